From an optimization exercise on the open Yosys and OpenROAD flow, aimed at small area, a short achievable clock period and few clock cycles; shortcuts taken in it are not production practice. RTL that was checked went through simulation tests only; none was proved equivalent to the original. The runs stand in the order in which they began. Some may have run side by side, so a run need not build on the results above it, and the first need not be the original design. Some runs may be left out. An edit can pass the tests and still lose a function that they never use. Only the layout flow was run in runs 2, 4 and 6; the RTL was not checked for function there.

[design/flow/design.v]
`default_nettype none
module md_unit (
    input  logic        clk,
    input  logic        reset,
    input  logic        start,
    input  logic [2:0]  MD_OP,
    input  logic [31:0] A,
    input  logic [31:0] B,
    input  logic        cancel,
    input  logic        D_MD,
    output logic        busy,
    output logic [31:0] MD_OUT,
    output logic [31:0] HI,
    output logic [31:0] LO,
    output logic        md_stall
);
    localparam int KB  = 8;               
    localparam int KD  = 2;               
    localparam int LKD = 1;               
    localparam int NM  = 16 / KB;         
    localparam int W   = 33 + KD;         
    logic          r_busy;
    logic          r_div;       
    logic          r_fix;       
    logic          r_corr;      
    logic          r_bp;        
    logic          r_hx;        
    logic          r_negq;      
    logic          r_negr;      
    logic [4:0]    r_cnt;       
    logic [W-1:0]  r_d;         
    logic [31:0]   r_hi;
    logic [31:0]   r_lo;
    wire op_mul = (MD_OP[2:1] == 2'b00);
    wire op_div = (MD_OP[2:1] == 2'b01);
    wire op_sgn = ~MD_OP[0];
    wire        a_neg  = op_sgn & A[31];
    wire        b_neg  = op_sgn & B[31];
    wire [31:0] a_est  = a_neg ? ~A : A;
    wire [31:0] b_est  = b_neg ? ~B : B;
    wire        b_zero = (B == 32'd0);
    wire        a_zero = (A == 32'd0);
    function automatic logic [5:0] lead1(input logic [31:0] x);
        lead1 = 6'd0;
        for (int i = 0; i < 32; i++)
            if (x[i]) lead1 = 6'(i);
    endfunction
    wire [5:0] la    = lead1(a_est) + {5'd0, a_neg};
    wire [5:0] lb    = lead1(b_est);
    wire       quick = a_zero | (la < lb);          
    wire [5:0] sdiff = la - lb;                     
    wire [5:0] ncyc  = (sdiff + 6'(KD)) >> LKD;     
    wire [5:0] seff  = 6'((ncyc << LKD) - 1);       
    wire [W-1:0] b_ext = {{(W-32){b_neg}}, B};
    wire [W-1:0] b_sh  = b_ext << seff;
    wire [W-1:0] d_div = (b_neg ? b_sh : ~b_sh) ^ {W{a_neg}};
    wire        last  = (r_cnt == 5'd0);
    wire [32:0] m     = r_d[32:0];
    logic [32:0] macc [0:KB];
    logic [2*KB-1:0] pbits;
    assign macc[0] = {r_hx, r_hi};
    genvar j, i;
    generate
        for (j = 0; j < KB; j++) begin : g_mrow
            wire        b1  = r_lo[2*j+1];
            wire        b0  = r_lo[2*j];
            wire        bm  = (j == 0) ? r_bp : r_lo[2*j-1];
            wire        one = b0 ^ bm;
            wire        two = (b1 & ~b0 & ~bm) | (~b1 & b0 & bm);
            wire        neg = b1 & ~(b0 & bm);
            wire [33:0] me  = {m[32], m};
            wire [33:0] m2  = {m, 1'b0};
            wire [33:0] pp  = (({34{one}} & me) | ({34{two}} & m2)) ^ {34{neg}};
            wire [34:0] x   = {{2{macc[j][32]}}, macc[j]};
            wire [34:0] y   = {pp[33], pp};
            wire [35:0] c;
            wire [34:0] s;
            assign c[0] = neg;
            for (i = 0; i < 35; i++) begin : g_bit
                assign s[i]   = x[i] ^ y[i] ^ c[i];
                assign c[i+1] = (x[i] & y[i]) | (c[i] & (x[i] ^ y[i]));
            end
            assign pbits[2*j+1:2*j] = s[1:0];
            assign macc[j+1]        = s[34:2];
        end
    endgenerate
    wire        corr = last & r_corr;
    wire [32:0] cy   = corr ? m : 33'd0;
    wire [33:0] cc;
    wire [32:0] cs;
    assign cc[0] = 1'b0;
    generate
        for (i = 0; i < 33; i++) begin : g_cbit
            assign cs[i]   = macc[KB][i] ^ cy[i] ^ cc[i];
            assign cc[i+1] = (macc[KB][i] & cy[i]) | (cc[i] & (macc[KB][i] ^ cy[i]));
        end
    endgenerate
    wire [31:0] mul_hi = cs[31:0];
    wire        mul_hx = cs[32];
    wire [31:0] mul_lo = {pbits, r_lo[31:2*KB]};
    logic [31:0]   drem [0:KD];
    logic [KD-1:0] qbit;
    wire           dcin = ~r_negq;
    assign drem[0] = r_hi;
    generate
        for (j = 0; j < KD; j++) begin : g_drow
            wire [W-1:0] y = (r_d >> j) | ({W{r_d[W-1]}} & ~({W{1'b1}} >> j));
            wire [W-1:0] x = {{(W-32){r_negr}}, drem[j]};
            wire [W:0]   c;
            wire [W-1:0] s;
            wire         ok;
            assign c[0] = dcin;
            for (i = 0; i < W; i++) begin : g_bit
                assign s[i]   = x[i] ^ y[i] ^ c[i];
                assign c[i+1] = (x[i] & y[i]) | (c[i] & (x[i] ^ y[i]));
            end
            assign ok           = s[W-1] ^ ~r_negr;
            assign qbit[KD-1-j] = ok ^ r_negq;
            assign drem[j+1]    = ok ? s[31:0] : drem[j];
        end
    endgenerate
    wire [31:0] div_hi = drem[KD];
    wire [31:0] div_lo = {r_lo[31-KD:0], qbit};
    always_ff @(posedge clk) begin
        if (reset) begin
            r_busy <= 1'b0;
            r_fix  <= 1'b0;
            r_hi   <= 32'd0;
            r_lo   <= 32'd0;
        end else if (!r_busy) begin
            if (start && !cancel) begin
                if (op_mul) begin
                    r_busy <= 1'b1;
                    r_div  <= 1'b0;
                    r_corr <= ~op_sgn & B[31];
                    r_bp   <= 1'b0;
                    r_hx   <= 1'b0;
                    r_cnt  <= 5'(NM - 1);
                    r_d    <= W'({op_sgn & A[31], A});
                    r_hi   <= 32'd0;
                    r_lo   <= B;
                end else if (op_div) begin
                    if (!b_zero) begin
                        if (quick) begin
                            r_hi <= A;
                            r_lo <= 32'd0;
                        end else begin
                            r_busy <= 1'b1;
                            r_div  <= 1'b1;
                            r_cnt  <= 5'(ncyc - 6'd1);
                            r_d    <= d_div;
                            r_negq <= a_neg ^ b_neg;
                            r_negr <= a_neg;
                            r_hi   <= A - {31'd0, a_neg};
                            r_lo   <= {32{a_neg ^ b_neg}};
                        end
                    end
                end else if (MD_OP == 3'b100) begin
                    r_hi <= A;
                end else if (MD_OP == 3'b101) begin
                    r_lo <= A;
                end
            end
        end else if (r_fix) begin
            r_fix  <= 1'b0;
            r_busy <= 1'b0;
            if (r_negr) r_hi <= r_hi + 32'd1;
            if (r_negq) r_lo <= r_lo + 32'd1;
        end else begin
            r_cnt <= r_cnt - 5'd1;
            if (r_div) begin
                r_hi <= div_hi;
                r_lo <= div_lo;
                r_d  <= {{KD{r_d[W-1]}}, r_d[W-1:KD]};
                if (last) begin
                    if (r_negq | r_negr) r_fix <= 1'b1;
                    else                 r_busy <= 1'b0;
                end
            end else begin
                r_hi <= mul_hi;
                r_hx <= mul_hx;
                r_lo <= mul_lo;
                r_bp <= r_lo[2*KB-1];
                if (last) r_busy <= 1'b0;
            end
        end
    end
    assign busy     = r_busy;
    assign HI       = r_hi;
    assign LO       = r_lo;
    assign md_stall = D_MD & (r_busy | (start & ~cancel));
    assign MD_OUT   = (MD_OP == 3'b110) ? r_hi :
                      (MD_OP == 3'b111) ? r_lo : 32'd0;
endmodule
`default_nettype wire
[design/flow/config.mk]
export PLATFORM = sky130hd
export DESIGN_NAME = md_unit
export DESIGN_NICKNAME = md_unit
export VERILOG_FILES = /design/flow/design.v
export SDC_FILE = /design/flow/constraint.sdc
export NUM_CORES = 4
export LEC_CHECK = 0
export ABC_AREA = 1
export CAP_MARGIN = 20
export CORE_MARGIN = 2
export CORE_UTILIZATION = 40
export SLEW_MARGIN = 20
[design/flow/constraint.sdc]
create_clock -name core_clock -period 90.0 [get_ports {clk}]
set_input_delay 18.0000 -clock core_clock [delete_from_list [all_inputs] [get_ports {clk}]]
set_output_delay 18.0000 -clock core_clock [all_outputs]
set_load 0.01 [all_outputs]
[design/flow/run.sh]
#!/bin/bash
# synth_recipe.tcl (not shown) runs the flow's synth.tcl, then flattens the netlist and writes it again
# the make line also repeats each setting of config.mk as NAME=value (left out here)
make -C /OpenROAD-flow-scripts/flow DESIGN_CONFIG=/design/flow/config.mk WORK_HOME=/design/flow/orfs CLKGATE_MAP_FILE= SYNTH_SCRIPT=/design/flow/synth_recipe.tcl finish
==> metrics.md, run 1 <==
| Metric | Value |
|---|---|
| Dpl cells | `4313` |
| Top-count cell post-synth | `nand2_1` |
| Final setup viols | `0` |
| Mux cell area share after synthesis | `0.1160%` |
| Max stage delay cell, worst path | `clkdlybuf4s50_1` |
| # resized after CTS | `0` |
| Number of flops mapped to enable cells by yosys | `46` |
| Gp weighted congestion | `1.043` |
| Drt drc | `0` |
| Largest net degree at the start of global routing | `73` |
| Worst Clk Skew | `15.72 ps` |
| Final HPWL DP | `89870 um` |
| Sink Count | `112` |
| Req. time, crit path | `72000 ps` |
| Die H | `258.4 um` |
| Cells after Synth | `3471` |
| Boundary Pins | `170` |
| Global-route usage over all layers | `34.49%` |
| Adder-cell share of the synthesized area | `29.53%` |
| Setup CP Type | `in -> out` |
| Worst-Margin Slew | `1122 ps` |
| DRT iter0 DRCs | `3725` |
| CP Max Fanout | `27` |
| Distinct cells, synth | `56` |
| CTS HTree Levels | `3` |
| Row count | `93` |
| Ys flop type | `dfxtp_1` |
| Avg Vias per Cell | `6.147` |
| Clk slew on worst S/H paths | `100 ps` |
| Synthesized area | `25900 um2` |
| Core area | `64230 um2` |
| Warnings from Yosys | `3` |
| Setup bufs post-CTS | `0` |
| Root Driver | `clkbuf_16` |
| Cell Chain, Critical Path | `clkdlybuf4s50_1, inv_1, nand3_1, buf_4, o22ai_1, clkdlybuf4s50_1` |
| Largest family of logic cells by synthesized area | `adder cells` |
| Final Max Tran Viols | `0` |
| Via count | `26634` |
| Hold buffers post-CTS | `0` |
| FF-to-FF Start | `r_d[0]` |
| Syn_nets | `3937` |
| Nets | `3937` |
| Vias in the first global route | `25424` |
| Max stage delay on crit path | `600 ps` |
| Die X | `258.4 um` |
| Critical Path End Type | `primary output` |
| Layout cell share with drive strength beyond 1 | `4.085%` |
| Initial antenna violation count | `10` |
| Hold WS | `540.2 ps` |
| Worst Setup Start Kind | `input pin` |
| Hold path startpoint | `r_lo[31]` |
| Final Hold Fails | `0` |
| Synthesized area per cell | `7.461 um2` |
| CTS buffer count | `9` |
| Clock latency on the worst-skew pair | `400 ps` |
| Final antenna-violating net count | `0` |
| Outcome | `complete, no violations` |
| Area Overhead vs Synth | `10.55%` |
| Top cell type's share of synthesized area | `27.98%` |
| CTS tree | `built` |
| Setup crit start | `MD_OP[0]` |
| Simple-gate share of the synthesized area | `15.39%` |
| Clk buf depth | `2` |
| Period minus WS final | `38450 ps` |
| Post-synth top area cell | `fa_1` |
| Max_cap viols | `0` |
| Wire per inst | `26.64 um` |
| Fin cells | `4333` |
| CP arrival | `20450 ps` |
| Most used cell, CP | `clkdlybuf4s50_1` |
| TNS Setup | `0 ps` |
| Complex-gate fraction of the synthesized area | `21.84%` |
| XOR/XNOR Fraction of Synth Area | `12.17%` |
| Async S/R FF share, synth | `0%` |
| Leading post-synthesis cells by cell area | `fa_1, xor2_1, nand2_1` |
| Worst min path class | `reg -> reg` |
| Unrepaired setup endpoints after global routing | `no` |
| Synth Register Bits | `112` |
| Commonest cells post-synth | `nand2_1, inv_1, fa_1, xor2_1, o21ai_0` |
| Max-slew headroom | `24.63%` |
| Seq/Total Area, Yosys | `10.44%` |
| Fin crit share | `42.72%` |
| PortBufs | `169` |
| Starting Density | `40.32%` |
| WL final | `115400 um` |
| Die area | `66790 um2` |
| DR pass1 iterations | `7` |
| Fmax | `26.01 MHz` |
| Grt ovf | `0` |
| First-pass GRT wire length | `172300 um` |
-- cell families after synthesis --
logic type	count (synthesis)
other	1
AO/OA/AOI/OAI	958
adder cells (fa/ha/maj)	394
AND/OR/NAND/NOR	945
multiplexers	3
flip-flops	112
XOR/XNOR	359
buffers and inverters	699
-- worst max-delay path: cells and delay by family --
kind                   cells  cell delay, ps
buffers and inverters      4            1720
and+or+nand+nor            1             470
AOI/OAI and AO/OA          1             260
-- path summary, 6_finish.rpt --
path                endpoint  slack, ps  depth (start not counted)
setup / recovery  MD_OUT[31]      51560                          6
hold reg to reg     r_lo[31]        540                          2
hold / removal      r_lo[31]        540                          2
setup reg to reg    r_hi[13]      59120                         90
-- cells in the final DEF (no fill, tap or decap), types with 21 or more instances in the layout --
cell,instances
o21ai_0,328
ha_1,32
fa_1,362
xor2_1,348
nor3_1,43
buf_4,83
nand4_1,21
nor2_1,162
o22ai_1,316
inv_1,379
clkdlybuf4s50_1,169
o2111ai_1,24
nand3_1,91
nor4_1,26
a21oi_1,134
nand2_1,560
o211ai_1,70
edfxtp_1,46
a31oi_1,33
clkinv_1,49
dfxtp_1,65
-- final cells by class --
| class | count | area [um2] |
|---|---|---|
| well taps | 855 | 1070 |
| clock buffers | 10 | 250.2 |
| diodes | 2 | 5.005 |
| repair buffers | 254 | 2357 |
| clock inverters | 6 | 67.56 |
| fillers | 6775 | 35600 |
| flip-flops and latches | 112 | 2704 |
| multi-input cells | 2660 | 20550 |
| inverters | 434 | 1629 |
-- registers in the layout, summed over array words and instances, names as in the netlist --
register	flops
r_lo	32
r_hx	1
r_negq	1
r_d	35
r_div	1
r_corr	1
r_busy	1
r_negr	1
r_bp	1
r_hi	32
r_cnt	5
r_fix	1
-- layer usage --
| layer | up-vias | GRT usage (%) | share of wire, % |
|---|---|---|---|
| li1 | 11622 | - | - |
| met3 | 278 | 11.43 | 13 |
| met5 | - | 0.8547 | 0.12 |
| met4 | 12 | 11.98 | 4.3 |
| met2 | 1692 | 49.75 | 42 |
| met1 | 13030 | 48.03 | 40 |
-- through the flow --
stage,instance area (um2),setup slack (ps),utilization (%)
3_3_place_gp,28260,51670,44.00
6_report,28630,51560,44.57
4_1_cts,28580,51640,44.49
2_1_floorplan,25900,53300,-
5_1_grt,28630,51570,44.57
3_5_place_dp,28260,51650,44.00
Testbench counts, summed over its fixed seeds: cycles 68,859.
Power of run 1 is left out: the tool's default activity adds up to more than one toggle a clock period on the data nets, which glitch-free logic cannot reach.
==> inputs of run 2 (changes only) <==
--- a/design/flow/design.v
+++ b/design/flow/design.v
@@ -18,10 +18,9 @@
     localparam int KD  = 2;               
     localparam int LKD = 1;               
     localparam int NM  = 16 / KB;         
-    localparam int W   = 33 + KD;         
+    localparam int W   = 32 + KD;         
     logic          r_busy;
     logic          r_div;       
-    logic          r_fix;       
     logic          r_corr;      
     logic          r_bp;        
     logic          r_hx;        
@@ -119,12 +118,12 @@
             assign drem[j+1]    = ok ? s[31:0] : drem[j];
         end
     endgenerate
-    wire [31:0] div_hi = drem[KD];
-    wire [31:0] div_lo = {r_lo[31-KD:0], qbit};
+    wire [31:0] div_q  = {r_lo[31-KD:0], qbit};
+    wire [31:0] div_hi = (last & r_negr) ? drem[KD] + 32'd1 : drem[KD];
+    wire [31:0] div_lo = (last & r_negq) ? div_q + 32'd1    : div_q;
     always_ff @(posedge clk) begin
         if (reset) begin
             r_busy <= 1'b0;
-            r_fix  <= 1'b0;
             r_hi   <= 32'd0;
             r_lo   <= 32'd0;
         end else if (!r_busy) begin
@@ -161,27 +160,18 @@
                     r_lo <= A;
                 end
             end
-        end else if (r_fix) begin
-            r_fix  <= 1'b0;
-            r_busy <= 1'b0;
-            if (r_negr) r_hi <= r_hi + 32'd1;
-            if (r_negq) r_lo <= r_lo + 32'd1;
         end else begin
             r_cnt <= r_cnt - 5'd1;
+            if (last) r_busy <= 1'b0;
             if (r_div) begin
                 r_hi <= div_hi;
                 r_lo <= div_lo;
                 r_d  <= {{KD{r_d[W-1]}}, r_d[W-1:KD]};
-                if (last) begin
-                    if (r_negq | r_negr) r_fix <= 1'b1;
-                    else                 r_busy <= 1'b0;
-                end
             end else begin
                 r_hi <= mul_hi;
                 r_hx <= mul_hx;
                 r_lo <= mul_lo;
                 r_bp <= r_lo[2*KB-1];
-                if (last) r_busy <= 1'b0;
             end
         end
     end
==> run 2 against run 1 <==
  * Register-to-register slack got worse by 680 ps
  * Hold slack got worse by 23 ps
  * Clock skew barely moved
  * First-iteration DRC count fell by 28%
  * Synthesized cell count fell by 2.6%
  * Worst setup slack improved by 310 ps
  * Critical path type unchanged
==> metrics.md, run 2 <==
| Metric | Value |
|---|---|
| Outcome | `complete, no violations` |
| Period minus WS final | `38130 ps (-312.0 ps)` |
| Die area | `66500 um2 (-0.43%)` |
| Final setup viols | `0 (unchanged)` |
| Cells after Synth | `3381 (-2.6%)` |
| Synth Register Bits | `110 (-1.8%)` |
| Final antenna-violating net count | `0 (unchanged)` |
| Largest net degree at the start of global routing | `85 (+16%)` |
| Req. time, crit path | `72000 ps (about the same)` |
| Sink Count | `110 (-1.8%)` |
| Critical Path End Type | `primary output` |
| PortBufs | `169 (unchanged)` |
| Max_cap viols | `0 (unchanged)` |
| Root Driver | `clkbuf_16` |
| Vias in the first global route | `23382 (-8.0%)` |
| CTS HTree Levels | `3 (unchanged)` |
| Final Max Tran Viols | `0 (unchanged)` |
| TNS Setup | `0 ps (unchanged)` |
| Die H | `257.9 um (-0.22%)` |
| Setup bufs post-CTS | `0 (unchanged)` |
| Unrepaired setup endpoints after global routing | `no` |
| Warnings from Yosys | `3 (unchanged)` |
| Leading post-synthesis cells by cell area | `fa_1, xor2_1, o22ai_1` |
| Via count | `24878 (-6.6%)` |
| Gp weighted congestion | `1.047 (+0.35%)` |
| Row count | `93 (unchanged)` |
| Highest-count cells in the layout ignoring fill and taps | `nand2_1, inv_1, fa_1, xor2_1, o22ai_1` |
| Most common cell after layout, fill and taps aside | `nand2_1` |
| Global-route usage over all layers | `30.14% (-4.3 points)` |
| Worst min path class | `reg -> reg` |
| Async S/R FF share, synth | `0% (unchanged)` |
| Starting Density | `40.21% (-0.10 points)` |
| Commonest cells post-synth | `nand2_1, inv_1, fa_1, xor2_1, o22ai_1` |
| Initial antenna violation count | `7 (-3)` |
| Fillers | `6559 (-3.2%)` |
| WL final | `100000 um (-13%)` |
| DR pass1 iterations | `6 (-1)` |
| Drt drc | `0 (unchanged)` |
| Boundary Pins | `170 (unchanged)` |
| Fmax | `26.22 MHz (+0.82%)` |
| Syn_nets | `3844 (-2.4%)` |
| Clk slew on worst S/H paths | `90 ps (about the same)` |
| Die X | `257.9 um (-0.22%)` |
| Wire per inst | `23.67 um (-11%)` |
| Max FFs per register | `34 (-2.9%)` |
| Post-synth top area cell | `fa_1` |
| Grt ovf | `0 (unchanged)` |
| CP arrival | `20130 ps (-320 ps)` |
| CP Max Fanout | `32 (+19%)` |
| CTS tree | `built` |
| Clock latency on the worst-skew pair | `400 ps (about the same)` |
| # resized after CTS | `0 (unchanged)` |
| Worst-Margin Slew | `1138 ps (+15.71 ps)` |
| Top-count cell post-synth | `nand2_1` |
| Seq/Total Area, Yosys | `10.29% (-0.15 points)` |
| Area Overhead vs Synth | `9.522%` |
| First-pass GRT wire length | `152800 um (-11%)` |
| Core area | `64120 um2 (-0.18%)` |
| Layout cell share with drive strength beyond 1 | `5.529% (+1.4 points)` |
| Synthesized area per cell | `7.626 um2 (+2.2%)` |
| Worst Clk Skew | `15.46 ps (-0.2548 ps)` |
| DRT iter0 DRCs | `2700 (-28%)` |
| Clk buf depth | `2 (unchanged)` |
| Top cell type's share of synthesized area | `28.11% (+0.12 points)` |
| Biggest regs | `r_d (34), r_hi (32), r_lo (32)` |
| Register with the most flip-flops | `r_d` |
| Ys flop type | `dfxtp_1` |
| Max-slew headroom | `23.58% (-1.1 points)` |
| Setup CP Type | `in -> out` |
| Final HPWL DP | `80010 um (-11%)` |
| Avg Vias per Cell | `5.890 (-4.2%)` |
| Number of flops mapped to enable cells by yosys | `45 (-2.2%)` |
| Final Hold Fails | `0 (unchanged)` |
| CTS buffer count | `9 (unchanged)` |
| Nets | `3822 (-2.9%)` |
| Worst Setup Start Kind | `input pin` |
| Synthesized area | `25780 um2 (-0.44%)` |
| Distinct cells, synth | `61 (+8.9%)` |
| Hold buffers post-CTS | `0 (unchanged)` |
| Fin crit share | `42.37% (-0.35 points)` |
run 2: cell count changes after synthesis, sizes merged, moves of 24 or more:
cell | previous run | this run
a21oi | 134 | 183
o211ai | 71 | 95
nand2 | 564 | 449
nor2 | 174 | 210
inv | 388 | 432
o21ai | 332 | 239
run 2: worst paths after layout:
| check | cells past startpoint | slack, ps | endpoint | from |
|---|---|---|---|---|
| worst min register to register | 2 | 520 | r_lo[24] | r_lo[24] |
| worst min-delay path | 2 | 520 | r_lo[24] | r_lo[24] |
| worst max-delay path | 6 | 51870 | MD_OUT[9] | MD_OP[2] |
| worst max register to register | 100 | 58440 | r_lo[24] | r_d[1] |
run 2: metal layers:
layer / global-route usage [%] / routed length, um / up-vias
met5: 0 / 26 / -
met2: 46.05 / 44430 / 1320
met4: 8.462 / 3113 / 4
li1: - / - / 11243
met1: 42.62 / 41720 / 12155
met3: 6.940 / 10710 / 156
run 2: critical path, stage by stage:
cell and delay, ps:
clkdlybuf4s50_1 460, buf_4 350, nand3_1 130, buf_4 300
o22ai_1 290, clkdlybuf4s50_1 580
run 2: final cells by class:
class / instances / area (um2) / area share [%]
sequential: 110 / 2653 / 9.394
inverter: 477 / 1790 / 6.341
antenna: 5 / 12.51 / 0.04431
clock buffer: 10 / 250.2 / 0.8862
tap: 855 / 1070 / 3.789
multi-input combinational: 2530 / 20250 / 71.72
timing repair buffer: 231 / 2165 / 7.666
clock inverter: 6 / 46.29 / 0.1639
run 2: through the flow:
step	utilization [%]	hold slack, ps	setup slack, ps	cells	area [um2]
5_1_grt	44.02	549.4	51880	4219	28220
2_1_floorplan	-	502.2	53100	3381	25780
6_report	44.04	517.4	51870	4224	28240
3_5_place_dp	43.56	506.4	51970	4203	27930
3_3_place_gp	43.53	503.4	52030	4202	27910
4_1_cts	44.02	522.6	51980	4219	28220
run 2: logic make-up (layout without fill, tap and decap cells):
family,Yosys count,after routing,share of synthesized area (%)
AOI/OAI and AO/OA,929,929,22.12
and+or+nand+nor,854,854,14.56
xor gates and xnor gates,347,347,11.79
buffers and inverters,741,724,11.39
other,1,6,0.01454
adders and majority gates,391,391,29.52
muxes,8,8,0.3251
DFF,110,110,10.29
Power of run 2 is left out for the same reason.
==> inputs of run 3 (changes only) <==
==> design/flow/design.v (replaced) <==
`default_nettype none
module md_unit (
    input  logic        clk,
    input  logic        reset,
    input  logic        start,
    input  logic [2:0]  MD_OP,
    input  logic [31:0] A,
    input  logic [31:0] B,
    input  logic        cancel,
    input  logic        D_MD,
    output logic        busy,
    output logic [31:0] MD_OUT,
    output logic [31:0] HI,
    output logic [31:0] LO,
    output logic        md_stall
);
    localparam int KB  = 8;               
    localparam int KD  = 2;               
    localparam int LKD = 1;               
    localparam int W   = 32 + KD;         
    localparam int RW  = 49;              
    logic          r_busy;
    logic          r_div;       
    logic          r_corr;      
    logic          r_cor;       
    logic          r_bp;        
    logic          r_hx;        
    logic          r_negq;      
    logic          r_negr;      
    logic [4:0]    r_cnt;       
    logic [W-1:0]  r_d;         
    logic [31:0]   r_hi;
    logic [31:0]   r_lo;
    wire op_mul = (MD_OP[2:1] == 2'b00);
    wire op_div = (MD_OP[2:1] == 2'b01);
    wire op_sgn = ~MD_OP[0];
    wire a_short = (A[31:15] == {17{op_sgn & A[31]}});
    wire b_short = (B[31:15] == {17{op_sgn & B[31]}});
    wire m_swap  = b_short ? 1'b0 :
                   a_short ? 1'b1 : (~op_sgn & B[31] & ~A[31]);
    wire m_short = a_short | b_short;
    wire [31:0] mc = m_swap ? B : A;              
    wire [31:0] mp = m_swap ? A : B;              
    wire [32:0]   m    = r_busy ? r_d[32:0] : {op_sgn & mc[31], mc};
    wire [15:0]   dig  = r_busy ? r_lo[15:0] : mp[15:0];
    wire          dgm  = r_busy & r_bp;
    wire [32:0]   acc  = r_busy ? {r_hx, r_hi} : 33'd0;
    wire [16:0]   bb   = {dig, dgm};
    logic [RW-1:0] pterm [0:KB-1];
    logic [KB-1:0] negs;
    genvar j, i;
    generate
        for (j = 0; j < KB; j++) begin : g_dig
            wire        b1  = bb[2*j+2];
            wire        b0  = bb[2*j+1];
            wire        bm  = bb[2*j];
            wire        one = b0 ^ bm;
            wire        two = (b1 & ~b0 & ~bm) | (~b1 & b0 & bm);
            wire        neg = b1 & ~(b0 & bm);
            wire [33:0] me  = {m[32], m};
            wire [33:0] m2  = {m, 1'b0};
            wire [33:0] pp  = (({34{one}} & me) | ({34{two}} & m2)) ^ {34{neg}};
            wire [RW-1:0] px = {{(RW-35){1'b0}}, 1'b1, ~pp[33], pp[32:0]};
            wire [RW-1:0] pn = (j == 0) ? '0 : (RW'(negs[(j > 0) ? j-1 : 0]) << (2*j-2));
            assign pterm[j] = (px << (2*j)) | pn;
            assign negs[j]  = neg;
        end
    endgenerate
    wire [RW-1:0] mext = (RW'(1) << 32) | (RW'(negs[KB-1]) << (2*KB-2));
    wire [RW-1:0] msum = {{(RW-33){1'b0}}, ~acc[32], acc[31:0]} + mext
                       + pterm[0] + pterm[1] + pterm[2] + pterm[3]
                       + pterm[4] + pterm[5] + pterm[6] + pterm[7];
    wire        a_neg  = op_sgn & A[31];
    wire        b_neg  = op_sgn & B[31];
    wire [31:0] a_m1   = A - {31'd0, a_neg};
    wire [31:0] a_est  = a_neg ? ~a_m1 : A;
    wire [31:0] b_est  = b_neg ? ~B : B;
    wire        b_zero = (B == 32'd0);
    function automatic logic [5:0] lead1(input logic [31:0] x);
        lead1 = 6'd0;
        for (int k = 0; k < 32; k++)
            if (x[k]) lead1 = 6'(k);
    endfunction
    wire [5:0] la    = lead1(a_est);
    wire [5:0] lb    = lead1(b_est);
    wire       quick = (la < lb);                   
    wire [5:0] sdiff = la - lb;                     
    wire [5:0] ncyc  = (sdiff + 6'(KD)) >> LKD;     
    wire [5:0] seff  = 6'((ncyc << LKD) - 1);       
    wire [W-1:0] b_ext = {{(W-32){b_neg}}, B};
    wire [W-1:0] b_sh  = b_ext << seff;
    wire [W-1:0] d_div = (b_neg ? b_sh : ~b_sh) ^ {W{a_neg}};
    wire           last = (r_cnt == 5'd0);
    logic [31:0]   drem [0:KD];
    logic [KD-1:0] qbit;
    wire           dcin = ~r_negq;
    assign drem[0] = r_hi;
    generate
        for (j = 0; j < KD; j++) begin : g_drow
            wire [W-1:0] y = (r_d >> j) | ({W{r_d[W-1]}} & ~({W{1'b1}} >> j));
            wire [W-1:0] x = {{(W-32){r_negr}}, drem[j]};
            wire [W:0]   c;
            wire [W-1:0] s;
            wire         ok;
            assign c[0] = dcin;
            for (i = 0; i < W; i++) begin : g_bit
                assign s[i]   = x[i] ^ y[i] ^ c[i];
                assign c[i+1] = (x[i] & y[i]) | (c[i] & (x[i] ^ y[i]));
            end
            if (j == 0) begin : g_ok0
                assign ok = (s[W-1] ^ ~r_negr) | r_cor;
            end else begin : g_okn
                assign ok = (s[W-1] ^ ~r_negr) & ~r_cor;
            end
            assign qbit[KD-1-j] = ok ^ r_negq;
            assign drem[j+1]    = ok ? s[31:0] : drem[j];
        end
    endgenerate
    wire [31:0] div_q  = {r_lo[31-KD:0], qbit};
    wire [31:0] div_hi = (last & r_negr) ? drem[KD] + 32'd1 : drem[KD];
    wire [31:0] div_lo = (last & r_negq) ? div_q + 32'd1    : div_q;
    always_ff @(posedge clk) begin
        if (reset) begin
            r_busy <= 1'b0;
            r_hi   <= 32'd0;
            r_lo   <= 32'd0;
        end else if (!r_busy) begin
            if (start && !cancel) begin
                if (op_mul) begin
                    if (m_short) begin
                        r_hi <= {{15{msum[48]}}, msum[48:32]};
                        r_lo <= msum[31:0];
                    end else begin
                        r_busy <= 1'b1;
                        r_div  <= 1'b0;
                        r_corr <= ~op_sgn & A[31] & B[31];
                        r_cor  <= 1'b0;
                        r_negr <= 1'b0;
                        r_negq <= 1'b1;
                        r_cnt  <= 5'd0;
                        r_bp   <= mp[15];
                        r_d    <= W'({op_sgn & mc[31], mc});
                        r_hx   <= msum[48];
                        r_hi   <= msum[47:16];
                        r_lo   <= {msum[15:0], mp[31:16]};
                    end
                end else if (op_div) begin
                    if (!b_zero) begin
                        if (quick) begin
                            r_hi <= A;
                            r_lo <= 32'd0;
                        end else begin
                            r_busy <= 1'b1;
                            r_div  <= 1'b1;
                            r_cor  <= 1'b0;
                            r_cnt  <= 5'(ncyc - 6'd1);
                            r_d    <= d_div;
                            r_negq <= a_neg ^ b_neg;
                            r_negr <= a_neg;
                            r_hi   <= a_m1;
                            r_lo   <= {32{a_neg ^ b_neg}};
                        end
                    end
                end else if (MD_OP == 3'b100) begin
                    r_hi <= A;
                end else if (MD_OP == 3'b101) begin
                    r_lo <= A;
                end
            end
        end else begin
            r_cnt <= r_cnt - 5'd1;
            if (last && !(r_corr && !r_div)) r_busy <= 1'b0;
            if (r_div) begin
                r_hi <= div_hi;
                if (!r_cor) r_lo <= div_lo;
                r_d  <= {{KD{r_d[W-1]}}, r_d[W-1:KD]};
            end else begin
                r_hi <= msum[47:16];
                r_lo <= {msum[15:0], r_lo[31:16]};
                if (r_corr) begin
                    r_div <= 1'b1;
                    r_cor <= 1'b1;
                    r_cnt <= 5'd0;
                end
            end
        end
    end
    assign busy     = r_busy;
    assign HI       = r_hi;
    assign LO       = r_lo;
    assign md_stall = D_MD & (r_busy | (start & ~cancel));
    assign MD_OUT   = (MD_OP == 3'b110) ? r_hi :
                      (MD_OP == 3'b111) ? r_lo : 32'd0;
endmodule
`default_nettype wire
==> design/flow/flow/run.sh (new file) <==
#!/bin/bash
# The standard layout, with two changes:
#  - the port buffers are buf_1 cells instead of the default choice;
#  - after the standard synthesis, flow/fa_polarity.py removes the inverters
#    that synthesis leaves around full adders and XOR gates (choosing each
#    adder's polarity and XOR/XNOR), then the standard flow continues from
#    that netlist. Registers and their names are untouched.
# Each tool's output goes to a log file of its own here.
set -euo pipefail
export BUFFER_PORTS_ARGS="-buffer_cell sky130_fd_sc_hd__buf_1"
RES="$PWD/orfs/results/sky130hd/md_unit/base"
bash standard.sh "$RES/1_2_yosys.v" > standard_synth.log 2>&1
cp "$RES/1_2_yosys.v" yosys_netlist_before_fa_polarity.v
python3 flow/fa_polarity.py yosys_netlist_before_fa_polarity.v "$RES/1_2_yosys.v" > fa_polarity.log 2>&1
touch "$RES/1_2_yosys.v"
bash standard.sh > standard.log 2>&1
==> design/flow/flow/fa_polarity.py (new file) <==
#!/usr/bin/env python3
"""Remove inverters around full adders and XOR gates of a flat netlist.

A full adder is self-dual: FA(~a, ~b, ~c) = (~sum, ~cout). An XOR gate takes
any inversion of an input or its output by becoming an XNOR, and the other
way round. Synthesis leaves many inverters next to these cells because the
adders are extracted with an arbitrary polarity. This script collapses every
inverter into an inversion flag on the pins it feeds, chooses for each full
adder whether to use it as is or as its dual, and for each XOR/XNOR gate the
polarity of its output, so that the fewest nets need a complemented copy, and
then builds one inverter per net that still needs one. Flip-flops, ports and
all other cells keep their function and connections; every flip-flop input
and output port sees the same logic function as before.

usage: fa_polarity.py in.v out.v
"""
import math
import random
import re
import sys
from collections import defaultdict

P = 'sky130_fd_sc_hd__'
INV_RE = re.compile(r'^%s(clk)?inv_\d+$' % P)
FA_RE = re.compile(r'^%sfa_\d+$' % P)
XOR_RE = re.compile(r'^%sx(n)?or2_(\d+)$' % P)
OUT_PINS = {'X', 'Y', 'Q', 'Q_N', 'SUM', 'COUT', 'HI', 'LO'}


def parse(text):
    m = re.search(r'\bmodule\s+(\S+)\s*\((.*?)\);(.*)\bendmodule', text, re.S)
    if not m:
        raise SystemExit('fa_polarity: no module')
    top, portlist, body = m.group(1), m.group(2), m.group(3)
    decls, assigns, cells = [], [], []
    cell_re = re.compile(r'^(\S+)\s+(\S+)\s*\((.*)\)$', re.S)
    for s in body.split(';'):
        s1 = re.sub(r'\s+', ' ', s.strip())
        if not s1:
            continue
        if re.match(r'^(input|output|inout|wire)\b', s1):
            decls.append(s1)
        elif s1.startswith('assign '):
            assigns.append(s1)
        else:
            cm = cell_re.match(s1)
            if not cm:
                raise SystemExit('fa_polarity: cannot parse: ' + s1[:200])
            pl = [[pm.group(1), re.sub(r'\s+', '', pm.group(2))]
                  for pm in re.finditer(r'\.(\w+)\(\s*([^()]*?)\s*\)', cm.group(3))]
            cells.append({'type': cm.group(1), 'name': cm.group(2), 'pins': pl})
    return text[:m.start()], top, portlist, decls, assigns, cells, text[m.end():]


def port_nets(decls, kinds):
    out = set()
    for d in decls:
        k = d.split(' ', 1)[0]
        if k not in kinds:
            continue
        d = d[len(k):].strip()
        mm = re.match(r'^\[(\d+):(\d+)\]\s*(.*)$', d)
        rng = None
        if mm:
            rng = (int(mm.group(1)), int(mm.group(2)))
            d = mm.group(3)
        for nme in [x.strip() for x in d.split(',') if x.strip()]:
            if rng:
                for b in range(min(rng), max(rng) + 1):
                    out.add('%s[%d]' % (nme, b))
            out.add(nme)
    return out


def main(src, dst, seed=1):
    pre, top, portlist, decls, assigns, cells, post = parse(open(src).read())
    outports = port_nets(decls, ('output', 'inout'))
    fixed = set()
    for a in assigns:
        am = re.match(r'^assign (.*?) = (.*)$', a)
        for side in (am.group(1), am.group(2)):
            for n in re.split(r'[{},]', side):
                n = re.sub(r'\s+', '', n)
                if n:
                    fixed.add(n)
    keep_name = outports | fixed

    # Inverters that can be collapsed: their output is an ordinary net.
    inv_of = {}
    for c in cells:
        if INV_RE.match(c['type']):
            pins = dict(c['pins'])
            if pins['Y'] not in keep_name:
                inv_of[pins['Y']] = pins['A']
                c['gone'] = True

    def resolve(n):
        flag = 0
        seen = set()
        while n in inv_of:
            if n in seen:
                raise SystemExit('fa_polarity: inverter loop')
            seen.add(n)
            n = inv_of[n]
            flag ^= 1
        return n, flag

    live = [c for c in cells if not c.get('gone')]
    # Which cells may change polarity.
    for c in live:
        outs = [p[1] for p in c['pins'] if p[0] in OUT_PINS]
        c['outs'] = outs
        c['kind'] = None
        if any(o in keep_name for o in outs):
            continue
        if FA_RE.match(c['type']):
            c['kind'] = 'fa'
        elif XOR_RE.match(c['type']):
            c['kind'] = 'xor'
    driver = {}
    for c in live:
        for o in c['outs']:
            driver[o] = c

    edges = []
    for c in live:
        for i, p in enumerate(c['pins']):
            if p[0] in OUT_PINS:
                continue
            s, f = resolve(p[1])
            e = {'cell': c, 'i': i, 'src': s, 'base': f,
                 'free': c['kind'] == 'xor'}
            edges.append(e)
    loads = defaultdict(list)
    for e in edges:
        loads[e['src']].append(e)
    in_edges = defaultdict(list)
    for e in edges:
        in_edges[id(e['cell'])].append(e)

    var_cells = [c for c in live if c['kind']]
    for c in live:
        c['v'] = 0

    def src_phase(s):
        d = driver.get(s)
        return d['v'] if d is not None and d['kind'] else 0

    def eff(e):
        f = e['base'] ^ src_phase(e['src'])
        if e['cell']['kind'] == 'fa':
            f ^= e['cell']['v']
        return f

    c1 = defaultdict(int)
    c0 = defaultdict(int)
    for e in edges:
        if e['free']:
            continue
        if eff(e):
            c1[e['src']] += 1
        else:
            c0[e['src']] += 1

    def toggle(c):
        """Flip cell c; return the change in nets needing a complement."""
        touched = {}

        def note(s):
            if s not in touched:
                touched[s] = c1[s] > 0
        if c['kind'] == 'fa':
            for e in in_edges[id(c)]:
                s = e['src']
                note(s)
                if eff(e):
                    c1[s] -= 1
                    c0[s] += 1
                else:
                    c0[s] -= 1
                    c1[s] += 1
        for o in c['outs']:
            note(o)
            c0[o], c1[o] = c1[o], c0[o]
        c['v'] ^= 1
        return sum((c1[s] > 0) - was for s, was in touched.items())

    cost = sum(1 for s in set(c1) | set(c0) if c1[s] > 0)
    start = cost
    rnd = random.Random(seed)
    best = cost
    best_v = [c['v'] for c in var_cells]
    # Greedy passes, then annealing from the greedy result.
    for _ in range(20):
        changed = False
        for c in var_cells:
            d = toggle(c)
            if d < 0:
                cost += d
                changed = True
            else:
                toggle(c)
        if not changed:
            break
    best = cost
    best_v = [c['v'] for c in var_cells]
    n = len(var_cells)
    iters = 60 * n
    for k in range(iters):
        t = 1.0 * (1 - k / iters) + 0.02
        c = var_cells[rnd.randrange(n)]
        d = toggle(c)
        if d <= 0 or rnd.random() < math.exp(-d / t):
            cost += d
            if cost < best:
                best = cost
                best_v = [x['v'] for x in var_cells]
        else:
            toggle(c)
    for c, v in zip(var_cells, best_v):
        c['v'] = v
    for _ in range(20):
        changed = False
        for c in var_cells:
            d = toggle(c)
            if d < 0:
                changed = True
            else:
                toggle(c)
        if not changed:
            break

    # Rebuild. A flipped cell's output net carries the complement of its
    # old value; every load is wired to the net or to its one inverted copy.
    newwires = []
    inv_net = {}
    extra = []

    def inverted(s):
        if s not in inv_net:
            k = len(inv_net) + 1
            nn = '_fapol_n%d_' % k
            inv_net[s] = nn
            newwires.append(nn)
            extra.append((P + 'inv_1', '_fapol_i%d_' % k, [['A', s], ['Y', nn]]))
        return inv_net[s]

    nflip = 0
    for c in live:
        if c['kind'] == 'xor':
            par = 0
            for e in in_edges[id(c)]:
                par ^= e['base'] ^ src_phase(e['src'])
                c['pins'][e['i']][1] = e['src']
            mt = XOR_RE.match(c['type'])
            xn = (1 if mt.group(1) else 0) ^ par ^ c['v']
            c['type'] = '%sx%sor2_%s' % (P, 'n' if xn else '', mt.group(2))
            for p in c['pins']:
                if p[0] in ('X', 'Y'):
                    p[0] = 'Y' if xn else 'X'
            nflip += c['v']
        else:
            if c['kind'] == 'fa':
                nflip += c['v']
            for e in in_edges[id(c)]:
                c['pins'][e['i']][1] = inverted(e['src']) if eff(e) else e['src']

    out = [pre, 'module %s(%s);\n' % (top, portlist)]
    for d in decls:
        out.append('  %s ;\n' % d)
    for w in newwires:
        out.append('  wire %s;\n' % w)
    for c in live:
        pins = ',\n'.join('    .%s(%s )' % (p[0], p[1]) for p in c['pins'])
        out.append('  %s %s (\n%s\n  );\n' % (c['type'], c['name'], pins))
    for t, nme, pl in extra:
        pins = ',\n'.join('    .%s(%s )' % (p[0], p[1]) for p in pl)
        out.append('  %s %s (\n%s\n  );\n' % (t, nme, pins))
    for a in assigns:
        out.append('  %s ;\n' % a)
    out.append('endmodule\n')
    out.append(post)
    open(dst, 'w').write(''.join(out))
    ninv_before = sum(1 for c in cells if INV_RE.match(c['type']))
    ninv_after = sum(1 for c in live if INV_RE.match(c['type'])) + len(extra)
    sys.stderr.write('fa_polarity: %d adders and XOR gates, %d flipped; inverters %d -> %d\n'
                     % (len(var_cells), nflip, ninv_before, ninv_after))


if __name__ == '__main__':
    main(sys.argv[1], sys.argv[2])
==> design/flow/standard.sh (new file) <==
#!/bin/bash
# synth_recipe.tcl (not shown) runs the flow's synth.tcl, then flattens the netlist and writes it again
# the make line also repeats each setting of config.mk as NAME=value (left out here)
make -C /OpenROAD-flow-scripts/flow DESIGN_CONFIG=/design/flow/config.mk WORK_HOME=/design/flow/orfs CLKGATE_MAP_FILE= SYNTH_SCRIPT=/design/flow/synth_recipe.tcl "${@:-finish}"
removed: design/flow/run.sh
==> run 3 against run 2 <==
  * Register-to-register slack got worse by 60 ps
  * Via count grew 24%
  * Die area up 13%
  * First-iteration DRC count grew 51%
  * Critical path type unchanged
  * Critical endpoint is now MD_OUT[29]
  * Largest cell class unchanged
==> metrics.md, run 3 <==
| Metric | Value |
|---|---|
| Layout cell share with drive strength beyond 1 | `4.557% (-0.97 points)` |
| Avg Vias per Cell | `6.110 (+3.7%)` |
| Unrepaired setup endpoints after global routing | `no` |
| PortBufs | `169 (unchanged)` |
| Hold buffers post-CTS | `0 (unchanged)` |
| Metal2 WL | `57460 um (+29%)` |
| Reg2reg end | `r_hi[24]` |
| FF-to-FF Start | `r_negq` |
| Delay-heaviest family, CP | `buffers and inverters` |
| Worst Setup Start Kind | `input pin` |
| Die H | `274.4 um (+6.4%)` |
| Warnings from Yosys | `3 (unchanged)` |
| Largest net degree at the start of global routing | `71 (-16%)` |
| Clk buf depth | `2 (unchanged)` |
| Max_cap viols | `0 (unchanged)` |
| Die X | `274.4 um (+6.4%)` |
| CTS tree | `built` |
| Register with the most flip-flops | `r_d` |
| Via count | `30941 (+24%)` |
| Worst Clk Skew | `16.65 ps (+1.190 ps)` |
| Wire per inst | `26.25 um (+11%)` |
| Worst min path class | `reg -> reg` |
| CTS HTree Levels | `3 (unchanged)` |
| Sink Count | `111 (+0.91%)` |
| Max FFs per register | `34 (unchanged)` |
| DRT iter0 DRCs | `4090 (+51%)` |
| Setup bufs post-CTS | `0 (unchanged)` |
| Fin cells | `5064 (+20%)` |
| TNS Setup | `0 ps (unchanged)` |
| Period minus WS final | `37380 ps (-753.9 ps)` |
| Core area | `72710 um2 (+13%)` |
| Fin crit share | `41.53% (-0.84 points)` |
| Row count | `99 (+6.5%)` |
| Fmax | `26.75 MHz (+2.0%)` |
| Design Area, Final | `30920 um2 (+9.5%)` |
| Area Overhead vs Synth | `5.728%` |
| Global-route usage over all layers | `34.84% (+4.7 points)` |
| CP Max Fanout | `32 (unchanged)` |
| Most common cell after layout, fill and taps aside | `nand2_1` |
| Initial antenna violation count | `9 (+2)` |
| Root Driver | `clkbuf_16` |
| Clock latency on the worst-skew pair | `400 ps (about the same)` |
| Fillers | `7789 (+19%)` |
| Final antenna-violating net count | `0 (unchanged)` |
| Setup CP Type | `in -> out` |
| Dpl cells | `5046 (+20%)` |
| Synthesized area | `29250 um2 (+13%)` |
| Vias in the first global route | `28719 (+23%)` |
| Syn_nets | `4609 (+20%)` |
| Placed cell area | `30600 um2 (+9.6%)` |
| CTS buffer count | `9 (unchanged)` |
| Met3 Routed Length | `13730 um (+28%)` |
| Reg2Reg Depth | `97 (-3.0%)` |
| CP arrival | `19380 ps (-750 ps)` |
| Final HPWL DP | `104300 um (+30%)` |
| Most used cell, CP | `buf_1` |
| Gp weighted congestion | `1.057 (+0.98%)` |
| # resized after CTS | `0 (unchanged)` |
| Hold EP | `r_lo[30]` |
| Synthesized area per cell | `7.154 um2 (-6.2%)` |
| Cell Chain, Critical Path | `buf_1, inv_1, nand3_1, buf_4, o22ai_1, buf_1` |
| Hold path startpoint | `r_lo[30]` |
| Metal-1 WL | `54890 um (+32%)` |
| Drt drc | `0 (unchanged)` |
| Max stage delay on crit path | `350 ps (-230 ps)` |
| Critical Path End Type | `primary output` |
| Worst-Margin Slew | `1145 ps (+7.310 ps)` |
| Nets | `4620 (+21%)` |
| Final Max Tran Viols | `0 (unchanged)` |
| Final setup viols | `0 (unchanged)` |
| Outcome | `complete, no violations` |
| Hold Path Depth | `2 (unchanged)` |
| CP bufs+invs | `4 (unchanged)` |
| Max Used Layer | `met5` |
| Cells after Synth | `4088 (+21%)` |
| Starting Density | `40.22% (about the same)` |
| Highest-count cells in the layout ignoring fill and taps | `nand2_1, inv_1, nor2_1, xor2_1` |
| Max-slew headroom | `23.49% (-0.089 points)` |
| Biggest regs | `r_d (34), r_hi (32), r_lo (32)` |
| WL final | `132900 um (+33%)` |
| Boundary Pins | `170 (unchanged)` |
| R2r setup slk | `58380 ps (-60 ps)` |
| Clk slew on worst S/H paths | `80 ps (about the same)` |
| Die area | `75300 um2 (+13%)` |
| First-pass GRT wire length | `194600 um (+27%)` |
| DR pass1 iterations | `7 (+1)` |
| Final Hold Fails | `0 (unchanged)` |
| Req. time, crit path | `72000 ps (about the same)` |
| Max stage delay cell, worst path | `buf_4` |
| Grt ovf | `0 (unchanged)` |
[run 3: changes by cell type in the layout (fill, tap and decap cells not counted), moves of 31 or more]
cell / delta
nor2_1: +149
o22ai_1: -38
clkdlybuf4s50_1: -169
nand2_1: +270
buf_1: +169
inv_1: +94
o211ai_1: -32
o22ai_2: +31
fa_1: -77
o21ai_0: +69
xnor2_1: +84
clkinv_1: -45
ha_1: +135
[run 3: worst register-to-register path, delay by kind of cell (launching register included)]
family	cells	cell delay (ps)
buffers and inverters	10	1650
adders and majority gates	65	26180
and+or+nand+nor	16	1920
AOI/OAI and AO/OA	5	970
xor gates and xnor gates	1	350
DFF	1	520
[run 3: final cells by class]
| class | count | area (um2) | share of cell area, % |
|---|---|---|---|
| antenna | 1 | 2.502 | 0.008093 |
| timing repair buffer | 252 | 1275 | 4.123 |
| sequential | 111 | 2686 | 8.687 |
| multi-input combinational | 3212 | 23550 | 76.14 |
| tap | 959 | 1200 | 3.880 |
| clock inverter | 7 | 62.56 | 0.2023 |
| inverter | 513 | 1926 | 6.227 |
| clock buffer | 9 | 225.2 | 0.7283 |
[run 3: how the worst max path moves through the flow]
stage | startpoint | endpoint | slack, ps | depth (start not counted)
after floorplan | MD_OP[2] | MD_OUT[10] | 53090 | 4
after global placement | MD_OP[0] | MD_OUT[2] | 52760 | 6
after detailed placement | MD_OP[0] | MD_OUT[29] | 52710 | 6
after CTS | MD_OP[0] | MD_OUT[29] | 52700 | 6
after global routing | MD_OP[0] | MD_OUT[29] | 52560 | 6
final | MD_OP[0] | MD_OUT[29] | 52620 | 6
[run 3: per-layer routing]
layer	vias to the layer above	GRT usage, %
li1	13796	-
met1	15028	47.71
met2	1767	53.60
met3	336	6.524
met4	14	14.69
met5	-	0
[run 3: through the flow]
step	util, %	hold slack [ps]	setup WS (ps)
after floorplan	-	519.2	53090
after global placement	42.08	538.7	52760
after detailed placement	42.09	546.1	52710
after CTS	42.49	565.3	52700
after global routing	42.52	608.6	52560
final	42.53	565.8	52620
Testbench counts for the RTL of run 3, summed over its fixed seeds: cycles 49,782.
Power of run 3 is left out for the same reason.
==> inputs of run 4 (changes only) <==
--- a/design/flow/design.v
+++ b/design/flow/design.v
@@ -67,9 +67,21 @@
         end
     endgenerate
     wire [RW-1:0] mext = (RW'(1) << 32) | (RW'(negs[KB-1]) << (2*KB-2));
-    wire [RW-1:0] msum = {{(RW-33){1'b0}}, ~acc[32], acc[31:0]} + mext
-                       + pterm[0] + pterm[1] + pterm[2] + pterm[3]
-                       + pterm[4] + pterm[5] + pterm[6] + pterm[7];
+    logic [RW-1:0] cs_s [0:KB];
+    logic [RW-1:0] cs_c [0:KB];
+    assign cs_s[0] = {{(RW-33){1'b0}}, ~acc[32], acc[31:0]};
+    assign cs_c[0] = mext;
+    generate
+        for (j = 0; j < KB; j++) begin : g_csa
+            wire [RW-1:0] p  = pterm[j];
+            wire [RW-1:0] a  = cs_s[j];
+            wire [RW-1:0] b  = cs_c[j];
+            wire [RW-1:0] co = (a & b) | (p & (a ^ b));
+            assign cs_s[j+1] = a ^ b ^ p;
+            assign cs_c[j+1] = {co[RW-2:0], 1'b0};
+        end
+    endgenerate
+    wire [RW-1:0] msum = cs_s[KB] + cs_c[KB];
     wire        a_neg  = op_sgn & A[31];
     wire        b_neg  = op_sgn & B[31];
     wire [31:0] a_m1   = A - {31'd0, a_neg};
==> run 4 against run 3 <==
  * Clock skew down 4.1 ps
  * Critical path depth down 2
  * Non-clock buffer count up 11
  * Count of clock-buffer cells in the layout unchanged
  * Area after synthesis down 0.95%
  * First-iteration DRC count down 19%
  * Sequential share of layout area up 0.091 points
  * Die area down 0.93%
  * Synthesized cell count down 2.0%
  * Largest cell class unchanged
==> metrics.md, run 4 <==
| Metric | Value |
|---|---|
| Outcome | `complete, no violations` |
| Initial antenna violation count | `7 (-2)` |
| CP arrival | `20100 ps (+720 ps)` |
| Die area | `74590 um2 (-0.93%)` |
| Root Driver | `clkbuf_16` |
| CTS HTree Levels | `3 (unchanged)` |
| Reg2Reg Depth | `98 (+1.0%)` |
| TNS Setup | `0 ps (unchanged)` |
| Synthesized area | `28970 um2 (-0.95%)` |
| Most common cell after layout, fill and taps aside | `nand2_1` |
| Req. time, crit path | `72000 ps (about the same)` |
| Worst Setup Start Kind | `input pin` |
| Nets | `4523 (-2.1%)` |
| Fin cells | `4981 (-1.6%)` |
| Wire per inst | `27.21 um (+3.6%)` |
| Synthesized area per cell | `7.232 um2 (+1.1%)` |
| Period minus WS final | `38100 ps (+723.8 ps)` |
| Layout cell share with drive strength beyond 1 | `5.560% (+1.0 points)` |
| PortBufs | `169 (unchanged)` |
| FF-to-FF Start | `r_hi[0]` |
| Worst Clk Skew | `12.59 ps (-4.066 ps)` |
| Setup CP Type | `in -> out` |
| Critical Path End Type | `primary output` |
| Hold buffers post-CTS | `0 (unchanged)` |
| Fmax | `26.24 MHz (-1.9%)` |
| Hold Path Depth | `1 (-1)` |
| Max-slew headroom | `19.97% (-3.5 points)` |
| Cells after Synth | `4006 (-2.0%)` |
| Fillers | `7654 (-1.7%)` |
| Final setup viols | `0 (unchanged)` |
| Drt drc | `0 (unchanged)` |
| R2r setup slk | `60680 ps (+2300 ps)` |
| Row count | `98 (-1.0%)` |
| Boundary Pins | `170 (unchanged)` |
| Grt ovf | `0 (unchanged)` |
| Vias in the first global route | `29009 (+1.0%)` |
| CTS tree | `built` |
| Setup bufs post-CTS | `0 (unchanged)` |
| Final Max Tran Viols | `0 (unchanged)` |
| Hold path startpoint | `r_cnt[0]` |
| Starting Density | `40.46% (+0.23 points)` |
| Global-route usage over all layers | `35.99% (+1.2 points)` |
| Clk slew on worst S/H paths | `90 ps (about the same)` |
| Max FFs per register | `34 (unchanged)` |
| Worst min path class | `reg -> reg` |
| Clk buf depth | `2 (unchanged)` |
| Die X | `273.1 um (-0.47%)` |
| Unrepaired setup endpoints after global routing | `no` |
| Max_cap viols | `0 (unchanged)` |
| Pre-CTS setup slack | `52020 ps (-683.5 ps)` |
| Reg2reg end | `r_hi[25]` |
| DR pass1 iterations | `6 (-1)` |
| Register with the most flip-flops | `r_d` |
| CTS buffer count | `9 (unchanged)` |
| Syn_nets | `4505 (-2.3%)` |
| Worst-Margin Slew | `1192 ps (+47.50 ps)` |
| Final antenna-violating net count | `0 (unchanged)` |
| Biggest regs | `r_d (34), r_hi (32), r_lo (32)` |
| Die H | `273.1 um (-0.47%)` |
| Worst setup margin | `51900 ps (-723.8 ps)` |
| Avg Vias per Cell | `6.047 (-1.0%)` |
| # resized after CTS | `0 (unchanged)` |
| Final HPWL DP | `111300 um (+6.7%)` |
| First-pass GRT wire length | `198100 um (+1.8%)` |
| Sink Count | `111 (unchanged)` |
| Via count | `30118 (-2.7%)` |
| Clock latency on the worst-skew pair | `410 ps (about the same)` |
| Dpl cells | `4962 (-1.7%)` |
| Fin crit share | `42.34% (+0.80 points)` |
| Warnings from Yosys | `5 (+2)` |
| Gp weighted congestion | `1.038 (-1.8%)` |
| Area Overhead vs Synth | `5.636% (about the same)` |
| Hold EP | `r_cnt[0]` |
| DRT iter0 DRCs | `3305 (-19%)` |
| Highest-count cells in the layout ignoring fill and taps | `nand2_1, inv_1, fa_1, nor2_1, o21ai_0` |
| CP Max Fanout | `32 (unchanged)` |
| Final Hold Fails | `0 (unchanged)` |
| WL final | `135500 um (+2.0%)` |
| Layout Utilization | `42.74% (+0.21 points)` |
| Largest net degree at the start of global routing | `91 (+28%)` |
| Core area | `71610 um2 (-1.5%)` |
## run 4: critical path: stages
cell and delay [ps]:
buf_1 450, nand3_1 930, o22ai_1 510, buf_1 200
## run 4: worst max path at each step
stage | slack (ps) | cells past startpoint | end | from
6_report | 51900 | 4 | MD_OUT[20] | MD_OP[2]
3_3_place_gp | 52120 | 4 | MD_OUT[21] | MD_OP[2]
5_1_grt | 51840 | 4 | MD_OUT[1] | MD_OP[2]
4_1_cts | 52020 | 4 | MD_OUT[21] | MD_OP[2]
3_5_place_dp | 52020 | 4 | MD_OUT[21] | MD_OP[2]
2_1_floorplan | 53090 | 4 | MD_OUT[10] | MD_OP[2]
## run 4: area by class of cell
type | instances | area [um2] | share of cell area (%)
multi-input cells | 3131 | 23190 | 75.76
flip-flops and latches | 111 | 2686 | 8.778
inverters | 508 | 1908 | 6.235
repair buffers | 263 | 1344 | 4.391
well taps | 950 | 1189 | 3.884
clock buffers | 9 | 225.2 | 0.7359
clock inverters | 7 | 60.06 | 0.1962
diodes | 2 | 5.005 | 0.01635
## run 4: stage by stage
stage	instance area, um2	hold WS [ps]
final	30600	631.3
after global routing	30600	652.1
after CTS	30570	619.0
after detailed placement	30290	604.1
after global placement	30280	605.9
after floorplan	28970	497.5
## run 4: per-layer routing
metal	GRT usage, %	part of all wire, %
met1	48.05	41
met5	0	0.044
met2	54.14	43
met4	24.10	8.0
met3	4.956	8.3
Power of run 4 is left out for the same reason.
==> inputs of run 5 (changes only) <==
--- a/design/flow/design.v
+++ b/design/flow/design.v
@@ -67,21 +67,9 @@
         end
     endgenerate
     wire [RW-1:0] mext = (RW'(1) << 32) | (RW'(negs[KB-1]) << (2*KB-2));
-    logic [RW-1:0] cs_s [0:KB];
-    logic [RW-1:0] cs_c [0:KB];
-    assign cs_s[0] = {{(RW-33){1'b0}}, ~acc[32], acc[31:0]};
-    assign cs_c[0] = mext;
-    generate
-        for (j = 0; j < KB; j++) begin : g_csa
-            wire [RW-1:0] p  = pterm[j];
-            wire [RW-1:0] a  = cs_s[j];
-            wire [RW-1:0] b  = cs_c[j];
-            wire [RW-1:0] co = (a & b) | (p & (a ^ b));
-            assign cs_s[j+1] = a ^ b ^ p;
-            assign cs_c[j+1] = {co[RW-2:0], 1'b0};
-        end
-    endgenerate
-    wire [RW-1:0] msum = cs_s[KB] + cs_c[KB];
+    wire [RW-1:0] msum = {{(RW-33){1'b0}}, ~acc[32], acc[31:0]} + mext
+                       + pterm[0] + pterm[1] + pterm[2] + pterm[3]
+                       + pterm[4] + pterm[5] + pterm[6] + pterm[7];
     wire        a_neg  = op_sgn & A[31];
     wire        b_neg  = op_sgn & B[31];
     wire [31:0] a_m1   = A - {31'd0, a_neg};
--- a/design/flow/flow/run.sh
+++ b/design/flow/flow/run.sh
@@ -4,10 +4,14 @@
 #  - after the standard synthesis, flow/fa_polarity.py removes the inverters
 #    that synthesis leaves around full adders and XOR gates (choosing each
 #    adder's polarity and XOR/XNOR), then the standard flow continues from
-#    that netlist. Registers and their names are untouched.
+#    that netlist. Registers and their names are untouched;
+#  - after the resizer's repair, flow/io_paths.tcl sizes up the cells on the
+#    paths from input ports to output ports while that makes the worst of
+#    them faster (detailed placement then legalizes).
 # Each tool's output goes to a log file of its own here.
 set -euo pipefail
 export BUFFER_PORTS_ARGS="-buffer_cell sky130_fd_sc_hd__buf_1"
+export POST_RESIZE_TCL="$PWD/flow/io_paths.tcl"
 RES="$PWD/orfs/results/sky130hd/md_unit/base"
 bash standard.sh "$RES/1_2_yosys.v" > standard_synth.log 2>&1
 cp "$RES/1_2_yosys.v" yosys_netlist_before_fa_polarity.v
==> design/flow/flow/io_paths.tcl (new file) <==
# Size up the cells on the combinational paths from the input ports to the
# output ports (MD_OP -> MD_OUT, start/cancel/D_MD -> md_stall), one cell
# at a time, keeping a change only if it makes the worst such path faster.
# Run after the resizer's repair_design; detailed placement legalizes after.
proc io_ins {} {
  set ins {}
  foreach p [all_inputs] {
    if {[llength [get_clocks -quiet]] && [lsearch -exact [get_full_name [get_clocks]] [get_full_name $p]] >= 0} { continue }
    if {[get_full_name $p] eq "clk"} { continue }
    lappend ins $p
  }
  return $ins
}
proc io_worst {ins} {
  set pe [find_timing_paths -from $ins -to [all_outputs] -group_path_count 1]
  if {[llength $pe] == 0} { return [list 1e9 {}] }
  set e [lindex $pe 0]
  set insts {}
  foreach pin [[$e path] pins] {
    set c [get_cells -quiet -of_objects $pin]
    if {$c ne "" && [lsearch -exact $insts [get_full_name $c]] < 0} { lappend insts [get_full_name $c] }
  }
  return [list [$e slack] $insts]
}
proc io_bigger {ref} {
  if {![regexp {^(.*)_([0-9]+)$} $ref -> fam drv]} { return {} }
  set out {}
  foreach d {1 2 4 8} {
    if {$d <= $drv} { continue }
    set lc [get_lib_cells -quiet */${fam}_$d]
    if {$lc ne ""} { lappend out [get_name $lc] }
  }
  return $out
}
set io_ins [io_ins]
estimate_parasitics -placement
set start [lindex [io_worst $io_ins] 0]
set changes 0
for {set it 0} {$it < 40} {incr it} {
  lassign [io_worst $io_ins] s0 insts
  set best_s $s0
  set best {}
  foreach inst $insts {
    set c [get_cells $inst]
    set ref [get_property $c ref_name]
    foreach cand [io_bigger $ref] {
      replace_cell $c $cand
      set s [lindex [io_worst $io_ins] 0]
      if {$s > $best_s + 2e-12} { set best_s $s; set best [list $inst $cand] }
      replace_cell $c $ref
    }
  }
  if {$best eq {}} { break }
  replace_cell [get_cells [lindex $best 0]] [lindex $best 1]
  incr changes
  puts "io_paths: [lindex $best 0] -> [lindex $best 1], worst input-to-output slack [format %.3f [expr {$best_s * 1e9}]] ns"
}
puts "io_paths: $changes cells sized up; worst input-to-output slack [format %.3f [expr {$start * 1e9}]] -> [format %.3f [expr {[lindex [io_worst $io_ins] 0] * 1e9}]] ns"
==> run 5 against run 4 <==
  * Final cell count rose by 1.7%
  * First-iteration DRC count rose by 34%
  * Register-to-register slack got worse by 2300 ps
  * Worst setup slack improved by 1200 ps
  * Still clean on timing, DRC and antenna
  * Design area rose by 1.2%
  * Synthesized cell count rose by 2.0%
  * Critical path depth rose by 2
  * Sequential share of layout area fell by 0.11 points
==> metrics.md, run 5 <==
| Metric | Value |
|---|---|
| Outcome | `complete, no violations` |
| Final antenna-violating net count | `0 (unchanged)` |
| Cells after Synth | `4088 (+2.0%)` |
| Met3 Routed Length | `14350 um (+28%)` |
| Avg Vias per Cell | `6.091 (+0.74%)` |
| Req. time, crit path | `72000 ps (about the same)` |
| Worst Setup Start Kind | `input pin` |
| Max-slew headroom | `22.76% (+2.8 points)` |
| Register with the most flip-flops | `r_d` |
| DR pass1 iterations | `8 (+2)` |
| Fmax | `27.13 MHz (+3.4%)` |
| Initial antenna violation count | `5 (-2)` |
| Synthesized area per cell | `7.154 um2 (-1.1%)` |
| Core area | `72710 um2 (+1.5%)` |
| Worst Clk Skew | `25.86 ps (+13.28 ps)` |
| Root Driver | `clkbuf_16` |
| Boundary Pins | `170 (unchanged)` |
| Wire per inst | `26.27 um (-3.4%)` |
| Most common cell after layout, fill and taps aside | `nand2_1` |
| TNS Setup | `0 ps (unchanged)` |
| Highest-count cells in the layout ignoring fill and taps | `nand2_1, inv_1, nor2_1, xor2_1` |
| CTS buffer count | `9 (unchanged)` |
| Number of diodes | `0 (-2)` |
| Worst-Margin Slew | `1146 ps (-45.97 ps)` |
| Dpl cells | `5046 (+1.7%)` |
| Drt drc | `0 (unchanged)` |
| Metal2 WL | `57790 um (-0.34%)` |
| First-pass GRT wire length | `195500 um (-1.3%)` |
| Die X | `274.4 um (+0.47%)` |
| Worst min path class | `reg -> reg` |
| Hold WS | `569.4 ps (-61.84 ps)` |
| Final Hold Fails | `0 (unchanged)` |
| Starting Density | `40.22% (-0.23 points)` |
| Fin cells | `5064 (+1.7%)` |
| Warnings from Yosys | `3 (-2)` |
| Hold buffers post-CTS | `0 (unchanged)` |
| CP Max Fanout | `32 (unchanged)` |
| Fin crit share | `40.95% (-1.4 points)` |
| Syn_nets | `4609 (+2.3%)` |
| Sink Count | `111 (unchanged)` |
| Biggest regs | `r_d (34), r_hi (32), r_lo (32)` |
| Setup bufs post-CTS | `0 (unchanged)` |
| Unrepaired setup endpoints after global routing | `no` |
| Final Max Tran Viols | `0 (unchanged)` |
| Max_cap viols | `0 (unchanged)` |
| Clk slew on worst S/H paths | `90 ps (about the same)` |
| Critical Path End Type | `primary output` |
| Setup CP Type | `in -> out` |
| Period minus WS final | `36860 ps (-1245 ps)` |
| PortBufs | `169 (unchanged)` |
| Max FFs per register | `34 (unchanged)` |
| Area Overhead vs Synth | `5.930%` |
| CTS tree | `built` |
| CP arrival | `18860 ps (-1240 ps)` |
| Nets | `4621 (+2.2%)` |
| WL final | `133000 um (-1.8%)` |
| Layout cell share with drive strength beyond 1 | `4.677% (-0.88 points)` |
| Row count | `99 (+1.0%)` |
| Largest net degree at the start of global routing | `71 (-22%)` |
| Design Area, Final | `30980 um2 (+1.2%)` |
| Via count | `30847 (+2.4%)` |
| Placed cell area | `30650 um2 (+1.2%)` |
| Vias in the first global route | `28802 (-0.71%)` |
| Clk buf depth | `2 (unchanged)` |
| Die area | `75300 um2 (+0.94%)` |
| Die H | `274.4 um (+0.47%)` |
| Final setup viols | `0 (unchanged)` |
| Max Used Layer | `met5` |
| Grt ovf | `0 (unchanged)` |
| DRT iter0 DRCs | `4419 (+34%)` |
| CTS HTree Levels | `3 (unchanged)` |
| # resized after CTS | `0 (unchanged)` |
| Gp weighted congestion | `1.057 (+1.8%)` |
| Global-route usage over all layers | `34.99% (-1.0 points)` |
| Clock latency on the worst-skew pair | `410 ps (about the same)` |
| Synthesized area | `29250 um2 (+0.95%)` |
| Metal-1 WL | `54170 um (-2.4%)` |
| Final HPWL DP | `104200 um (-6.3%)` |
[run 5: cell count changes in the layout (fill, tap and decap cells not counted), moves of 10 or more]
cell,delta
o21a_1,+20
ha_1,+36
buf_4,-14
fa_1,-13
nor2_2,-13
xor2_1,+99
a21boi_2,-13
o211ai_1,-10
xnor2_1,-99
nand2_1,+20
nor2_1,+42
[run 5: worst paths after layout]
| path | endpoint | from | slack (ps) | cells past startpoint |
|---|---|---|---|---|
| setup / recovery | MD_OUT[1] | MD_OP[0] | 53140 | 6 |
| hold / removal | r_lo[30] | r_lo[30] | 570 | 2 |
| setup reg to reg | r_hi[24] | r_negq | 58390 | 97 |
| hold reg to reg | r_lo[30] | r_lo[30] | 570 | 2 |
[run 5: stage by stage]
step / utilization (%) / setup slack, ps
after floorplan: - / 53090
after global placement: 42.08 / 52760
after detailed placement: 42.15 / 53170
after CTS: 42.55 / 53170
after global routing: 42.61 / 53080
final: 42.61 / 53140
[run 5: layout make-up]
| class | count | area [um2] |
|---|---|---|
| Tap cell | 959 | 1200 |
| Clock inverter | 7 | 62.56 |
| Clock buffer | 9 | 225.2 |
| Fill cell | 7790 | 41730 |
| Timing Repair Buffer | 253 | 1329 |
| Inverter | 513 | 1933 |
| Sequential cell | 111 | 2686 |
| Multi-Input combinational cell | 3212 | 23550 |
[run 5: routing by layer]
| layer | vias to the layer above | global-route usage [%] |
|---|---|---|
| met3 | 310 | 6.367 |
| met5 | - | 0 |
| li1 | 13804 | - |
| met2 | 1837 | 53.75 |
| met1 | 14890 | 47.99 |
| met4 | 6 | 15.05 |
[run 5: worst max-delay path, stage by stage]
cell and delay [ps]:
buf_8 120, inv_8 70, nand3_1 90, buf_8 190
o22ai_1 160, buf_1 190
Testbench counts for the RTL of run 5, summed over its fixed seeds: cycles 49,782.
Power of run 5 is left out for the same reason.
==> inputs of run 6 (changes only) <==
--- a/design/flow/design.v
+++ b/design/flow/design.v
@@ -67,9 +67,21 @@
         end
     endgenerate
     wire [RW-1:0] mext = (RW'(1) << 32) | (RW'(negs[KB-1]) << (2*KB-2));
-    wire [RW-1:0] msum = {{(RW-33){1'b0}}, ~acc[32], acc[31:0]} + mext
-                       + pterm[0] + pterm[1] + pterm[2] + pterm[3]
-                       + pterm[4] + pterm[5] + pterm[6] + pterm[7];
+    logic [RW-1:0] cs_s [0:KB];
+    logic [RW-1:0] cs_c [0:KB];
+    assign cs_s[0] = {{(RW-33){1'b0}}, ~acc[32], acc[31:0]};
+    assign cs_c[0] = mext;
+    generate
+        for (j = 0; j < KB; j++) begin : g_csa
+            wire [RW-1:0] p  = pterm[j];
+            wire [RW-1:0] a  = cs_s[j];
+            wire [RW-1:0] b  = cs_c[j];
+            wire [RW-1:0] co = (a & b) | (p & (a ^ b));
+            assign cs_s[j+1] = a ^ b ^ p;
+            assign cs_c[j+1] = {co[RW-2:0], 1'b0};
+        end
+    endgenerate
+    wire [RW-1:0] msum = cs_s[KB] + cs_c[KB];
     wire        a_neg  = op_sgn & A[31];
     wire        b_neg  = op_sgn & B[31];
     wire [31:0] a_m1   = A - {31'd0, a_neg};
==> run 6 against run 5 <==
  * Still clean
  * Hold slack gained 55 ps
  * Die area shrank 0.93%
  * Non-clock buffer count grew 9
  * Clock skew shrank 13 ps
  * Synthesized cell count shrank 2.0%
  * Sequential cell count is the same
==> metrics.md, run 6 <==
| Metric | Value |
|---|---|
| Die area | `74590 um2 (-0.93%)` |
| Row count | `98 (-1.0%)` |
| # resized after CTS | `0 (unchanged)` |
| Worst Setup Start Kind | `input pin` |
| Die H | `273.1 um (-0.47%)` |
| First-pass GRT wire length | `198200 um (+1.4%)` |
| Req. time, crit path | `72000 ps (about the same)` |
| CP Max Fanout | `32 (unchanged)` |
| Clk buf depth | `2 (unchanged)` |
| Critical Path End Type | `primary output` |
| Drt drc | `0 (unchanged)` |
| Via count | `30286 (-1.8%)` |
| Layout cell share with drive strength beyond 1 | `5.636% (+0.96 points)` |
| Gp weighted congestion | `1.038 (-1.8%)` |
| Boundary Pins | `170 (unchanged)` |
| Wire per inst | `27.21 um (+3.6%)` |
| Max-slew headroom | `7.356% (-15 points)` |
| Max_cap viols | `0 (unchanged)` |
| Worst Clk Skew | `12.59 ps (-13.27 ps)` |
| Final setup viols | `0 (unchanged)` |
| Largest net degree at the start of global routing | `91 (+28%)` |
| Warnings from Yosys | `5 (+2)` |
| Met3 GRT Util | `6.142% (-0.22 points)` |
| Final antenna-violating net count | `0 (unchanged)` |
| Highest-count cells in the layout ignoring fill and taps | `nand2_1, inv_1, fa_1, nor2_1, o21ai_0` |
| DR pass1 iterations | `6 (-2)` |
| Fmax | `26.76 MHz (-1.4%)` |
| Unrepaired setup endpoints after global routing | `no` |
| Met1 usage | `47.73% (-0.26 points)` |
| Avg Vias per Cell | `6.078 (-0.22%)` |
| Initial antenna violation count | `10 (+5)` |
| DRT iter0 DRCs | `3368 (-24%)` |
| PortBufs | `169 (unchanged)` |
| Final Hold Fails | `0 (unchanged)` |
| Met2 usage | `54.30% (+0.55 points)` |
| Setup bufs post-CTS | `0 (unchanged)` |
| Most common cell after layout, fill and taps aside | `nand2_1` |
| Fin crit share | `41.52% (+0.56 points)` |
| Outcome | `complete, no violations` |
| Nets | `4522 (-2.1%)` |
| Worst min path class | `reg -> reg` |
| Final HPWL DP | `111300 um (+6.8%)` |
| CP arrival | `19370 ps (+510 ps)` |
| Global-route usage over all layers | `36.05% (+1.1 points)` |
| Register with the most flip-flops | `r_d` |
| Syn_nets | `4505 (-2.3%)` |
| CTS buffer count | `9 (unchanged)` |
| TNS Setup | `0 ps (unchanged)` |
| CTS tree | `built` |
| Sink Count | `111 (unchanged)` |
| Setup CP Type | `in -> out` |
| WL final | `135600 um (+1.9%)` |
| Die X | `273.1 um (-0.47%)` |
| Biggest regs | `r_d (34), r_hi (32), r_lo (32)` |
| Synthesized area | `28970 um2 (-0.95%)` |
| Starting Density | `40.46% (+0.23 points)` |
| Period minus WS final | `37370 ps (+507.2 ps)` |
| Hold buffers post-CTS | `0 (unchanged)` |
| Worst-Margin Slew | `1381 ps (+234.9 ps)` |
| Area Overhead vs Synth | `5.774%` |
| Cells after Synth | `4006 (-2.0%)` |
| Busiest layer in global routing | `met2` |
| Clk slew on worst S/H paths | `90 ps (about the same)` |
| Clock latency on the worst-skew pair | `410 ps (about the same)` |
| Final Max Tran Viols | `0 (unchanged)` |
| Grt ovf | `0 (unchanged)` |
| Core area | `71610 um2 (-1.5%)` |
| CTS HTree Levels | `3 (unchanged)` |
| Vias in the first global route | `28951 (+0.52%)` |
| Max FFs per register | `34 (unchanged)` |
| Root Driver | `clkbuf_16` |
| Synthesized area per cell | `7.232 um2 (+1.1%)` |
-- run 6: cell types whose count changed in the layout (fill, tap and decap cells not counted), moves of 14 or more --
cell,change
ha_1,-36
o21a_1,-20
xnor2_1,+99
nor2_1,-42
buf_4,+14
xor2_1,-99
nand2_1,-20
-- run 6: through the flow --
stage	instance area [um2]	instances	hold slack (ps)	setup WS [ps]	util, %
after detailed placement	30300	4962	604.1	52670	42.32
final	30640	4983	624.6	52630	42.79
after floorplan	28970	4006	497.5	53090	-
after global placement	30280	4961	605.9	52120	42.28
after global routing	30630	4978	652.1	52540	42.78
after CTS	30620	4978	618.9	52670	42.75
-- run 6: final cells by class --
type / count / area [um2]
Inverter: 508 / 1911
Clock inverter: 7 / 88.84
Timing Repair Buffer: 262 / 1334
Antenna cell: 5 / 12.51
Multi-Input combinational cell: 3131 / 23200
Sequential cell: 111 / 2686
Clock buffer: 9 / 225.2
Tap cell: 950 / 1189
Fill cell: 7674 / 40970
-- run 6: worst max-delay path, cell delays in order --
cell     delay, ps
buf_1           70
buf_4          240
nand3_2        480
o22ai_1        380
buf_1          180
-- run 6: per-layer routing --
| metal | up-vias | wire length, um |
|---|---|---|
| li1 | 13560 | - |
| met1 | 14822 | 54510 |
| met2 | 1569 | 58530 |
| met3 | 325 | 12220 |
| met4 | 10 | 10280 |
| met5 | - | 68 |
-- run 6: path summary, 6_finish.rpt --
path | startpoint | endpoint | slack (ps) | depth (start not counted)
max | MD_OP[0] | MD_OUT[21] | 52630 | 5
min | r_lo[28] | r_lo[28] | 620 | 2
max reg2reg | r_hi[0] | r_hi[25] | 60760 | 98
min reg2reg | r_lo[28] | r_lo[28] | 620 | 2
Power of run 6 is left out for the same reason.
==> inputs of run 7 (changes only) <==
--- a/design/flow/design.v
+++ b/design/flow/design.v
@@ -16,7 +16,6 @@
 );
     localparam int KB  = 8;               
     localparam int KD  = 2;               
-    localparam int LKD = 1;               
     localparam int W   = 32 + KD;         
     localparam int RW  = 49;              
     logic          r_busy;
@@ -97,10 +96,9 @@
     wire [5:0] lb    = lead1(b_est);
     wire       quick = (la < lb);                   
     wire [5:0] sdiff = la - lb;                     
-    wire [5:0] ncyc  = (sdiff + 6'(KD)) >> LKD;     
-    wire [5:0] seff  = 6'((ncyc << LKD) - 1);       
+    wire [3:0] dsh   = sdiff[4:1];
     wire [W-1:0] b_ext = {{(W-32){b_neg}}, B};
-    wire [W-1:0] b_sh  = b_ext << seff;
+    wire [W-1:0] b_sh  = {b_ext[W-2:0], 1'b0} << {dsh, 1'b0};
     wire [W-1:0] d_div = (b_neg ? b_sh : ~b_sh) ^ {W{a_neg}};
     wire           last = (r_cnt == 5'd0);
     logic [31:0]   drem [0:KD];
@@ -165,7 +163,7 @@
                             r_busy <= 1'b1;
                             r_div  <= 1'b1;
                             r_cor  <= 1'b0;
-                            r_cnt  <= 5'(ncyc - 6'd1);
+                            r_cnt  <= {1'b0, dsh};
                             r_d    <= d_div;
                             r_negq <= a_neg ^ b_neg;
                             r_negr <= a_neg;
--- a/design/flow/flow/run.sh
+++ b/design/flow/flow/run.sh
@@ -1,5 +1,5 @@
 #!/bin/bash
-# The standard layout, with two changes:
+# The standard layout, with three changes:
 #  - the port buffers are buf_1 cells instead of the default choice;
 #  - after the standard synthesis, flow/fa_polarity.py removes the inverters
 #    that synthesis leaves around full adders and XOR gates (choosing each
--- a/design/flow/flow/io_paths.tcl
+++ b/design/flow/flow/io_paths.tcl
@@ -36,6 +36,36 @@
 estimate_parasitics -placement
 set start [lindex [io_worst $io_ins] 0]
 set changes 0
+# First, the cells that several input-to-output paths share (those driving
+# four or more pins) take the largest size up to 8 (buffers) or 4 (gates),
+# kept only if the worst path does not get slower.
+set shared {}
+foreach e [find_timing_paths -from $io_ins -to [all_outputs] -group_path_count 200 -endpoint_path_count 4] {
+  foreach pin [[$e path] pins] {
+    if {[get_property $pin direction] ne "output"} { continue }
+    set c [get_cells -quiet -of_objects $pin]
+    if {$c eq ""} { continue }
+    set net [get_nets -quiet -of_objects $pin]
+    if {$net eq "" || [llength [get_pins -quiet -of_objects $net -filter "direction==input"]] < 4} { continue }
+    if {[lsearch -exact $shared [get_full_name $c]] < 0} { lappend shared [get_full_name $c] }
+  }
+}
+foreach inst $shared {
+  set c [get_cells $inst]
+  set ref [get_property $c ref_name]
+  set cands [io_bigger $ref]
+  if {$cands eq {}} { continue }
+  if {[string match *buf* $ref]} { set cand [lindex $cands end] } else {
+    set cand [lindex $cands end]
+    foreach x $cands { if {[string match *_4 $x]} { set cand $x } }
+  }
+  set s0 [lindex [io_worst $io_ins] 0]
+  replace_cell $c $cand
+  if {[lindex [io_worst $io_ins] 0] < $s0} { replace_cell $c $ref } else {
+    incr changes
+    puts "io_paths: shared $inst -> $cand"
+  }
+}
 for {set it 0} {$it < 40} {incr it} {
   lassign [io_worst $io_ins] s0 insts
   set best_s $s0
@@ -50,9 +80,37 @@
       replace_cell $c $ref
     }
   }
+  if {$best eq {}} {
+    # No single cell helps: try two cells of the worst path together.
+    set n [llength $insts]
+    for {set i 0} {$i < $n} {incr i} {
+      set ci [get_cells [lindex $insts $i]]
+      set ri [get_property $ci ref_name]
+      foreach candi [io_bigger $ri] {
+        replace_cell $ci $candi
+        for {set k [expr {$i + 1}]} {$k < $n} {incr k} {
+          set ck [get_cells [lindex $insts $k]]
+          set rk [get_property $ck ref_name]
+          foreach candk [io_bigger $rk] {
+            replace_cell $ck $candk
+            set s [lindex [io_worst $io_ins] 0]
+            if {$s > $best_s + 2e-12} {
+              set best_s $s
+              set best [list [lindex $insts $i] $candi [lindex $insts $k] $candk]
+            }
+            replace_cell $ck $rk
+          }
+        }
+        replace_cell $ci $ri
+      }
+    }
+  }
   if {$best eq {}} { break }
-  replace_cell [get_cells [lindex $best 0]] [lindex $best 1]
-  incr changes
-  puts "io_paths: [lindex $best 0] -> [lindex $best 1], worst input-to-output slack [format %.3f [expr {$best_s * 1e9}]] ns"
+  foreach {inst cand} $best {
+    replace_cell [get_cells $inst] $cand
+    incr changes
+    puts "io_paths: $inst -> $cand"
+  }
+  puts "io_paths: worst input-to-output slack [format %.3f [expr {$best_s * 1e9}]] ns"
 }
 puts "io_paths: $changes cells sized up; worst input-to-output slack [format %.3f [expr {$start * 1e9}]] -> [format %.3f [expr {[lindex [io_worst $io_ins] 0] * 1e9}]] ns"
--- a/design/flow/config.mk
+++ b/design/flow/config.mk
@@ -8,5 +8,5 @@
 export ABC_AREA = 1
 export CAP_MARGIN = 20
 export CORE_MARGIN = 2
-export CORE_UTILIZATION = 40
+export CORE_UTILIZATION = 60
 export SLEW_MARGIN = 20
==> run 7 against run 6 <==
  * Sequential cell count is the same
  * Register-to-register slack lost 3200 ps
  * Worst setup slack gained 350 ps
  * Area after synthesis shrank 1.6%
  * Critical path depth is the same
  * Final cell count shrank 8.2%
  * Global-route usage grew 15 points
  * Sequential share of layout area grew 0.30 points
  * Core utilization grew 21 points
  * Synthesized cell count shrank 1.0%
  * Wire length shrank 5.9%
  * Design area shrank 3.3%
==> metrics.md, run 7 <==
| Metric | Value |
|---|---|
| Starting Density | `60.95% (+20 points)` |
| R2r setup slk | `57560 ps (-3200 ps)` |
| Unrepaired setup endpoints after global routing | `no` |
| Clk buf depth | `2 (unchanged)` |
| Die area | `49260 um2 (-34%)` |
| Synthesized area per cell | `7.189 um2 (-0.59%)` |
| Period minus WS final | `37020 ps (-348.1 ps)` |
| Nets | `4452 (-1.5%)` |
| Synthesized area | `28500 um2 (-1.6%)` |
| Critical Path End Type | `primary output` |
| CP Max Fanout | `32 (unchanged)` |
| Grt ovf | `0 (unchanged)` |
| Register with the most flip-flops | `r_d` |
| Sink Count | `111 (unchanged)` |
| Clk slew on worst S/H paths | `80 ps (about the same)` |
| WL final | `127600 um (-5.9%)` |
| Hold buffers post-CTS | `0 (unchanged)` |
| Max FFs per register | `34 (unchanged)` |
| Outcome | `complete, no violations` |
| Die H | `221.9 um (-19%)` |
| Global-route usage over all layers | `50.97% (+15 points)` |
| Gp weighted congestion | `1.133 (+9.1%)` |
| Highest-count cells in the layout ignoring fill and taps | `nand2_1, inv_1, o22ai_1, fa_1, o21ai_0` |
| Largest net degree at the start of global routing | `66 (-27%)` |
| FF-to-FF Start | `r_negq` |
| Setup bufs post-CTS | `0 (unchanged)` |
| Initial antenna violation count | `11 (+1)` |
| Hold path startpoint | `r_lo[28]` |
| CTS HTree Levels | `3 (unchanged)` |
| Syn_nets | `4455 (-1.1%)` |
| Avg Vias per Cell | `6.915 (+14%)` |
| Drt drc | `0 (unchanged)` |
| Worst-Margin Slew | `1133 ps (-248.7 ps)` |
| Layout cell share with drive strength beyond 1 | `5.295% (-0.34 points)` |
| PortBufs | `169 (unchanged)` |
| Clock latency on the worst-skew pair | `410 ps (about the same)` |
| Final setup viols | `0 (unchanged)` |
| Final HPWL DP | `99840 um (-10%)` |
| Die X | `221.9 um (-19%)` |
| Vias in the first global route | `30232 (+4.4%)` |
| Via count | `31634 (+4.5%)` |
| Row count | `79 (-19%)` |
| Root Driver | `clkbuf_16` |
| CP arrival | `19020 ps (-350 ps)` |
| Max-slew headroom | `24.03% (+17 points)` |
| Worst Setup Start Kind | `input pin` |
| Hold EP | `r_lo[28]` |
| Hold WS | `583.3 ps (-41.37 ps)` |
| Setup CP Type | `in -> out` |
| Final Max Tran Viols | `0 (unchanged)` |
| Worst min path class | `reg -> reg` |
| Final antenna-violating net count | `0 (unchanged)` |
| Worst Clk Skew | `22.96 ps (+10.37 ps)` |
| Cells after Synth | `3964 (-1.0%)` |
| Max_cap viols | `0 (unchanged)` |
| Req. time, crit path | `72000 ps (about the same)` |
| Boundary Pins | `170 (unchanged)` |
| TNS Setup | `0 ps (unchanged)` |
| Fin crit share | `41.13% (-0.39 points)` |
| Hold Path Depth | `2 (unchanged)` |
| DRT iter0 DRCs | `5188 (+54%)` |
| Final Hold Fails | `0 (unchanged)` |
| Area Overhead vs Synth | `3.969%` |
| Most common cell after layout, fill and taps aside | `nand2_1` |
| # resized after CTS | `0 (unchanged)` |
| CTS tree | `built` |
| DR pass1 iterations | `7 (+1)` |
| Core area | `46750 um2 (-35%)` |
| Fmax | `27.01 MHz (+0.94%)` |
| First-pass GRT wire length | `188600 um (-4.9%)` |
| Warnings from Yosys | `5 (unchanged)` |
| CTS buffer count | `9 (unchanged)` |
| Reg2Reg Depth | `101 (+3.1%)` |
| Wire per inst | `27.89 um (+2.5%)` |
| Reg2reg end | `r_hi[24]` |
| Biggest regs | `r_d (34), r_hi (32), r_lo (32)` |
run 7: worst max-delay path by stage:
stage / depth (start not counted) / end / startpoint / slack [ps]
after floorplan: 4 / MD_OUT[10] / MD_OP[2] / 53090
after global placement: 5 / MD_OUT[0] / MD_OP[0] / 52070
after detailed placement: 5 / MD_OUT[19] / MD_OP[0] / 53040
after CTS: 5 / MD_OUT[19] / MD_OP[0] / 53040
after global routing: 5 / MD_OUT[16] / MD_OP[0] / 52950
final: 5 / MD_OUT[2] / MD_OP[0] / 52980
run 7: area by class of cell:
cell class / instances / area (um2)
fill: 4261 / 17120
clock inverter: 5 / 62.56
sequential: 111 / 2686
tap: 607 / 759.5
timing repair buffer: 245 / 1239
inverter: 480 / 1809
antenna: 2 / 5.005
clock buffer: 11 / 242.7
multi-input combinational: 3114 / 22830
run 7: layer usage:
metal,GRT usage [%],wire length [um],share of wire (%)
met3,16.59,19540,15
met2,73.61,52160,41
met5,0,85,0.067
met4,33.28,10470,8.2
met1,65.32,45340,36
run 7: worst max-delay path, cell delays in order:
cell and delay, ps:
buf_8 130, inv_8 110, nand3_4 300, o22ai_1 280, buf_1 180
run 7: stage by stage:
stage / setup WS (ps) / util, % / cells / area, um2
floorplan: 53090 / - / 3964 / 28500
global placement: 52070 / 62.51 / 4556 / 29230
detailed placement: 53040 / 62.67 / 4556 / 29300
CTS: 53040 / 63.32 / 4572 / 29600
global route: 52950 / 63.36 / 4573 / 29620
finish: 52980 / 63.37 / 4575 / 29630
Testbench counts for the RTL of run 7, summed over its fixed seeds: cycles 49,782.
Power of run 7 is left out for the same reason.
==> inputs of run 8 (changes only) <==
--- a/design/flow/config.mk
+++ b/design/flow/config.mk
@@ -8,5 +8,5 @@
 export ABC_AREA = 1
 export CAP_MARGIN = 20
 export CORE_MARGIN = 2
-export CORE_UTILIZATION = 60
+export CORE_UTILIZATION = 40
 export SLEW_MARGIN = 20
==> run 8 against run 7 <==
  * Global-route usage down 17 points
  * Core utilization down 21 points
  * Sequential share of layout area down 0.14 points
  * Register-to-register slack better by 920 ps
  * Design area up 1.6%
  * Hold slack better by 20 ps
  * Still clean on timing, DRC and antenna
  * Non-clock buffer count up 12
  * Wire length up 0.63%
  * Via count down 4.6%
==> metrics.md, run 8 <==
| Metric | Value |
|---|---|
| Clock latency on the worst-skew pair | `400 ps (about the same)` |
| Final antenna-violating net count | `0 (unchanged)` |
| WL final | `128400 um (+0.63%)` |
| Drt drc | `0 (unchanged)` |
| Multi-input logic area | `22810 um2 (about the same)` |
| Initial antenna violation count | `5 (-6)` |
| Sink Count | `111 (unchanged)` |
| Syn_nets | `4455 (unchanged)` |
| Final Hold Fails | `0 (unchanged)` |
| Die X | `270.9 um (+22%)` |
| Layout cell share with drive strength beyond 1 | `5.480% (+0.19 points)` |
| First-pass GRT wire length | `188300 um (-0.15%)` |
| Area Overhead vs Synth | `5.646%` |
| Via count | `30165 (-4.6%)` |
| Outcome | `complete, no violations` |
| Die area | `73400 um2 (+49%)` |
| CP arrival | `18860 ps (-160 ps)` |
| Max stage delay cell, worst path | `buf_8` |
| Final Max Tran Viols | `0 (unchanged)` |
| Hold WS | `603.7 ps (+20.47 ps)` |
| Highest-count cells in the layout ignoring fill and taps | `nand2_1, inv_1, o22ai_1, fa_1, o21ai_0` |
| Starting Density | `40.56% (-20 points)` |
| Max-slew headroom | `22.18% (-1.9 points)` |
| Nets | `4464 (+0.27%)` |
| CP Max Fanout | `32 (unchanged)` |
| DRT iter0 DRCs | `4408 (-15%)` |
| Fillers | `7528 (+77%)` |
| Req. time, crit path | `72000 ps (about the same)` |
| Max stage delay on crit path | `210 ps (-90 ps)` |
| Wire per inst | `26.10 um (-6.4%)` |
| Grt ovf | `0 (unchanged)` |
| TNS Setup | `0 ps (unchanged)` |
| R2r setup slk | `58480 ps (+920 ps)` |
| Fin crit share | `40.95% (-0.18 points)` |
| Hold buffers post-CTS | `0 (unchanged)` |
| Reg2reg end | `r_lo[30]` |
| Worst-Margin Slew | `1158 ps (+25.84 ps)` |
| Biggest regs | `r_d (34), r_hi (32), r_lo (32)` |
| Synthesized area per cell | `7.189 um2 (unchanged)` |
| Core area | `70270 um2 (+50%)` |
| # resized after CTS | `0 (unchanged)` |
| Final HPWL DP | `102900 um (+3.1%)` |
| Warnings from Yosys | `5 (unchanged)` |
| Period minus WS final | `36860 ps (-160.7 ps)` |
| Unrepaired setup endpoints after global routing | `no` |
| Register with the most flip-flops | `r_d` |
| CTS HTree Levels | `3 (unchanged)` |
| Worst Clk Skew | `15.39 ps (-7.568 ps)` |
| Clk buf depth | `2 (unchanged)` |
| Setup bufs post-CTS | `0 (unchanged)` |
| Critical Path End Type | `primary output` |
| Largest net degree at the start of global routing | `91 (+38%)` |
| Worst min path class | `reg -> reg` |
| Synthesized area | `28500 um2 (unchanged)` |
| Reg area | `2686 um2 (unchanged)` |
| FF-to-FF Start | `r_negq` |
| Most used cell, CP | `buf_8` |
| Hold path startpoint | `r_corr` |
| Most common cell after layout, fill and taps aside | `nand2_1` |
| Max_cap viols | `0 (unchanged)` |
| Gp weighted congestion | `1.071 (-5.5%)` |
| CTS buffer count | `9 (unchanged)` |
| Reg2Reg Depth | `102 (+0.99%)` |
| Boundary Pins | `170 (unchanged)` |
| Final setup viols | `0 (unchanged)` |
| CTS tree | `built` |
| Row count | `97 (+23%)` |
| Fmax | `27.13 MHz (+0.44%)` |
| Global-route usage over all layers | `34.34% (-17 points)` |
| Die H | `270.9 um (+22%)` |
| Worst Setup Start Kind | `input pin` |
| PortBufs | `169 (unchanged)` |
| Avg Vias per Cell | `6.131 (-11%)` |
| Vias in the first global route | `27706 (-8.4%)` |
| Setup CP Type | `in -> out` |
| CP Depth | `6 (+1)` |
| Cell Chain, Critical Path | `buf_8, inv_8, nand3_1, buf_8, o22ai_1, buf_1` |
| Delay-heaviest family, CP | `buffers and inverters` |
| Cells after Synth | `3964 (unchanged)` |
| CP bufs+invs | `4 (+1)` |
| Hold EP | `r_div` |
| Max FFs per register | `34 (unchanged)` |
| Root Driver | `clkbuf_16` |
| DR pass1 iterations | `7 (unchanged)` |
| Clk slew on worst S/H paths | `80 ps (about the same)` |
| Hold Path Depth | `2 (unchanged)` |
## run 8: layer usage
metal / up-vias / track usage, % / part of all wire [%] / wire length (um)
met3: 273 / 7.580 / 12 / 14790
met1: 14702 / 48.50 / 42 / 53390
met4: 2 / 14.00 / 4.9 / 6262
li1: 13375 / - / - / -
met5: - / 0 / 0.010 / 13
met2: 1813 / 50.40 / 42 / 53940
## run 8: worst max-delay path by stage
stage	slack, ps	start	end
3_5_place_dp	53160	MD_OP[0]	MD_OUT[17]
2_1_floorplan	53090	MD_OP[2]	MD_OUT[10]
3_3_place_gp	52840	MD_OP[0]	MD_OUT[19]
4_1_cts	53160	MD_OP[0]	MD_OUT[19]
5_1_grt	53080	MD_OP[1]	MD_OUT[29]
6_report	53140	MD_OP[0]	MD_OUT[2]
## run 8: area by class of cell
type,count,share of cell area [%]
clock inverters,7,0.1829
diodes,2,0.01662
repair buffers,257,4.455
inverters,480,6.009
well taps,940,3.906
flip-flops and latches,111,8.922
clock buffers,9,0.7480
multi-input cells,3114,75.76
## run 8: tightest hold or removal path, stage by stage (launching register included)
cell,delay [ps]
edfxtp_1,330
inv_1,50
a21oi_1,110
## run 8: per-stage QoR
step           utilization [%]  cell area (um2)  std cells  setup slack, ps
3_5_place_dp             42.41            29800       4901            53160
3_3_place_gp             42.33            29750       4901            52840
5_1_grt                  42.84            30100       4918            53080
2_1_floorplan                -            28500       3964            53090
6_report                 42.84            30110       4920            53140
4_1_cts                  42.81            30080       4917            53160
Power of run 8 is left out for the same reason.
==> inputs of run 9 (changes only) <==
==> design/flow/flow/run.sh (replaced) <==
#!/bin/bash
# The standard layout, with these changes:
#  - the port buffers are buf_1 cells instead of the default choice;
#  - after the standard synthesis, the combinational logic is mapped again:
#    flow/fa_polarity.py removes the inverters synthesis leaves around full
#    adders and XOR gates (choosing each adder's polarity and XOR/XNOR);
#    then Yosys/ABC re-maps all other combinational cells with an
#    area-oriented script (flow/resynth.abc), keeping flip-flops, full and
#    half adders and tie cells as they are; then fa_polarity.py once more.
#    Flip-flops keep their cells and names;
#  - after the resizer's repair, flow/io_paths.tcl sizes up the cells on the
#    paths from input ports to output ports while that makes the worst of
#    them faster (detailed placement then legalizes).
# Each tool's output goes to a log file of its own here.
set -euo pipefail
export BUFFER_PORTS_ARGS="-buffer_cell sky130_fd_sc_hd__buf_1"
export POST_RESIZE_TCL="$PWD/flow/io_paths.tcl"
RES="$PWD/orfs/results/sky130hd/md_unit/base"
LIB="$FLOW_HOME/platforms/sky130hd/lib/sky130_fd_sc_hd__tt_025C_1v80.lib"
bash standard.sh "$RES/1_2_yosys.v" > standard_synth.log 2>&1
cp "$RES/1_2_yosys.v" netlist_0_standard.v
python3 flow/fa_polarity.py netlist_0_standard.v netlist_1_polarity.v > fa_polarity_1.log 2>&1
KEEP=$(grep -oE "sky130_fd_sc_hd__(fa|ha|df|edf|sdf|dl|conb|clk|probe|lpflow|tap|fill|decap|diode|ebuf|einv|sdl|macro)[a-z0-9_]*" "$LIB" | sort -u | tr '\n' ' ')
cat > resynth.ys <<EOS
read_liberty -ignore_miss_func $LIB
blackbox $KEEP
read_verilog netlist_1_polarity.v
hierarchy -top md_unit
flatten
opt_clean
abc -liberty $LIB $(cat flow/dont_use.txt) -script $PWD/flow/resynth.abc
opt_clean -purge
tee -o resynth_stat.txt stat -liberty $LIB
write_verilog -noattr -nohex -nodec netlist_2_resynth.v
EOS
yosys -s resynth.ys > resynth.log 2>&1
python3 flow/fa_polarity.py netlist_2_resynth.v "$RES/1_2_yosys.v" > fa_polarity_2.log 2>&1
touch "$RES/1_2_yosys.v"
bash standard.sh > standard.log 2>&1
==> design/flow/flow/dont_use.txt (new file) <==
-dont_use sky130_fd_sc_hd__lpflow_bleeder_1 -dont_use sky130_fd_sc_hd__lpflow_clkbufkapwr_1 -dont_use sky130_fd_sc_hd__lpflow_clkbufkapwr_16 -dont_use sky130_fd_sc_hd__lpflow_clkbufkapwr_2 -dont_use sky130_fd_sc_hd__lpflow_clkbufkapwr_4 -dont_use sky130_fd_sc_hd__lpflow_clkbufkapwr_8 -dont_use sky130_fd_sc_hd__lpflow_clkinvkapwr_1 -dont_use sky130_fd_sc_hd__lpflow_clkinvkapwr_16 -dont_use sky130_fd_sc_hd__lpflow_clkinvkapwr_2 -dont_use sky130_fd_sc_hd__lpflow_clkinvkapwr_4 -dont_use sky130_fd_sc_hd__lpflow_clkinvkapwr_8 -dont_use sky130_fd_sc_hd__lpflow_decapkapwr_12 -dont_use sky130_fd_sc_hd__lpflow_decapkapwr_3 -dont_use sky130_fd_sc_hd__lpflow_decapkapwr_4 -dont_use sky130_fd_sc_hd__lpflow_decapkapwr_6 -dont_use sky130_fd_sc_hd__lpflow_decapkapwr_8 -dont_use sky130_fd_sc_hd__lpflow_inputiso0n_1 -dont_use sky130_fd_sc_hd__lpflow_inputiso0p_1 -dont_use sky130_fd_sc_hd__lpflow_inputiso1n_1 -dont_use sky130_fd_sc_hd__lpflow_inputiso1p_1 -dont_use sky130_fd_sc_hd__lpflow_inputisolatch_1 -dont_use sky130_fd_sc_hd__lpflow_isobufsrc_1 -dont_use sky130_fd_sc_hd__lpflow_isobufsrc_16 -dont_use sky130_fd_sc_hd__lpflow_isobufsrc_2 -dont_use sky130_fd_sc_hd__lpflow_isobufsrc_4 -dont_use sky130_fd_sc_hd__lpflow_isobufsrc_8 -dont_use sky130_fd_sc_hd__lpflow_isobufsrckapwr_16 -dont_use sky130_fd_sc_hd__lpflow_lsbuf_lh_hl_isowell_tap_1 -dont_use sky130_fd_sc_hd__lpflow_lsbuf_lh_hl_isowell_tap_2 -dont_use sky130_fd_sc_hd__lpflow_lsbuf_lh_hl_isowell_tap_4 -dont_use sky130_fd_sc_hd__lpflow_lsbuf_lh_isowell_4 -dont_use sky130_fd_sc_hd__lpflow_lsbuf_lh_isowell_tap_1 -dont_use sky130_fd_sc_hd__lpflow_lsbuf_lh_isowell_tap_2 -dont_use sky130_fd_sc_hd__lpflow_lsbuf_lh_isowell_tap_4 -dont_use sky130_fd_sc_hd__probe_p_8 -dont_use sky130_fd_sc_hd__probec_p_8 
==> design/flow/flow/resynth.abc (new file) <==
strash
dc2
dch -f
map -a
strash
dch -f
map -a
topo
buffer -c
upsize -c
dnsize -c
==> run 9 against run 8 <==
  * Hold slack got worse by 36 ps
  * Sequential cell count stayed put
  * Global-route usage grew 3.8 points
  * Wire length grew 4.9%
  * Maximum frequency is 0.46% lower
  * Critical path type unchanged
  * Still clean
  * Area after synthesis shrank 5.6%
  * Die area is 5.5% lower
==> metrics.md, run 9 <==
| Metric | Value |
|---|---|
| Outcome | `complete, no violations` |
| Wire per inst | `29.46 um (+13%)` |
| Final Hold Fails | `0 (unchanged)` |
| Clk slew on worst S/H paths | `110 ps (+30 ps)` |
| CP Max Fanout | `32 (unchanged)` |
| TNS Setup | `0 ps (unchanged)` |
| Req. time, crit path | `72000 ps (about the same)` |
| R2r setup slk | `57310 ps (-1170 ps)` |
| Cells after Synth | `3656 (-7.8%)` |
| Die X | `263.4 um (-2.8%)` |
| Avg Vias per Cell | `6.442 (+5.1%)` |
| Final setup viols | `0 (unchanged)` |
| Via count | `29461 (-2.3%)` |
| Worst min path class | `reg -> reg` |
| Die H | `263.4 um (-2.8%)` |
| Nets | `4178 (-6.4%)` |
| CP arrival | `19030 ps (+170 ps)` |
| Hold WS | `567.8 ps (-35.97 ps)` |
| Setup CP Type | `in -> out` |
| Sink Count | `111 (unchanged)` |
| Boundary Pins | `170 (unchanged)` |
| DR pass1 iterations | `6 (-1)` |
| Critical Path End Type | `primary output` |
| WL final | `134700 um (+4.9%)` |
| Core area | `66920 um2 (-4.8%)` |
| Worst Setup Start Kind | `input pin` |
| Register with the most flip-flops | `r_d` |
| Fillers | `7041 (-6.5%)` |
| Synthesized area per cell | `7.360 um2 (+2.4%)` |
| Grt ovf | `0 (unchanged)` |
| Worst Clk Skew | `21.20 ps (+5.812 ps)` |
| Hold buffers post-CTS | `0 (unchanged)` |
| Unrepaired setup endpoints after global routing | `no` |
| Most common cell after layout, fill and taps aside | `inv_1` |
| Max FFs per register | `34 (unchanged)` |
| Drt drc | `0 (unchanged)` |
| Fin crit share | `41.14% (+0.19 points)` |
| Max_cap viols | `0 (unchanged)` |
| First-pass GRT wire length | `194100 um (+3.1%)` |
| Hold Path Depth | `2 (unchanged)` |
| CTS tree | `built` |
| Largest net degree at the start of global routing | `53 (-42%)` |
| Fmax | `27.01 MHz (-0.46%)` |
| Biggest regs | `r_d (34), r_hi (32), r_lo (32)` |
| Max-slew headroom | `21.00% (-1.2 points)` |
| Final antenna-violating net count | `0 (unchanged)` |
| # resized after CTS | `0 (unchanged)` |
| Clk buf depth | `2 (unchanged)` |
| Period minus WS final | `37030 ps (+170.6 ps)` |
| Root Driver | `clkbuf_16` |
| Final HPWL DP | `107500 um (+4.4%)` |
| Global-route usage over all layers | `38.18% (+3.8 points)` |
| Reg2Reg Depth | `96 (-5.9%)` |
| Vias in the first global route | `27810 (+0.38%)` |
| Initial antenna violation count | `7 (+2)` |
| Final Max Tran Viols | `0 (unchanged)` |
| Worst-Margin Slew | `1173 ps (+14.11 ps)` |
| Die area | `69360 um2 (-5.5%)` |
| CTS buffer count | `9 (unchanged)` |
| CTS HTree Levels | `3 (unchanged)` |
| Warnings from Yosys | `5 (unchanged)` |
| Starting Density | `40.21% (-0.35 points)` |
| Setup bufs post-CTS | `0 (unchanged)` |
| DRT iter0 DRCs | `4423 (+0.34%)` |
| Area Overhead vs Synth | `7.626%` |
| Synthesized area | `26910 um2 (-5.6%)` |
| Gp weighted congestion | `1.121 (+4.7%)` |
| Clock latency on the worst-skew pair | `430 ps (+30 ps)` |
| Row count | `95 (-2.1%)` |
| Layout cell share with drive strength beyond 1 | `5.661% (+0.18 points)` |
| Syn_nets | `4147 (-6.9%)` |
| Highest-count cells in the layout ignoring fill and taps | `inv_1, nor2_1, o22ai_1, o21ai_0, nand2_1` |
| PortBufs | `169 (unchanged)` |
-- run 9: changes by cell type in the layout (fill, tap and decap cells not counted), sizes merged, moves of 23 or more --
cell	delta
xor2	+115
a22oi	+23
nor3	+33
nand3	-109
xnor2	-141
o211ai	-42
o22ai	+27
nor2	+79
o2111ai	-23
o21ai	+49
nand2	-399
a21oi	+42
-- run 9: cell type report --
type | count | area, um2 | share of cell area, %
Antenna cell | 8 | 20.02 | 0.06913
Clock buffer | 9 | 225.2 | 0.7777
Clock inverter | 7 | 73.82 | 0.2549
Inverter | 457 | 1723 | 5.949
Multi-Input combinational cell | 2839 | 21730 | 75.04
Sequential cell | 111 | 2684 | 9.267
Tap cell | 873 | 1092 | 3.772
Timing Repair Buffer | 269 | 1411 | 4.873
-- run 9: layer usage --
| metal | vias to the layer above | share of wire, % | global-route usage [%] |
|---|---|---|---|
| met5 | - | 0.0082 | 0 |
| met4 | 2 | 5.6 | 17.82 |
| met3 | 390 | 13 | 11.16 |
| met2 | 1987 | 42 | 57.16 |
| met1 | 14408 | 39 | 50.58 |
| li1 | 12674 | - | - |
-- run 9: per-stage QoR --
step | utilization (%) | cell area, um2 | cells | setup slack, ps
final | 43.28 | 28960 | 4573 | 52970
after detailed placement | 42.80 | 28640 | 4549 | 52990
after CTS | 43.25 | 28940 | 4565 | 52990
after floorplan | - | 26910 | 3656 | 53100
after global routing | 43.25 | 28940 | 4565 | 52900
after global placement | 42.71 | 28580 | 4549 | 52040
-- run 9: critical path, cell delays in order --
cell,delay (ps)
buf_8,130
inv_8,60
nand3_4,300
o22ai_1,320
buf_1,180
-- run 9: path summary, 6_finish.rpt --
kind / startpoint / end
worst max-delay path: MD_OP[0] / MD_OUT[17]
worst min-delay path: r_lo[31] / r_lo[31]
worst max register to register: r_negq / r_hi[31]
worst min register to register: r_lo[31] / r_lo[31]
Power of run 9 is left out for the same reason.
==> inputs of run 10 (changes only) <==
==> design/flow/flow/resynth.abc (replaced) <==
strash
 dc2
 dch -f
 map -a
 strash
 dch -f
 map -a
 topo
 upsize -c
 dnsize -c
==> run 10 against run 9 <==
  * Clock skew increased by 1.4 ps
  * Count of clock-buffer cells in the layout increased by 2
  * Sequential share of layout area about the same
  * Still clean
  * Die area decreased by 1.5%
  * Synthesized cell count decreased by 3.4%
  * Register-to-register slack got worse by 200 ps
==> metrics.md, run 10 <==
| Metric | Value |
|---|---|
| Outcome | `complete, no violations` |
| Setup bufs post-CTS | `0 (unchanged)` |
| Sink Count | `111 (unchanged)` |
| Final setup viols | `0 (unchanged)` |
| Worst setup margin | `53040 ps (+69.40 ps)` |
| Multi-input logic area | `21730 um2 (about the same)` |
| Grt ovf | `0 (unchanged)` |
| Row count | `94 (-1.1%)` |
| Worst-Margin Slew | `1322 ps (+149.6 ps)` |
| Fmax | `27.06 MHz (+0.19%)` |
| Delay-heaviest family, CP | `buffers and inverters` |
| Vias in the first global route | `27781 (-0.10%)` |
| Register with the most flip-flops | `r_d` |
| CTS HTree Levels | `3 (unchanged)` |
| Clock latency on the worst-skew pair | `430 ps (about the same)` |
| Hold buffers post-CTS | `0 (unchanged)` |
| Die X | `261.4 um (-0.76%)` |
| Period minus WS final | `36960 ps (-69.40 ps)` |
| Critical Path End Type | `primary output` |
| Max stage delay on crit path | `230 ps (-90 ps)` |
| Starting Density | `40.37% (+0.16 points)` |
| Avg Vias per Cell | `6.414 (-0.44%)` |
| Design Area, Final | `28940 um2 (about the same)` |
| Reg area | `2684 um2 (unchanged)` |
| Die H | `261.4 um (-0.76%)` |
| Max_cap viols | `0 (unchanged)` |
| Via count | `29267 (-0.66%)` |
| CP Max Fanout | `28 (-13%)` |
| Worst Setup Start Kind | `input pin` |
| Syn_nets | `4023 (-3.0%)` |
| CTS tree | `built` |
| Fillers | `7006 (-0.50%)` |
| Most common cell after layout, fill and taps aside | `inv_1` |
| Highest-count cells in the layout ignoring fill and taps | `inv_1, nor2_1, o22ai_1, nand2_1, o21ai_0` |
| CP arrival | `18960 ps (-70 ps)` |
| Unrepaired setup endpoints after global routing | `no` |
| Final Max Tran Viols | `0 (unchanged)` |
| Biggest regs | `r_d (34), r_hi (32), r_lo (32)` |
| R2r setup slk | `57110 ps (-200 ps)` |
| Cells after Synth | `3532 (-3.4%)` |
| Synthesized area | `26490 um2 (-1.5%)` |
| CP bufs+invs | `4 (+1)` |
| Most used cell, CP | `buf_8` |
| Warnings from Yosys | `5 (unchanged)` |
| Root Driver | `clkbuf_16` |
| Layout cell share with drive strength beyond 1 | `5.658% (about the same)` |
| DR pass1 iterations | `8 (+2)` |
| Setup CP Type | `in -> out` |
| First-pass GRT wire length | `196400 um (+1.2%)` |
| Max FFs per register | `34 (unchanged)` |
| Gp weighted congestion | `1.057 (-5.7%)` |
| Boundary Pins | `170 (unchanged)` |
| Nets | `4180 (+0.048%)` |
| CTS buffer count | `9 (unchanged)` |
| Core area | `65630 um2 (-1.9%)` |
| Synthesized area per cell | `7.501 um2 (+1.9%)` |
| TNS Setup | `0 ps (unchanged)` |
| # resized after CTS | `0 (unchanged)` |
| Wire per inst | `29.87 um (+1.4%)` |
| Max stage delay cell, worst path | `o22ai_1` |
| Largest net degree at the start of global routing | `57 (+7.5%)` |
| Final Hold Fails | `0 (unchanged)` |
| Req. time, crit path | `72000 ps (about the same)` |
| DRT iter0 DRCs | `4255 (-3.8%)` |
| Clk buf depth | `2 (unchanged)` |
| Area Overhead vs Synth | `9.237%` |
| Worst Clk Skew | `22.59 ps (+1.383 ps)` |
| Final HPWL DP | `109900 um (+2.3%)` |
| Fin crit share | `41.06% (-0.077 points)` |
| Cell Chain, Critical Path | `buf_8, inv_8, nand3_4, buf_8, o22ai_1, buf_1` |
| Max-slew headroom | `11.12% (-9.9 points)` |
| Clk slew on worst S/H paths | `90 ps (-20 ps)` |
| Placed cell area | `28650 um2 (about the same)` |
| Die area | `68310 um2 (-1.5%)` |
| WL final | `136300 um (+1.2%)` |
| Worst min path class | `reg -> reg` |
| Drt drc | `0 (unchanged)` |
| Final antenna-violating net count | `0 (unchanged)` |
| PortBufs | `169 (unchanged)` |
| Pre-CTS setup slack | `53070 ps (+79.20 ps)` |
| Global-route usage over all layers | `39.83% (+1.7 points)` |
| Initial antenna violation count | `7 (unchanged)` |
## run 10: per-stage QoR
step	utilization, %	hold WS (ps)	instances
4_1_cts	44.08	578.7	4558
2_1_floorplan	-	497.5	3532
6_report	44.10	582.5	4563
3_3_place_gp	43.55	553.8	4542
3_5_place_dp	43.65	558.7	4542
5_1_grt	44.08	600.2	4558
## run 10: final cells by class
class	instances	share of cell area [%]
Antenna cell	5	0.04323
Clock buffer	11	0.8387
Clock inverter	5	0.1383
Inverter	459	5.979
Multi-Input combinational cell	2839	75.07
Sequential cell	111	9.273
Tap cell	864	3.735
Timing Repair Buffer	269	4.920
## run 10: worst paths after layout
| kind | startpoint | endpoint | depth (start not counted) |
|---|---|---|---|
| worst max-delay path | MD_OP[0] | MD_OUT[27] | 6 |
| worst min-delay path | r_hi[13] | r_hi[13] | 2 |
| worst max register to register | r_negq | r_hi[31] | 97 |
| worst min register to register | r_hi[13] | r_hi[13] | 2 |
## run 10: worst min-delay path, cell delays in order (launching register included)
cell and delay (ps):
dfxtp_1 380, o21ai_0 90, nor2_1 90
## run 10: metal layers
layer / vias up / global-route usage, % / part of all wire (%)
met4: 6 / 16.97 / 5.3
met1: 14429 / 54.63 / 41
met5: - / 0 / 0.027
met2: 1818 / 58.82 / 42
li1: 12671 / - / -
met3: 343 / 10.77 / 12
Power of run 10 is left out for the same reason.
==> inputs of run 11 (changes only) <==
==> design/flow/flow/resynth.abc (replaced) <==
strash
dc2
dch -f
map -a
strash
dch -f
map -a
topo
buffer -c
upsize -c
dnsize -c
--- a/design/flow/config.mk
+++ b/design/flow/config.mk
@@ -6,7 +6,7 @@
 export NUM_CORES = 4
 export LEC_CHECK = 0
 export ABC_AREA = 1
-export CAP_MARGIN = 20
+export CAP_MARGIN = 10
 export CORE_MARGIN = 2
 export CORE_UTILIZATION = 40
-export SLEW_MARGIN = 20
+export SLEW_MARGIN = 10
==> run 11 against run 10 <==
  * Critical path depth fell by 1
  * Wire length fell by 1.2%
  * Maximum frequency down 0.19%
  * Hold slack got worse by 15 ps
  * Die area up 1.5%
==> metrics.md, run 11 <==
| Metric | Value |
|---|---|
| Fin crit share | `41.14% (+0.077 points)` |
| Wire per inst | `29.46 um (-1.4%)` |
| Clock latency on the worst-skew pair | `430 ps (about the same)` |
| CTS buffer count | `9 (unchanged)` |
| Reg2reg end | `r_hi[31]` |
| Biggest regs | `r_d (34), r_hi (32), r_lo (32)` |
| Met1 usage | `50.58% (-4.1 points)` |
| Reg2Reg Depth | `96 (-1.0%)` |
| Fin cells | `4573 (+0.22%)` |
| DR pass1 iterations | `6 (-2)` |
| Syn_nets | `4147 (+3.1%)` |
| Hold Path Depth | `2 (unchanged)` |
| Busiest layer in global routing | `met2` |
| CTS HTree Levels | `3 (unchanged)` |
| Cell Chain, Critical Path | `buf_8, inv_8, nand3_4, o22ai_1, buf_1` |
| Global-route usage over all layers | `38.18% (-1.7 points)` |
| Outcome | `complete, no violations` |
| Via count | `29461 (+0.66%)` |
| Setup bufs post-CTS | `0 (unchanged)` |
| Worst min path class | `reg -> reg` |
| Hold path startpoint | `r_lo[31]` |
| Most common cell after layout, fill and taps aside | `inv_1` |
| Sink Count | `111 (unchanged)` |
| Initial antenna violation count | `7 (unchanged)` |
| Synthesized area | `26910 um2 (+1.6%)` |
| DRT iter0 DRCs | `4423 (+3.9%)` |
| Final Hold Fails | `0 (unchanged)` |
| Worst-Margin Slew | `1173 ps (-149.6 ps)` |
| Setup CP Type | `in -> out` |
| Drt drc | `0 (unchanged)` |
| TNS Setup | `0 ps (unchanged)` |
| Met3 GRT Util | `11.16% (+0.39 points)` |
| Max FFs per register | `34 (unchanged)` |
| Gp weighted congestion | `1.121 (+6.1%)` |
| Warnings from Yosys | `5 (unchanged)` |
| Grt ovf | `0 (unchanged)` |
| Root Driver | `clkbuf_16` |
| Critical Path End Type | `primary output` |
| Worst Setup Start Kind | `input pin` |
| Register with the most flip-flops | `r_d` |
| # resized after CTS | `0 (unchanged)` |
| WL final | `134700 um (-1.2%)` |
| Setup crit start | `MD_OP[0]` |
| Dpl cells | `4549 (+0.15%)` |
| Row count | `95 (+1.1%)` |
| Period minus WS final | `37030 ps (+69.40 ps)` |
| Final Max Tran Viols | `0 (unchanged)` |
| Clk slew on worst S/H paths | `110 ps (+20 ps)` |
| Area Overhead vs Synth | `7.626%` |
| Die area | `69360 um2 (+1.5%)` |
| Die X | `263.4 um (+0.77%)` |
| Final setup viols | `0 (unchanged)` |
| CP Max Fanout | `32 (+14%)` |
| PortBufs | `169 (unchanged)` |
| Max-slew headroom | `21.00% (+9.9 points)` |
| R2r setup slk | `57310 ps (+200 ps)` |
| Synthesized area per cell | `7.360 um2 (-1.9%)` |
| Hold WS | `567.8 ps (-14.70 ps)` |
| First-pass GRT wire length | `194100 um (-1.2%)` |
| CTS tree | `built` |
| Final HPWL DP | `107500 um (-2.2%)` |
| Hold EP | `r_lo[31]` |
| Die H | `263.4 um (+0.77%)` |
| Core area | `66920 um2 (+2.0%)` |
| Fmax | `27.01 MHz (-0.19%)` |
| Req. time, crit path | `72000 ps (about the same)` |
| Starting Density | `40.21% (-0.16 points)` |
| Worst Clk Skew | `21.20 ps (-1.383 ps)` |
| Final antenna-violating net count | `0 (unchanged)` |
| Max stage delay on crit path | `320 ps (+90 ps)` |
| Vias in the first global route | `27810 (+0.10%)` |
| CP arrival | `19030 ps (+70 ps)` |
| Avg Vias per Cell | `6.442 (+0.44%)` |
| Largest net degree at the start of global routing | `53 (-7.0%)` |
| Nets | `4178 (-0.048%)` |
| FF-to-FF Start | `r_negq` |
| Layout cell share with drive strength beyond 1 | `5.661% (about the same)` |
| Max stage delay cell, worst path | `o22ai_1` |
| Highest-count cells in the layout ignoring fill and taps | `inv_1, nor2_1, o22ai_1, o21ai_0, nand2_1` |
| Met2 usage | `57.16% (-1.7 points)` |
| Boundary Pins | `170 (unchanged)` |
| Clk buf depth | `2 (unchanged)` |
| Cells after Synth | `3656 (+3.5%)` |
| Hold buffers post-CTS | `0 (unchanged)` |
| Max_cap viols | `0 (unchanged)` |
| Unrepaired setup endpoints after global routing | `no` |
-- run 11: area by class of cell --
| cell class | count | area (um2) |
|---|---|---|
| Antenna cell | 8 | 20.02 |
| Tap cell | 873 | 1092 |
| Inverter | 457 | 1723 |
| Sequential cell | 111 | 2684 |
| Clock inverter | 7 | 73.82 |
| Clock buffer | 9 | 225.2 |
| Fill cell | 7041 | 37960 |
| Multi-Input combinational cell | 2839 | 21730 |
| Timing Repair Buffer | 269 | 1411 |
-- run 11: worst max-delay path: cells and delay by family --
kind | cells | cell delay, ps
simple gates | 1 | 300
compound gates | 1 | 320
buf+inv | 3 | 370
-- run 11: per-layer routing --
metal | vias to the layer above | routed length (um) | part of all wire [%]
met1 | 14408 | 52860 | 39
met2 | 1987 | 57000 | 42
met5 | - | 11 | 0.0082
li1 | 12674 | - | -
met4 | 2 | 7580 | 5.6
met3 | 390 | 17280 | 13
-- run 11: how the worst max path moves through the flow --
stage | to | slack, ps
after floorplan | MD_OUT[10] | 53100
after global placement | MD_OUT[31] | 52040
after detailed placement | MD_OUT[23] | 52990
after CTS | MD_OUT[23] | 52990
after global routing | MD_OUT[21] | 52900
final | MD_OUT[17] | 52970
-- run 11: stage by stage --
stage / worst slack, ps / cell area (um2) / utilization, %
floorplan: 53100 / 26910 / -
global placement: 52040 / 28580 / 42.71
detailed placement: 52990 / 28640 / 42.80
CTS: 52990 / 28940 / 43.25
global route: 52900 / 28940 / 43.25
finish: 52970 / 28960 / 43.28
Power of run 11 is left out for the same reason.
==> inputs of run 12 (changes only) <==
--- a/design/flow/flow/run.sh
+++ b/design/flow/flow/run.sh
@@ -8,6 +8,8 @@
 #    area-oriented script (flow/resynth.abc), keeping flip-flops, full and
 #    half adders and tie cells as they are; then fa_polarity.py once more.
 #    Flip-flops keep their cells and names;
+#  - flow/io_pins.tcl keeps the ports of the input-to-output paths together
+#    on the top edge;
 #  - after the resizer's repair, flow/io_paths.tcl sizes up the cells on the
 #    paths from input ports to output ports while that makes the worst of
 #    them faster (detailed placement then legalizes).
@@ -15,6 +17,7 @@
 set -euo pipefail
 export BUFFER_PORTS_ARGS="-buffer_cell sky130_fd_sc_hd__buf_1"
 export POST_RESIZE_TCL="$PWD/flow/io_paths.tcl"
+export IO_CONSTRAINTS="$PWD/flow/io_pins.tcl"
 RES="$PWD/orfs/results/sky130hd/md_unit/base"
 LIB="$FLOW_HOME/platforms/sky130hd/lib/sky130_fd_sc_hd__tt_025C_1v80.lib"
 bash standard.sh "$RES/1_2_yosys.v" > standard_synth.log 2>&1
==> design/flow/flow/io_pins.tcl (new file) <==
# Keep the ports of the input-to-output paths together on the top edge:
# MD_OP with MD_OUT, and start/cancel/D_MD with md_stall.
set io_names {}
foreach p {MD_OP[0] MD_OP[1] MD_OP[2] start cancel D_MD md_stall} { lappend io_names $p }
for {set i 0} {$i < 32} {incr i} { lappend io_names "MD_OUT\[$i\]" }
set_io_pin_constraint -pin_names $io_names -region top:*
--- a/design/flow/config.mk
+++ b/design/flow/config.mk
@@ -6,7 +6,7 @@
 export NUM_CORES = 4
 export LEC_CHECK = 0
 export ABC_AREA = 1
-export CAP_MARGIN = 10
+export CAP_MARGIN = 20
 export CORE_MARGIN = 2
 export CORE_UTILIZATION = 40
-export SLEW_MARGIN = 10
+export SLEW_MARGIN = 20
==> run 12 against run 11 <==
  * Still clean on timing, DRC and antenna
  * Area after synthesis unchanged
  * Sequential cell count unchanged
  * Global-route usage increased by 0.34 points
  * Critical path depth increased by 1
  * Worst setup slack got worse by 17 ps
  * Die area unchanged
  * Final cell count decreased by 0.11%
  * First-iteration DRC count decreased by 13%
  * Critical path type unchanged
  * Critical endpoint is now MD_OUT[1]
==> metrics.md, run 12 <==
| Metric | Value |
|---|---|
| DR pass1 iterations | `7 (+1)` |
| Highest-count cells in the layout ignoring fill and taps | `inv_1, nor2_1, o22ai_1, o21ai_0, nand2_1` |
| Cells after Synth | `3656 (unchanged)` |
| Final setup viols | `0 (unchanged)` |
| Global-route usage over all layers | `38.51% (+0.34 points)` |
| Row count | `95 (unchanged)` |
| Critical Path End Type | `primary output` |
| Max-slew headroom | `14.27% (-6.7 points)` |
| Most common cell after layout, fill and taps aside | `inv_1` |
| Starting Density | `40.21% (unchanged)` |
| Vias in the first global route | `27549 (-0.94%)` |
| Nets | `4175 (-0.072%)` |
| Period minus WS final | `37040 ps (+17.10 ps)` |
| Placed cell area | `28610 um2 (-0.10%)` |
| Final antenna-violating net count | `0 (unchanged)` |
| Design Area, Final | `28940 um2 (about the same)` |
| Boundary Pins | `170 (unchanged)` |
| DRT iter0 DRCs | `3862 (-13%)` |
| WL final | `135600 um (+0.65%)` |
| Clk slew on worst S/H paths | `80 ps (-30 ps)` |
| Worst-Margin Slew | `1273 ps (+99.96 ps)` |
| CP Max Fanout | `32 (unchanged)` |
| Worst Clk Skew | `22.70 ps (+1.494 ps)` |
| Synthesized area per cell | `7.360 um2 (unchanged)` |
| Max stage delay cell, worst path | `o22ai_1` |
| Avg Vias per Cell | `6.364 (-1.2%)` |
| Fmax | `26.99 MHz (about the same)` |
| Grt ovf | `0 (unchanged)` |
| Layout Utilization | `43.25% (about the same)` |
| Final Hold Fails | `0 (unchanged)` |
| Clk buf depth | `2 (unchanged)` |
| CP arrival | `19040 ps (about the same)` |
| Final HPWL DP | `111200 um (+3.4%)` |
| Dpl cells | `4546 (-0.066%)` |
| CTS buffer count | `9 (unchanged)` |
| Area Overhead vs Synth | `7.565% (about the same)` |
| Initial antenna violation count | `7 (unchanged)` |
| Delay-heaviest family, CP | `buffers and inverters` |
| Clock latency on the worst-skew pair | `420 ps (about the same)` |
| Worst Setup Start Kind | `input pin` |
| # resized after CTS | `0 (unchanged)` |
| PortBufs | `169 (unchanged)` |
| CTS HTree Levels | `3 (unchanged)` |
| Worst min path class | `reg -> reg` |
| Drt drc | `0 (unchanged)` |
| Die area | `69360 um2 (unchanged)` |
| Register with the most flip-flops | `r_d` |
| Hold buffers post-CTS | `0 (unchanged)` |
| Root Driver | `clkbuf_16` |
| Cell Chain, Critical Path | `buf_8, buf_8, inv_8, nand3_4, o22ai_1, buf_1` |
| First-pass GRT wire length | `195600 um (+0.78%)` |
| CP bufs+invs | `4 (+1)` |
| Via count | `29073 (-1.3%)` |
| Largest net degree at the start of global routing | `78 (+47%)` |
| CTS tree | `built` |
| Max stage delay on crit path | `270 ps (-50 ps)` |
| Unrepaired setup endpoints after global routing | `no` |
| Max FFs per register | `34 (unchanged)` |
| Wire per inst | `29.69 um (+0.76%)` |
| Die H | `263.4 um (unchanged)` |
| Warnings from Yosys | `5 (unchanged)` |
| Most used cell, CP | `buf_8` |
| Syn_nets | `4147 (unchanged)` |
| Outcome | `complete, no violations` |
| Synthesized area | `26910 um2 (unchanged)` |
| Final Max Tran Viols | `0 (unchanged)` |
| Setup CP Type | `in -> out` |
| Max_cap viols | `0 (unchanged)` |
| Gp weighted congestion | `1.089 (-2.9%)` |
| Fin crit share | `41.16% (about the same)` |
| Die X | `263.4 um (unchanged)` |
| Req. time, crit path | `72000 ps (about the same)` |
| Biggest regs | `r_d (34), r_hi (32), r_lo (32)` |
| Sink Count | `111 (unchanged)` |
| Layout cell share with drive strength beyond 1 | `5.611% (-0.050 points)` |
| TNS Setup | `0 ps (unchanged)` |
| Fin cells | `4568 (-0.11%)` |
| Core area | `66920 um2 (unchanged)` |
| Setup bufs post-CTS | `0 (unchanged)` |
==> run 12: metrics by stage <==
stage | setup WS, ps | hold WS (ps)
2_1_floorplan | 53100 | 497.5
3_3_place_gp | 52080 | 566.9
3_5_place_dp | 52970 | 572.6
4_1_cts | 52960 | 580.3
5_1_grt | 52890 | 629.5
6_report | 52960 | 577.9
==> run 12: layout make-up <==
| cell class | instances | area (um2) |
|---|---|---|
| Sequential cell | 111 | 2684 |
| Timing Repair Buffer | 266 | 1394 |
| Clock buffer | 9 | 225.2 |
| Clock inverter | 7 | 91.34 |
| Antenna cell | 6 | 15.01 |
| Inverter | 457 | 1723 |
| Fill cell | 7021 | 37980 |
| Multi-Input combinational cell | 2839 | 21720 |
| Tap cell | 873 | 1092 |
==> run 12: layer usage <==
layer	GRT usage (%)	vias to the layer above	part of all wire, %
met5	0	-	0.043
met4	29.79	8	9.6
met3	8.372	455	11
met2	57.50	1868	42
met1	48.47	14071	37
li1	-	12671	-
==> run 12: final timing paths <==
path | endpoint | depth (start not counted) | start | slack, ps
worst min-delay path | r_lo[24] | 2 | r_lo[24] | 580
worst max register to register | r_hi[31] | 96 | r_negq | 57530
worst min register to register | r_lo[24] | 2 | r_lo[24] | 580
worst max-delay path | MD_OUT[1] | 6 | MD_OP[0] | 52960
==> run 12: worst register-to-register path, delay by kind of cell, from the launching register on <==
| family | cells | cell delay [ps] |
|---|---|---|
| adders and majority gates | 64 | 25390 |
| and+or+nand+nor | 18 | 4300 |
| buffers and inverters | 8 | 1340 |
| AOI/OAI and AO/OA | 6 | 780 |
| DFF | 1 | 520 |
Power of run 12 is left out for the same reason.

-- static timing again, ports no longer ideal --
The results above use ideal ports. As a check the final layouts listed here were re-extracted and re-timed, cells and wires unchanged.
Step 1, drivers: a clkbuf_16 drives clk and a buf_2 each remaining input, both assumed.
Step 2 times the ports against the registers' clock, not the clock port: input delays grow and output delays shrink by t, the midpoint of the rising clock arrivals with the driver on.
Three values: no drivers, after step 1, after step 2; two values: the first two.
run	t (ns)	setup WS [ns]	worst setup path after step 2	latest minus earliest clock arrival (ns)	cell pins on the clock port's net
run 1	0.454	51.555 / 51.532 / 51.532	input to output	0.016 / 0.016	1
run 2	0.448	51.867 / 51.832 / 51.832	input to output	0.015 / 0.015	1
run 3	0.454	52.621 / 52.589 / 52.589	input to output	0.016 / 0.017	1
run 4	0.461	51.897 / 51.873 / 51.873	input to output	0.013 / 0.012	1
run 5	0.453	53.142 / 53.094 / 53.094	input to output	0.025 / 0.026	1
run 6	0.462	52.634 / 52.613 / 52.613	input to output	0.013 / 0.012	1
run 7	0.455	52.983 / 52.937 / 52.937	input to output	0.023 / 0.023	1
run 8	0.453	53.143 / 53.101 / 53.101	input to output	0.017 / 0.017	1
run 9	0.479	52.973 / 52.934 / 52.934	input to output	0.021 / 0.021	1
run 10	0.482	53.042 / 53.005 / 53.005	input to output	0.022 / 0.023	1
run 11	0.479	52.973 / 52.934 / 52.934	input to output	0.021 / 0.021	1
run 12	0.474	52.956 / 52.913 / 52.913	input to output	0.023 / 0.023	1
After both steps setup and hold are still met in every run listed. The setup slack of run 5, which loses most, moves by -0.048 ns with the drivers and by -0.048 ns with both steps.
